This is an optimization exercise on Yosys and OpenROAD, whose aim is small area and a short achievable clock period, not a production implementation. Function was checked by simulation only, so behaviour that the tests miss may differ from the original. The runs stand in the order in which they began. Some may have run side by side, so a run need not build on the results above it, and the first need not be the original design. Not every run is shown, and edits may drop behaviour that the tests do not exercise.

$ cat flow/run.sh
#!/bin/bash
# synth_recipe.tcl (not shown) runs the flow's synth.tcl, then flattens the netlist and writes it again
# the make line also repeats each setting of config.mk as NAME=value (left out here)
make -C /OpenROAD-flow-scripts/flow DESIGN_CONFIG=/design/flow/config.mk WORK_HOME=/design/flow/orfs CLKGATE_MAP_FILE= SYNTH_SCRIPT=/design/flow/synth_recipe.tcl finish
$ cat flow/config.mk
export PLATFORM = sky130hd
export DESIGN_NAME = ddr2_frontend
export DESIGN_NICKNAME = ddr2_frontend
export VERILOG_FILES = /design/flow/design.v
export SDC_FILE = /design/flow/constraint.sdc
export NUM_CORES = 4
export LEC_CHECK = 0
export CAP_MARGIN = 20
export CORE_MARGIN = 2
export CORE_UTILIZATION = 40
export SLEW_MARGIN = 20
$ cat flow/constraint.sdc
create_clock -name core_clock -period 3.8 [get_ports {CLK}]
set_input_delay 0.7600 -clock core_clock [delete_from_list [all_inputs] [get_ports {CLK}]]
set_output_delay 0.7600 -clock core_clock [all_outputs]
set_load 0.01 [all_outputs]
$ cat flow/design.v
`timescale 1ns/1ps
package ddr2_frontend_pkg;
    localparam logic [2:0] NOP = 3'b000;
    localparam logic [2:0] SCR = 3'b001;
    localparam logic [2:0] SCW = 3'b010;
    localparam logic [2:0] BLR = 3'b011;
    localparam logic [2:0] BLW = 3'b100;
    localparam int WORD_W = 16;
    localparam int DEPTH_LOG2 = 6;
    localparam int COUNT_W = DEPTH_LOG2 + 1;
    localparam logic [COUNT_W-1:0] FILL_LIMIT = 7'd33;
endpackage
`timescale 1ns/1ps
import ddr2_frontend_pkg::*;
module ddr2_sync_fifo
#(
    parameter int WIDTH      = 16,
    parameter int DEPTH_LOG2 = 6
) (
    input  logic               CLK,
    input  logic               RESET,
    input  logic               put_i,
    input  logic               get_i,
    input  logic [WIDTH-1:0]   data_i,
    output logic [WIDTH-1:0]   data_o,
    output logic [COUNT_W-1:0] fillcount_o,
    output logic               full_bar_o,
    output logic               empty_bar_o
);
    localparam int DEPTH = 1 << DEPTH_LOG2;
    logic [WIDTH-1:0]      mem [DEPTH];
    logic [DEPTH_LOG2-1:0] wr_ptr;
    logic [DEPTH_LOG2-1:0] rd_ptr;
    logic [COUNT_W-1:0]    count;
    logic                  do_put;
    logic                  do_get;
    assign do_put = put_i && full_bar_o;
    assign do_get = get_i && empty_bar_o;
    assign full_bar_o  = (count != COUNT_W'(DEPTH));
    assign empty_bar_o = (count != '0);
    assign fillcount_o = count;
    always_ff @(posedge CLK) begin
        if (do_put) begin
            mem[wr_ptr] <= data_i;
        end
        if (do_get) begin
            data_o <= mem[rd_ptr];
        end
    end
    always_ff @(posedge CLK) begin
        if (RESET) begin
            wr_ptr <= '0;
            rd_ptr <= '0;
            count  <= '0;
        end else begin
            if (do_put) begin
                wr_ptr <= wr_ptr + 1'b1;
            end
            if (do_get) begin
                rd_ptr <= rd_ptr + 1'b1;
            end
            case ({do_put, do_get})
                2'b10:   count <= count + 1'b1;
                2'b01:   count <= count - 1'b1;
                default: count <= count;
            endcase
        end
    end
endmodule
`timescale 1ns/1ps
import ddr2_frontend_pkg::*;
module ddr2_host_queues
#(
    parameter int CMD_W = 31
) (
    input  logic               CLK,
    input  logic               RESET,
    input  logic               cmd_put_i,
    input  logic [CMD_W-1:0]   cmd_entry_i,
    input  logic               put_data_i,
    input  logic [WORD_W-1:0]  din_i,
    output logic [COUNT_W-1:0] fillcount_o,
    output logic               notfull_o,
    input  logic               cmd_get_i,
    input  logic               data_get_i,
    output logic               cmd_valid_o,
    output logic [CMD_W-1:0]   cmd_entry_o,
    output logic               data_valid_o,
    output logic [WORD_W-1:0]  data_word_o
);
    logic cmd_full_bar;
    logic data_full_bar;
    logic cmd_accept;
    assign notfull_o = (fillcount_o < FILL_LIMIT) && cmd_full_bar && data_full_bar;
    assign cmd_accept = cmd_put_i && notfull_o;
    ddr2_sync_fifo #(
        .WIDTH      (CMD_W),
        .DEPTH_LOG2 (DEPTH_LOG2)
    ) u_cmd_fifo (
        .CLK         (CLK),
        .RESET       (RESET),
        .put_i       (cmd_accept),
        .get_i       (cmd_get_i),
        .data_i      (cmd_entry_i),
        .data_o      (cmd_entry_o),
        .fillcount_o (),
        .full_bar_o  (cmd_full_bar),
        .empty_bar_o (cmd_valid_o)
    );
    ddr2_sync_fifo #(
        .WIDTH      (WORD_W),
        .DEPTH_LOG2 (DEPTH_LOG2)
    ) u_data_fifo (
        .CLK         (CLK),
        .RESET       (RESET),
        .put_i       (put_data_i),
        .get_i       (data_get_i),
        .data_i      (din_i),
        .data_o      (data_word_o),
        .fillcount_o (fillcount_o),
        .full_bar_o  (data_full_bar),
        .empty_bar_o (data_valid_o)
    );
endmodule
`timescale 1ns/1ps
import ddr2_frontend_pkg::*;
module ddr2_return_path
#(
    parameter int ADDR_WIDTH = 25
) (
    input  logic                  CLK,
    input  logic                  RESET,
    input  logic                  put_return_i,
    input  logic [ADDR_WIDTH-1:0] return_addr_i,
    input  logic [WORD_W-1:0]     return_data_i,
    input  logic                  fetching_i,
    output logic [WORD_W-1:0]     dout_o,
    output logic [ADDR_WIDTH-1:0] raddr_o,
    output logic                  validout_o,
    output logic                  notfull_o,
    output logic [COUNT_W-1:0]    fillcount_o
);
    localparam int ENTRY_W = ADDR_WIDTH + WORD_W;
    logic [ENTRY_W-1:0] head_bits;
    logic               empty_bar;
    logic               pop;
    assign pop = fetching_i && empty_bar;
    ddr2_sync_fifo #(
        .WIDTH      (ENTRY_W),
        .DEPTH_LOG2 (DEPTH_LOG2)
    ) u_return_fifo (
        .CLK         (CLK),
        .RESET       (RESET),
        .put_i       (put_return_i),
        .get_i       (pop),
        .data_i      ({return_addr_i, return_data_i}),
        .data_o      (head_bits),
        .fillcount_o (fillcount_o),
        .full_bar_o  (notfull_o),
        .empty_bar_o (empty_bar)
    );
    assign dout_o  = head_bits[WORD_W-1:0];
    assign raddr_o = head_bits[ENTRY_W-1:WORD_W];
    always_ff @(posedge CLK) begin
        if (RESET) begin
            validout_o <= 1'b0;
        end else begin
            validout_o <= pop;
        end
    end
endmodule
`timescale 1ns/1ps
module ddr2_rank_select #(
    parameter int RANK_BITS = 1
) (
    input  logic                       CLK,
    input  logic                       RESET,
    input  logic                       init_ready_i,
    input  logic                       csbar_i,
    input  logic                       cmd_get_i,
    input  logic                       cmd_valid_i,
    input  logic [RANK_BITS-1:0]       cmd_rank_i,
    output logic [(1<<RANK_BITS)-1:0]  csbar_o
);
    localparam int NUM_RANKS = 1 << RANK_BITS;
    logic                 taken_q;
    logic [RANK_BITS-1:0] cur_rank;
    always_ff @(posedge CLK) begin
        if (RESET) begin
            taken_q <= 1'b0;
        end else if (cmd_get_i && cmd_valid_i) begin
            taken_q <= 1'b1;
        end
    end
    assign cur_rank = taken_q ? cmd_rank_i : '0;
    always_comb begin
        if (!init_ready_i) begin
            csbar_o = {NUM_RANKS{csbar_i}};
        end else begin
            csbar_o           = '1;
            csbar_o[cur_rank] = csbar_i;
        end
    end
endmodule
`timescale 1ns/1ps
import ddr2_frontend_pkg::*;
module ddr2_frontend
#(
    parameter int ADDR_WIDTH = 25,
    parameter int RANK_BITS  = 1
) (
    input  logic                       CLK,
    input  logic                       RESET,
    input  logic [2:0]                 cmd_i,
    input  logic [1:0]                 sz_i,
    input  logic [ADDR_WIDTH-1:0]      addr_i,
    input  logic [RANK_BITS-1:0]       rank_i,
    input  logic                       cmd_put_i,
    input  logic [15:0]                din_i,
    input  logic                       put_data_i,
    input  logic                       fetching_i,
    output logic [15:0]                dout_o,
    output logic [ADDR_WIDTH-1:0]      raddr_o,
    output logic [6:0]                 fillcount_o,
    output logic                       validout_o,
    output logic                       notfull_o,
    input  logic                       be_get_cmd_i,
    output logic                       be_cmd_valid_o,
    output logic [2:0]                 be_cmd_o,
    output logic [1:0]                 be_sz_o,
    output logic [ADDR_WIDTH-1:0]      be_addr_o,
    output logic [RANK_BITS-1:0]       be_rank_o,
    input  logic                       be_get_data_i,
    output logic                       be_data_valid_o,
    output logic [15:0]                be_data_o,
    input  logic                       be_put_return_i,
    input  logic [ADDR_WIDTH-1:0]      be_return_addr_i,
    input  logic [15:0]                be_return_data_i,
    output logic                       be_return_notfull_o,
    output logic [6:0]                 be_return_fillcount_o,
    input  logic                       init_ready_i,
    input  logic                       csbar_i,
    output logic [(1<<RANK_BITS)-1:0]  csbar_o
);
    localparam int CMD_W = ADDR_WIDTH + 3 + 2 + RANK_BITS;
    logic [CMD_W-1:0] host_cmd;
    logic [CMD_W-1:0] cmd_head;
    assign host_cmd = {addr_i, cmd_i, sz_i, rank_i};
    assign be_addr_o = cmd_head[CMD_W-1 -: ADDR_WIDTH];
    assign be_cmd_o  = cmd_head[RANK_BITS+2 +: 3];
    assign be_sz_o   = cmd_head[RANK_BITS +: 2];
    assign be_rank_o = cmd_head[RANK_BITS-1:0];
    ddr2_host_queues #(
        .CMD_W (CMD_W)
    ) u_host_queues (
        .CLK          (CLK),
        .RESET        (RESET),
        .cmd_put_i    (cmd_put_i),
        .cmd_entry_i  (host_cmd),
        .put_data_i   (put_data_i),
        .din_i        (din_i),
        .fillcount_o  (fillcount_o),
        .notfull_o    (notfull_o),
        .cmd_get_i    (be_get_cmd_i),
        .data_get_i   (be_get_data_i),
        .cmd_valid_o  (be_cmd_valid_o),
        .cmd_entry_o  (cmd_head),
        .data_valid_o (be_data_valid_o),
        .data_word_o  (be_data_o)
    );
    ddr2_return_path #(
        .ADDR_WIDTH (ADDR_WIDTH)
    ) u_return_path (
        .CLK           (CLK),
        .RESET         (RESET),
        .put_return_i  (be_put_return_i),
        .return_addr_i (be_return_addr_i),
        .return_data_i (be_return_data_i),
        .fetching_i    (fetching_i),
        .dout_o        (dout_o),
        .raddr_o       (raddr_o),
        .validout_o    (validout_o),
        .notfull_o     (be_return_notfull_o),
        .fillcount_o   (be_return_fillcount_o)
    );
    ddr2_rank_select #(
        .RANK_BITS (RANK_BITS)
    ) u_rank_select (
        .CLK          (CLK),
        .RESET        (RESET),
        .init_ready_i (init_ready_i),
        .csbar_i      (csbar_i),
        .cmd_get_i    (be_get_cmd_i),
        .cmd_valid_i  (be_cmd_valid_o),
        .cmd_rank_i   (be_rank_o),
        .csbar_o      (csbar_o)
    );
endmodule
==> results of run 1 <==
## per-stage QoR
stage | worst slack [ns] | hold slack (ns) | utilization | area [µm²] | TNS (ns)
after CTS | 0.0610 | 0.113 | 0.468 | 258000 | 0
after floorplan | -0.0309 | 0.463 | - | 221000 | -8.23
after detailed placement | -0.149 | 0.518 | 0.434 | 239000 | -0.219
after global placement | -0.316 | 0.508 | 0.434 | 239000 | -0.713
after global routing | 0.0525 | 0.152 | 0.468 | 258000 | 0
final | 0.163 | 0.203 | 0.468 | 258000 | 0
## critical path, cell delays in order (launching register included)
cell      delay (ns)
dfxtp_1         0.31
or4_4           0.58
o21ai_2         0.19
buf_6           0.21
nand3_2         0.18
ha_2            0.29
ha_1            0.29
nor2b_1         0.16
o21ai_1         0.20
a21boi_1        0.15
or4_1           0.49
nand3_1         0.12
mux2_2          0.34
## layer usage
layer	track usage	wire, µm
met1	0.285	238000
met4	0.0490	14100
met2	0.321	273000
met5	0	27
met3	0.0344	46500
## sequential cells by signal, summed over array words and instances (netlist names)
signal,count
u_host_queues.u_data_fifo.data_o,16
u_host_queues.u_cmd_fifo.mem,1984
u_rank_select.taken_q,1
u_host_queues.u_cmd_fifo.data_o,31
u_return_path.validout_o,1
u_host_queues.u_data_fifo.mem,1024
u_return_path.u_return_fifo.wr_ptr,6
u_host_queues.u_cmd_fifo.rd_ptr,6
u_host_queues.u_cmd_fifo.count,7
u_return_path.u_return_fifo.data_o,41
u_host_queues.u_data_fifo.wr_ptr,6
u_host_queues.u_cmd_fifo.wr_ptr,6
u_return_path.u_return_fifo.count,7
u_host_queues.u_data_fifo.rd_ptr,6
u_return_path.u_return_fifo.rd_ptr,6
u_host_queues.u_data_fifo.count,7
u_return_path.u_return_fifo.mem,2624
## path summary, 6_finish.rpt
kind	from	endpoint	slack [ns]
worst min-delay path	be_return_data_i[3]	u_return_path.u_return_fifo.mem[40][3]	0.20
worst max register to register	u_host_queues.u_data_fifo.count[0]	u_host_queues.u_cmd_fifo.count[6]	0.16
worst max-delay path	u_host_queues.u_data_fifo.count[0]	u_host_queues.u_cmd_fifo.count[6]	0.16
worst min register to register	u_rank_select.taken_q	u_rank_select.taken_q	0.54
## Yosys cell counts, types with 57 or more instances
library cell  number
nor2_1           432
a2111oi_0         86
o21ai_0          150
clkbuf_1         250
a21oi_1          122
a211oi_1         102
nor3_1            57
edfxtp_1        5720
buf_2            184
dfxtp_1           59
mux2i_1          872
mux4_2          1161
nand2_1          119
o22ai_1          170
o221ai_1         119
## cells in the final DEF, fill, tap and decap left out, drive strengths merged, types with 46 or more instances in the layout
cell type         n
a2111oi          86
a211oi          102
a21oi           122
a31o             46
buf             871
clkbuf          724
clkdlybuf4s50   116
clkinv          261
dfxtp            59
edfxtp         5720
inv              52
mux2i           872
mux4           1161
nand2           119
nor2            432
nor3             57
o21ai           171
o221ai          119
o22ai           170
## cells by family after synthesis
family | synth area share
compound gates | 0.0297
xor+xnor | 0.00123
fa+ha+maj | 0.00163
buf+inv | 0.0138
flops | 0.781
mux | 0.158
simple gates | 0.0142
## timing repair
item                       CTS  global route
hold buffers                 1             0
pin swaps                    0             0
resized for setup            5             2
setup buffers                0             0
setup endpoints to repair    3             1
hold endpoints to repair    15             0
## area by class of cell
type,count,area (µm²),area share
Multi-Input combinational cell,3775,46400,0.179
Timing Repair Buffer,988,11000,0.0425
Sequential cell,5779,173000,0.669
Inverter,24,91.3,0.000353
Clock buffer,724,15500,0.0600
Clock inverter,346,3390,0.0131
Antenna cell,16,40.0,0.000155
Tap cell,7287,9120,0.0353
==> flow_summary.ini, run 1 <==
[min_path]
hold_path_class = input port to flop
whs_path_depth = 1

[logic_synthesis]
syn_area_per_cell_um2 = 21.8
syn_area_um2 = 221000
yosys-top-cells-area = edfxtp_1 (78%), mux4_2 (12%), mux2i_1 (3.9%)
synth-edff-count = 5720
yosysTopAreaCell = edfxtp_1
synth.yosys.warnings = 5
ys_types = 67
syn-instance-count = 10200
seq_area_frac_synth = 0.781
async_reset_ff_frac = 0
synth_fp_nets = 10300
ys_seq_elements = 5779
synth_top_area_frac = 0.776
synth_flop_cell = edfxtp_1

[sta]
fin_skew_ns = 0.0791
slew_viol_final = 0
fin_crit_ns = 3.64
period_share = 0.957
fmax_ghz = 0.275
hold_viol_final = 0
rsz0062_at_grt = false
max_slew.worst_pin.slew_ns = 1.22
slew_headroom = 0.181
finalSetupViolations = 0

[die]
die_h_um = 748
fp.dieArea_um2 = 559000
std_cell_rows = 273
core_um2 = 552000
start_util = 0.401
die_w_um = 748
ioPinCount = 207

[route]
via_count = 109000
ant_nets = 0
drt_iter0_drc = 13300
dr.pass1.iters = 6
drt_wl_total_um = 572000
wl_per_cell_um = 30.2
drc = 0
viasPerCell = 5.77

[grt]
globalRouteOverflowTotal = 0
grt_pass1_vias = 111000
track_usage = 0.199
antenna_found_initial = 42
grt_pass1_wl_um = 815000
grt_max_degree = 94

[clock_network]
cts.clk_slew.worst_paths_ns = 0.06
clkSinkCount = 5779
cts_buffer_depth = 4
numCtsBuffers = 596
cts_tree = built
clock_latency_ns = 1.11
root_buffer = clkbuf_16
htreeDepth = 6

[critical_path]
cp_max_fo = 5
endpoint_kind = flop
crit_arrival_ns = 4.57
criticalPathCategory = flop to flop
worstPathRequired_ns = 4.74
start_kind = flop
reg2reg_depth = 12

[layout]
nets = 11300
syn_to_final_growth_pct = 16.8
drive_gt1_frac = 0.262
fillCellCount = 44900
final_cells = 18900

[run_status]
status = timing/DRC/antenna clean

[placed_design]
hpwl_um = 341000
place_congestion = 0.801
dpl.cell_count = 17900
io_buffers = 206

[job]
maxCapViolations = 0
Power of run 1 is not shown: the default activity estimate is doubtful for this run.
==> run 2, diff against run 1 <==
--- a/flow/design.v
+++ b/flow/design.v
@@ -26,5 +26,7 @@
     output logic [COUNT_W-1:0] fillcount_o,
     output logic               full_bar_o,
-    output logic               empty_bar_o
+    output logic               empty_bar_o,
+    output logic               do_put_o,
+    output logic               do_get_o
 );
     localparam int DEPTH = 1 << DEPTH_LOG2;
@@ -33,11 +35,19 @@
     logic [DEPTH_LOG2-1:0] rd_ptr;
     logic [COUNT_W-1:0]    count;
+    logic                  full_bar_q;
+    logic                  empty_bar_q;
     logic                  do_put;
     logic                  do_get;
-    assign do_put = put_i && full_bar_o;
-    assign do_get = get_i && empty_bar_o;
-    assign full_bar_o  = (count != COUNT_W'(DEPTH));
-    assign empty_bar_o = (count != '0);
+    logic                  inc;
+    logic                  dec;
+    assign do_put = put_i && full_bar_q;
+    assign do_get = get_i && empty_bar_q;
+    assign inc    = do_put && !do_get;
+    assign dec    = do_get && !do_put;
+    assign full_bar_o  = full_bar_q;
+    assign empty_bar_o = empty_bar_q;
     assign fillcount_o = count;
+    assign do_put_o    = do_put;
+    assign do_get_o    = do_get;
     always_ff @(posedge CLK) begin
         if (do_put) begin
@@ -50,19 +60,22 @@
     always_ff @(posedge CLK) begin
         if (RESET) begin
-            wr_ptr <= '0;
-            rd_ptr <= '0;
-            count  <= '0;
+            wr_ptr      <= '0;
+            rd_ptr      <= '0;
+            count       <= '0;
+            full_bar_q  <= 1'b1;
+            empty_bar_q <= 1'b0;
         end else begin
-            if (do_put) begin
-                wr_ptr <= wr_ptr + 1'b1;
+            if (do_put) wr_ptr <= wr_ptr + 1'b1;
+            if (do_get) rd_ptr <= rd_ptr + 1'b1;
+            if (inc) count <= count + 1'b1;
+            if (dec) count <= count - 1'b1;
+            if (inc) begin
+                empty_bar_q <= 1'b1;
+                full_bar_q  <= (count != COUNT_W'(DEPTH - 1));
             end
-            if (do_get) begin
-                rd_ptr <= rd_ptr + 1'b1;
+            if (dec) begin
+                full_bar_q  <= 1'b1;
+                empty_bar_q <= (count != COUNT_W'(1));
             end
-            case ({do_put, do_get})
-                2'b10:   count <= count + 1'b1;
-                2'b01:   count <= count - 1'b1;
-                default: count <= count;
-            endcase
         end
     end
@@ -89,9 +102,12 @@
     output logic [WORD_W-1:0]  data_word_o
 );
-    logic cmd_full_bar;
-    logic data_full_bar;
     logic cmd_accept;
-    assign notfull_o = (fillcount_o < FILL_LIMIT) && cmd_full_bar && data_full_bar;
-    assign cmd_accept = cmd_put_i && notfull_o;
+    logic notfull_q;
+    logic cmd_do_put, cmd_do_get;
+    logic dat_do_put, dat_do_get;
+    logic cmd_full_bar, data_full_bar;
+    logic [COUNT_W-1:0] cmd_count;
+    assign notfull_o  = notfull_q;
+    assign cmd_accept = cmd_put_i && notfull_q;
     ddr2_sync_fifo #(
         .WIDTH      (CMD_W),
@@ -104,7 +120,9 @@
         .data_i      (cmd_entry_i),
         .data_o      (cmd_entry_o),
-        .fillcount_o (),
+        .fillcount_o (cmd_count),
         .full_bar_o  (cmd_full_bar),
-        .empty_bar_o (cmd_valid_o)
+        .empty_bar_o (cmd_valid_o),
+        .do_put_o    (cmd_do_put),
+        .do_get_o    (cmd_do_get)
     );
     ddr2_sync_fifo #(
@@ -120,6 +138,26 @@
         .fillcount_o (fillcount_o),
         .full_bar_o  (data_full_bar),
-        .empty_bar_o (data_valid_o)
+        .empty_bar_o (data_valid_o),
+        .do_put_o    (dat_do_put),
+        .do_get_o    (dat_do_get)
     );
+    logic d_lt33_next;
+    logic c_nf_next;
+    always_comb begin
+        case ({dat_do_put, dat_do_get})
+            2'b10:   d_lt33_next = (fillcount_o < 7'd32);
+            2'b01:   d_lt33_next = (fillcount_o < 7'd34);
+            default: d_lt33_next = (fillcount_o < 7'd33);
+        endcase
+        case ({cmd_do_put, cmd_do_get})
+            2'b10:   c_nf_next = (cmd_count != 7'd63) && (cmd_count != 7'd64);
+            2'b01:   c_nf_next = 1'b1;
+            default: c_nf_next = (cmd_count != 7'd64);
+        endcase
+    end
+    always_ff @(posedge CLK) begin
+        if (RESET) notfull_q <= 1'b1;
+        else       notfull_q <= d_lt33_next && c_nf_next;
+    end
 endmodule
 `timescale 1ns/1ps
@@ -145,5 +183,4 @@
     logic               empty_bar;
     logic               pop;
-    assign pop = fetching_i && empty_bar;
     ddr2_sync_fifo #(
         .WIDTH      (ENTRY_W),
@@ -153,19 +190,18 @@
         .RESET       (RESET),
         .put_i       (put_return_i),
-        .get_i       (pop),
+        .get_i       (fetching_i),
         .data_i      ({return_addr_i, return_data_i}),
         .data_o      (head_bits),
         .fillcount_o (fillcount_o),
         .full_bar_o  (notfull_o),
-        .empty_bar_o (empty_bar)
+        .empty_bar_o (empty_bar),
+        .do_put_o    (),
+        .do_get_o    (pop)
     );
     assign dout_o  = head_bits[WORD_W-1:0];
     assign raddr_o = head_bits[ENTRY_W-1:WORD_W];
     always_ff @(posedge CLK) begin
-        if (RESET) begin
-            validout_o <= 1'b0;
-        end else begin
-            validout_o <= pop;
-        end
+        if (RESET) validout_o <= 1'b0;
+        else       validout_o <= pop;
     end
 endmodule
@@ -195,9 +231,6 @@
     assign cur_rank = taken_q ? cmd_rank_i : '0;
     always_comb begin
-        if (!init_ready_i) begin
-            csbar_o = {NUM_RANKS{csbar_i}};
-        end else begin
-            csbar_o           = '1;
-            csbar_o[cur_rank] = csbar_i;
+        for (int r = 0; r < NUM_RANKS; r++) begin
+            csbar_o[r] = csbar_i | (init_ready_i & (cur_rank != RANK_BITS'(r)));
         end
     end
==> run 2 against run 1 <==
Still clean. Global-route usage rose by 1.6 points. Maximum frequency fell by 0.87%. Flip-flop and latch count rose by 7. Count of clock-buffer cells in the layout rose by 18. Die area barely moved. Via count rose by 2.5%. Clock skew rose by 0.030 ns. Register-to-register slack got worse by 0.03 ns.
==> flow_summary.ini, run 2 <==
[critical_path]
crit_path_cell_trace = buf_12, buf_4, mux4_2, a2111oi_0, buf_4, nor4_1, buf_4
crit_path_top_delay_cell = a2111oi_0
path_buf_inv = 4
worstPathRequired_ns = 4.67
criticalPathCategory = flop to flop
max_stage_delay_ns = 1.13
crit_arrival_ns = 4.54
cpLargestDelayFamily = buffers and inverters
endpoint_kind = flop
cp_max_fo = 40
crit_path_frequent_cell = buf_4
start_kind = flop

[route]
wl_per_cell_um = 32.4
drt_wl_total_um = 618000
via_count = 112000
dr.pass1.iters = 8
ant_nets = 0
drc = 0
drt_iter0_drc = 14800
viasPerCell = 5.87

[clock_network]
cts.clk_slew.worst_paths_ns = 0.06
cts_buffer_depth = 4
clock_latency_ns = 1.12
cts_resized = 0
root_buffer = clkbuf_16
cts_tree = built
numCtsBuffers = 598
htreeDepth = 6
clkSinkCount = 5786

[sta]
max_slew.worst_pin.slew_ns = 1.31
slew_viol_final = 0
hold_viol_final = 0
period_share = 0.966
fmax_ghz = 0.273
finalSetupViolations = 0
rsz0062_at_grt = false
holdWs_ns = 0.0988
slew_headroom = 0.107
fin_crit_ns = 3.67
fin_skew_ns = 0.109

[logic_synthesis]
synth_commonest_cells = edfxtp_1 (5720), mux4_2 (1090), mux2i_1 (795), nor2_1 (356), clkbuf_1 (229)
synth_flop_cell = edfxtp_1
synth_fp_nets = 10300
synth_most_common_cell = edfxtp_1
syn_area_per_cell_um2 = 21.7
synth_top_area_frac = 0.775
ys_seq_elements = 5786
syn_area_um2 = 222000
syn-instance-count = 10200
yosys-top-cells-area = edfxtp_1 (78%), mux4_2 (11%), mux2i_1 (3.6%)
async_reset_ff_frac = 0
ys_types = 78
yosysTopAreaCell = edfxtp_1
synth-edff-count = 5720
synth.yosys.warnings = 6
seq_area_frac_synth = 0.781

[die]
ioPinCount = 207
std_cell_rows = 273
start_util = 0.401
fp.dieArea_um2 = 560000
core_um2 = 552000
die_w_um = 748
die_h_um = 748

[run_status]
status = timing/DRC/antenna clean

[layout]
largest_register_ffs = 2624
final_cell_mix = edfxtp_1 (5720), mux4_2 (1090), mux2i_1 (795)
nets = 11400
regArea_um2 = 173000
drive_gt1_frac = 0.267
fillCellCount = 44800
largest_register = u_return_path.u_return_fifo.mem
multi_input_area_um2 = 46300
layout_commonest_cell = edfxtp_1
syn_to_final_growth_pct = 16.6
reg_top3 = u_return_path.u_return_fifo.mem x2624, u_host_queues.u_cmd_fifo.mem x1984, u_host_queues.u_data_fifo.mem x1024

[job]
maxCapViolations = 0

[placed_design]
place_congestion = 0.860
io_buffers = 206
hpwl_um = 373000

[grt]
antenna_found_initial = 36
grt_pass1_wl_um = 864000
track_usage = 0.215
grt_max_degree = 77
grt_pass1_vias = 112000
globalRouteOverflowTotal = 0

[min_path]
hold_path_class = input port to flop
==> run 2: changes by cell type after synthesis, sizes merged, moves of 74 or more <==
| cell | before | now |
|---|---|---|
| mux2i | 872 | 795 |
| mux2 | 11 | 85 |
| nor2 | 432 | 356 |
| a22o | 2 | 90 |
| a22oi | 17 | 111 |
| o21ai | 171 | 69 |
| a211oi | 102 | 193 |
==> run 2: layout make-up <==
class / count / share of cell area
well taps: 7287 / 0.0353
clock inverters: 347 / 0.0138
flip-flops and latches: 5786 / 0.670
multi-input cells: 3816 / 0.179
diodes: 9 / 0.0000872
repair buffers: 1050 / 0.0404
clock buffers: 742 / 0.0607
inverters: 18 / 0.000266
==> run 2: final timing paths <==
check	startpoint	to	slack (ns)	cells after the start
worst min-delay path	be_return_data_i[7]	u_return_path.u_return_fifo.mem[28][7]	0.1	1
worst min register to register	u_host_queues.u_cmd_fifo.empty_bar_q	u_host_queues.u_cmd_fifo.empty_bar_q	0.50	2
worst max-delay path	u_host_queues.u_cmd_fifo.rd_ptr[0]	u_host_queues.u_cmd_fifo.data_o[25]	0.13	7
worst max register to register	u_host_queues.u_cmd_fifo.rd_ptr[0]	u_host_queues.u_cmd_fifo.data_o[25]	0.13	7
==> run 2: kinds of logic (layout without fill, tap and decap cells) <==
logic type,count (synthesis),after routing,share of synthesized area
compound gates,1061,1061,0.0351
xor+xnor,47,47,0.00186
fa+ha+maj,22,22,0.00124
buf+inv,609,2157,0.0142
flops,5786,5786,0.781
mux,1970,1970,0.151
other cells,0,9,0
simple gates,716,716,0.0152
==> run 2: metrics by stage <==
stage	instance area (µm²)	utilization	setup slack, ns	TNS (ns)	std cells
final	258000	0.468	0.131	0	19100
after detailed placement	239000	0.433	0.147	0	18000
after floorplan	222000	-	-0.0684	-19.04	10200
after global routing	258000	0.468	0.0921	0	19000
after CTS	258000	0.468	0.188	0	19000
after global placement	239000	0.433	-0.137	-0.137	18000
==> run 2: metal layers <==
layer / track usage / part of all wire / vias up
li1: - / - / 45300
met2: 0.345 / 0.47 / 5617
met3: 0.0375 / 0.087 / 936
met1: 0.303 / 0.40 / 60100
met4: 0.0654 / 0.033 / 24
met5: 0 / 0.00024 / -
==> run 2: timing repair <==
item / 4_1_cts / 5_1_grt
hold buffers: 1 / 0
endpoints found under the hold margin: 9 / 0
setup buffers: 0 / 0
Power of run 2 is not shown: the default activity estimate is doubtful for this run.
==> run 3, diff against run 2 <==
--- a/flow/design.v
+++ b/flow/design.v
@@ -31,14 +31,16 @@
 );
     localparam int DEPTH = 1 << DEPTH_LOG2;
-    logic [WIDTH-1:0]      mem [DEPTH];
-    logic [DEPTH_LOG2-1:0] wr_ptr;
-    logic [DEPTH_LOG2-1:0] rd_ptr;
-    logic [COUNT_W-1:0]    count;
-    logic                  full_bar_q;
-    logic                  empty_bar_q;
-    logic                  do_put;
-    logic                  do_get;
-    logic                  inc;
-    logic                  dec;
+    localparam int NLO   = 8;
+    localparam int NHI   = DEPTH / NLO;
+    logic [WIDTH-1:0]   mem [DEPTH];
+    logic [NLO-1:0]     wr_lo, rd_lo;
+    logic [NHI-1:0]     wr_hi, rd_hi;
+    logic [COUNT_W-1:0] count;
+    logic               full_bar_q;
+    logic               empty_bar_q;
+    logic               do_put;
+    logic               do_get;
+    logic               inc;
+    logic               dec;
     assign do_put = put_i && full_bar_q;
     assign do_get = get_i && empty_bar_q;
@@ -50,22 +52,54 @@
     assign do_put_o    = do_put;
     assign do_get_o    = do_get;
+    logic [DEPTH-1:0] wr_row;
+    always_comb begin
+        for (int i = 0; i < DEPTH; i++) begin
+            wr_row[i] = wr_hi[i / NLO] && wr_lo[i % NLO];
+        end
+    end
     always_ff @(posedge CLK) begin
-        if (do_put) begin
-            mem[wr_ptr] <= data_i;
+        for (int i = 0; i < DEPTH; i++) begin
+            if (do_put && wr_row[i]) begin
+                mem[i] <= data_i;
+            end
+        end
+    end
+    logic [WIDTH-1:0] grp [NHI];
+    logic [WIDTH-1:0] rd_word;
+    always_comb begin
+        for (int g = 0; g < NHI; g++) begin
+            grp[g] = '0;
+            for (int k = 0; k < NLO; k++) begin
+                grp[g] = grp[g] | (mem[g * NLO + k] & {WIDTH{rd_lo[k]}});
+            end
         end
+        rd_word = '0;
+        for (int g = 0; g < NHI; g++) begin
+            rd_word = rd_word | (grp[g] & {WIDTH{rd_hi[g]}});
+        end
+    end
+    always_ff @(posedge CLK) begin
         if (do_get) begin
-            data_o <= mem[rd_ptr];
+            data_o <= rd_word;
         end
     end
     always_ff @(posedge CLK) begin
         if (RESET) begin
-            wr_ptr      <= '0;
-            rd_ptr      <= '0;
+            wr_lo       <= NLO'(1);
+            wr_hi       <= NHI'(1);
+            rd_lo       <= NLO'(1);
+            rd_hi       <= NHI'(1);
             count       <= '0;
             full_bar_q  <= 1'b1;
             empty_bar_q <= 1'b0;
         end else begin
-            if (do_put) wr_ptr <= wr_ptr + 1'b1;
-            if (do_get) rd_ptr <= rd_ptr + 1'b1;
+            if (do_put) begin
+                wr_lo <= {wr_lo[NLO-2:0], wr_lo[NLO-1]};
+                if (wr_lo[NLO-1]) wr_hi <= {wr_hi[NHI-2:0], wr_hi[NHI-1]};
+            end
+            if (do_get) begin
+                rd_lo <= {rd_lo[NLO-2:0], rd_lo[NLO-1]};
+                if (rd_lo[NLO-1]) rd_hi <= {rd_hi[NHI-2:0], rd_hi[NHI-1]};
+            end
             if (inc) count <= count + 1'b1;
             if (dec) count <= count - 1'b1;
--- a/flow/config.mk
+++ b/flow/config.mk
@@ -8,4 +8,5 @@
 export CAP_MARGIN = 20
 export CORE_MARGIN = 2
-export CORE_UTILIZATION = 40
+export CORE_UTILIZATION = 60
+export SETUP_SLACK_MARGIN = 1.6
 export SLEW_MARGIN = 20
==> run 3 against run 2 <==
Still clean. Sequential share of layout area up 2.1 points. Hold slack better by 0.014 ns. Cell count fell by 7.7%. Worst setup slack improved by 0.76 ns. Clock skew shrank 0.076 ns. Register-to-register slack better by 0.89 ns. Count of clock-buffer cells in the layout grew 8. Synthesized cell count up 10%. Critical path depth is 6 lower. Global-route usage up 18 points. Critical path type is now flop to output port. Critical endpoint is now raddr_o[20]. Highest routed layer unchanged.
==> flow_summary.ini, run 3 <==
[layout]
nets = 12600
largest_register = u_return_path.u_return_fifo.mem
reg_top3 = u_return_path.u_return_fifo.mem x2624, u_host_queues.u_cmd_fifo.mem x1984, u_host_queues.u_data_fifo.mem x1024
final_cell_mix = edfxtp_1 (5720), a22oi_1 (2613), nand4_1 (792)
syn_to_final_growth_pct = 20.5
largest_register_ffs = 2624
layout_commonest_cell = edfxtp_1
drive_gt1_frac = 0.231

[die]
std_cell_rows = 216
die_w_um = 595
ioPinCount = 207
die_h_um = 595
core_um2 = 347000
fp.dieArea_um2 = 354000
start_util = 0.604

[clock_network]
htreeDepth = 6
clkSinkCount = 5846
cts.clk_slew.worst_paths_ns = 0.06
cts_tree = built
root_buffer = clkbuf_16
cts_buffer_depth = 4
clock_latency_ns = 1.06
numCtsBuffers = 582

[grt]
antenna_found_initial = 57
use_met1 = 0.557
track_usage = 0.399
met3_usage = 0.0901
grt_pass1_wl_um = 979000
grt-busiest-layer = met2
grt_max_degree = 98
globalRouteOverflowTotal = 0
grt_pass1_vias = 121000
met2_usage = 0.611

[sta]
period_share = 0.765
slew_headroom = 0.119
hold_viol_final = 0
slew_viol_final = 0
max_slew.worst_pin.slew_ns = 1.32
holdWs_ns = 0.113
finalSetupViolations = 0
rsz0062_at_grt = true
fin_skew_ns = 0.0335
fin_crit_ns = 2.91
fmax_ghz = 0.344

[logic_synthesis]
ys_seq_elements = 5846
synth_comb_area_leader = compound AO/OA/AOI/OAI gates
synthMuxAreaShare = 0.000251
synth.yosys.warnings = 12
yosys.area_share.adder = 0.000956
yosysTopAreaCell = edfxtp_1
synth_compound_area_frac = 0.117
synth_fp_nets = 11300
synth-edff-count = 5720
seq_area_frac_synth = 0.832
syn_area_per_cell_um2 = 18.6
yosys.area_share.simple = 0.0348
synth_top_area_frac = 0.820
async_reset_ff_frac = 0
syn-instance-count = 11200
synth_most_common_cell = edfxtp_1
syn_area_um2 = 209000
yosys-top-cells-area = edfxtp_1 (82%), a22oi_1 (11%), nand4_1 (2.4%)
ys_types = 47
synthXorXnorAreaFrac = 0.000585
synth_commonest_cells = edfxtp_1 (5720), a22oi_1 (3168), nand4_1 (792), clkbuf_1 (727), nand2_1 (203)
synth_flop_cell = edfxtp_1

[critical_path]
r2r_start = u_host_queues.u_cmd_fifo.rd_lo[0]
max_stage_delay_ns = 0.81
criticalPathCategory = flop to output port
crit_path_top_delay_cell = edfxtp_1
crit_arrival_ns = 2.15
path_buf_inv = 1
crit_path_cell_trace = buf_2
cpLargestDelayFamily = flip-flops
worstPathRequired_ns = 3.04
cp_max_fo = 2
start_kind = flop
cp-startpoint = u_return_path.u_return_fifo.data_o[36]
endpoint_kind = output port

[route]
via_count = 129000
dr.pass1.iters = 9
ant_nets = 0
viasPerCell = 7.33
drt_iter0_drc = 22900
wl_per_cell_um = 41.1
drt_wl_total_um = 722000
drc = 0

[placed_design]
hpwl_um = 391000
place_congestion = 0.894
io_buffers = 206

[run_status]
status = timing/DRC/antenna clean

[job]
maxCapViolations = 0

[min_path]
hold_path_class = input port to flop
hold_start = be_return_data_i[6]
-- run 3: cell types whose count changed in the layout (fill, tap and decap cells not counted), moves of 124 or more --
cell | before | now
and3_4 | 0 | 130
o22ai_1 | 160 | 0
a22oi_1 | 111 | 2613
mux2i_1 | 795 | 3
a22oi_2 | 0 | 555
nor2_4 | 124 | 0
buf_6 | 0 | 152
a211oi_1 | 192 | 4
mux4_2 | 1090 | 0
nand4_1 | 4 | 792
nor2_1 | 229 | 22
-- run 3: cells by family after synthesis --
group,Yosys count
DFF,5846
AOI/OAI and AO/OA,3295
and+or+nand+nor,1251
buffers and inverters,806
adders and majority gates,16
xor gates and xnor gates,14
muxes,5
-- run 3: layer usage --
metal	vias up	part of all wire
met3	1589	0.13
met2	10300	0.46
li1	50600	-
met5	-	0.00019
met4	18	0.055
met1	66500	0.36
-- run 3: worst paths after layout --
kind	endpoint	slack (ns)	cells past startpoint
setup / recovery	raddr_o[20]	0.89	1
hold / removal	u_return_path.u_return_fifo.mem[8][6]	0.11	1
hold reg to reg	u_return_path.u_return_fifo.wr_lo[6]	0.49	2
setup reg to reg	u_host_queues.u_cmd_fifo.data_o[20]	1.02	7
-- run 3: area by class of cell --
type / count / area (µm²)
timing repair buffer: 1413 / 17600
fill: 20800 / 94400
tap: 4578 / 5730
clock inverter: 290 / 2010
multi-input combinational: 4623 / 36100
inverter: 36 / 235
sequential: 5846 / 174000
antenna: 50 / 125
clock buffer: 750 / 16100
timing repair inverter: 1 / 8.76
-- run 3: through the flow --
stage | std cells | instance area, µm² | setup WS, ns | TNS, ns | utilization
2_1_floorplan | 11200 | 210000 | 1.52 | 0 | -
5_1_grt | 17600 | 252000 | 0.945 | 0 | 0.728
6_report | 17600 | 252000 | 0.894 | 0 | 0.728
3_5_place_dp | 15900 | 222000 | 0.563 | 0 | 0.640
3_3_place_gp | 15900 | 222000 | -0.119 | -0.119 | 0.640
4_1_cts | 17400 | 249000 | 0.883 | 0 | 0.719
-- run 3: repair_timing --
item / CTS / global route
hold buffers: 1 / 0
hold endpoints to repair: 8 / 0
gates resized for setup: 1265 / 269
cloned: 116 / 15
endpoints found under the setup margin: 2820 / 1219
pin swaps: 436 / 320
setup buffers: 329 / 135
Power of run 3 is not shown: the default activity estimate is doubtful for this run.
==> run 4, diff against run 3 <==
--- a/flow/design.v
+++ b/flow/design.v
@@ -80,5 +80,7 @@
     end
     always_ff @(posedge CLK) begin
-        if (do_get) begin
+        if (RESET) begin
+            data_o <= '0;
+        end else if (do_get) begin
             data_o <= rd_word;
         end
--- a/flow/config.mk
+++ b/flow/config.mk
@@ -8,5 +8,7 @@
 export CAP_MARGIN = 20
 export CORE_MARGIN = 2
-export CORE_UTILIZATION = 60
-export SETUP_SLACK_MARGIN = 1.6
+export CORE_UTILIZATION = 65
+export CTS_CLUSTER_DIAMETER = 80
+export CTS_CLUSTER_SIZE = 24
+export SETUP_SLACK_MARGIN = 1.3
 export SLEW_MARGIN = 20
==> run 4 against run 3 <==
Still clean. Cell area shrank 6.3%. Core utilization grew 0.76 points. Flip-flop and latch count is the same. Register-to-register slack is essentially flat.
==> flow_summary.ini, run 4 <==
[run_status]
status = timing/DRC/antenna clean

[clock_network]
cts_buffer_depth = 4
clkSinkCount = 5846
numCtsBuffers = 282
cts.clk_slew.worst_paths_ns = 0.10
root_buffer = clkbuf_16
holdBufCountCts = 0
cts_tree = built
htreeDepth = 5
clock_latency_ns = 0.96

[sta]
postLayoutSetupSlackWorst_ns = 1.03
period_share = 0.728
max_slew.worst_pin.slew_ns = 1.29
fin_crit_ns = 2.77
fin_skew_ns = 0.0464
hold_viol_final = 0
slew_headroom = 0.141
rsz0062_at_grt = true
fmax_ghz = 0.362
final.setup.tns_ns = 0
slew_viol_final = 0
finalSetupViolations = 0

[logic_synthesis]
yosysTopAreaCell = edfxtp_1
yosys-top-cells-area = edfxtp_1 (80%), a22oi_1 (11%), nand4_1 (2.2%)
ys_types = 50
synth_top_area_frac = 0.804
synth_fp_nets = 11600
syn-instance-count = 11400
synth_compound_area_frac = 0.116
syn_area_um2 = 210000
synth-edff-count = 5632
synth.yosys.warnings = 12
synthMuxAreaShare = 0.0000476
synth_commonest_cells = edfxtp_1 (5632), a22oi_1 (2993), nand4_1 (731), buf_2 (440), clkbuf_1 (276)
syn_area_per_cell_um2 = 18.4
yosys.area_share.adder = 0.000952
ys_seq_elements = 5846
seq_area_frac_synth = 0.824
synth_comb_area_leader = compound AO/OA/AOI/OAI gates
synthXorXnorAreaFrac = 0.000833
yosys.area_share.simple = 0.0391
synth_flop_cell = edfxtp_1
synth_most_common_cell = edfxtp_1
async_reset_ff_frac = 0

[route]
drc = 0
drt_wl_total_um = 654000
drt_iter0_drc = 24200
viasPerCell = 7.51
wl_per_cell_um = 39.4
via_count = 125000
ant_nets = 0
dr.pass1.iters = 13

[die]
ioPinCount = 207
fp.dieArea_um2 = 328000
core_um2 = 322000
start_util = 0.654
std_cell_rows = 208
die_h_um = 573
die_w_um = 573

[layout]
layout_commonest_cell = edfxtp_1
drive_gt1_frac = 0.156
reg_top3 = u_return_path.u_return_fifo.mem x2624, u_host_queues.u_cmd_fifo.mem x1984, u_host_queues.u_data_fifo.mem x1024
nets = 12200
largest_register_ffs = 2624
final_cell_mix = edfxtp_1 (5632), a22oi_1 (2740), nand4_1 (731)
largest_register = u_return_path.u_return_fifo.mem
syn_to_final_growth_pct = 12.4

[critical_path]
criticalPathCategory = flop to flop
r2r_end = u_return_path.u_return_fifo.data_o[28]
path_buf_inv = 3
crit_path_top_delay_cell = a222oi_1
endpoint_kind = flop
start_kind = flop
cp_max_fo = 10
crit_path_cell_trace = buf_4, buf_8, buf_4, a22oi_2, nand4_1, a222oi_1, nand4_1, nor3b_2
crit_arrival_ns = 3.60
cp-startpoint = u_return_path.u_return_fifo.rd_lo[5]
r2r_setup_slack_ns = 1.03
cpLargestDelayFamily = compound AO/OA/AOI/OAI gates
r2r_start = u_return_path.u_return_fifo.rd_lo[5]
reg2reg_depth = 8
max_stage_delay_ns = 0.88
worstPathRequired_ns = 4.63

[placed_design]
io_buffers = 206
place_congestion = 0.913
dp_worst_setup_slack_ns = 0.443
hpwl_um = 359000

[job]
maxCapViolations = 0

[grt]
globalRouteOverflowTotal = 0
grt_max_degree = 90
grt_pass1_wl_um = 877000
antenna_found_initial = 44
track_usage = 0.379
grt_pass1_vias = 113000

[min_path]
whs_endpoint = u_host_queues.u_cmd_fifo.mem[43][15]
hold_path_class = input port to flop
whs_path_depth = 1
hold_start = addr_i[9]
run 4: cell count changes after synthesis, sizes merged, moves of 96 or more:
cell	previous run	this run
a22oi	3168	2993
buf	39	524
clkbuf	731	277
nor2	24	120
run 4: worst max-delay path by stage:
stage / to / slack (ns) / depth (start not counted)
finish: u_return_path.u_return_fifo.data_o[28] / 1.03 / 8
global route: u_return_path.u_return_fifo.data_o[1] / 1.07 / 7
CTS: csbar_o[1] / 1.05 / 4
detailed placement: u_host_queues.u_cmd_fifo.count[5] / 0.44 / 9
global placement: u_host_queues.u_cmd_fifo.count[5] / 0.47 / 9
floorplan: u_host_queues.u_data_fifo.count[2] / 1.30 / 8
run 4: cell families (layout without fill, tap and decap cells):
family,count (synthesis),count (layout)
xor+xnor,20,20
other cells,0,29
buf+inv,837,1679
simple gates,1424,1432
fa+ha+maj,16,16
compound gates,3292,3292
flops,5846,5846
mux,1,1
run 4: stage by stage:
step / utilization / cell area [µm²] / hold WS [ns] / cells
2_1_floorplan: - / 211000 / 0.445 / 11400
3_3_place_gp: 0.689 / 222000 / 0.454 / 15800
3_5_place_dp: 0.689 / 222000 / 0.466 / 15800
4_1_cts: 0.724 / 233000 / 0.0101 / 16400
5_1_grt: 0.735 / 236000 / 0.0564 / 16600
6_report: 0.735 / 237000 / 0.0619 / 16600
run 4: area by class of cell:
cell class | count | area (µm²)
diodes | 29 | 72.6
clock buffers | 442 | 7910
clock inverters | 18 | 215
fillers | 19200 | 85100
inverters | 36 | 141
multi-input cells | 4761 | 34900
flip-flops and latches | 5846 | 174000
well taps | 4305 | 5390
repair buffers | 1183 | 14300
run 4: layer usage:
metal / vias to the layer above / global-route usage / share of wire
li1: 49500 / - / -
met1: 63900 / 0.576 / 0.36
met2: 10300 / 0.549 / 0.44
met3: 1177 / 0.0857 / 0.15
met4: 24 / 0.131 / 0.041
met5: - / 0 / 0.00025
run 4: what timing repair did:
item                                    4_1_cts  5_1_grt
setup buffers                               160      111
pin swaps                                    76      240
endpoints found under the setup margin      310      316
cloned                                       13       53
resized for setup                           395      315
hold endpoints to repair                      0        0
Power of run 4 is not shown: the default activity estimate is doubtful for this run.
==> run 5, diff against run 4 <==
--- a/flow/design.v
+++ b/flow/design.v
@@ -246,27 +246,13 @@
     parameter int RANK_BITS = 1
 ) (
-    input  logic                       CLK,
-    input  logic                       RESET,
     input  logic                       init_ready_i,
     input  logic                       csbar_i,
-    input  logic                       cmd_get_i,
-    input  logic                       cmd_valid_i,
-    input  logic [RANK_BITS-1:0]       cmd_rank_i,
+    input  logic [RANK_BITS-1:0]       cur_rank_i,
     output logic [(1<<RANK_BITS)-1:0]  csbar_o
 );
     localparam int NUM_RANKS = 1 << RANK_BITS;
-    logic                 taken_q;
-    logic [RANK_BITS-1:0] cur_rank;
-    always_ff @(posedge CLK) begin
-        if (RESET) begin
-            taken_q <= 1'b0;
-        end else if (cmd_get_i && cmd_valid_i) begin
-            taken_q <= 1'b1;
-        end
-    end
-    assign cur_rank = taken_q ? cmd_rank_i : '0;
     always_comb begin
         for (int r = 0; r < NUM_RANKS; r++) begin
-            csbar_o[r] = csbar_i | (init_ready_i & (cur_rank != RANK_BITS'(r)));
+            csbar_o[r] = csbar_i | (init_ready_i & (cur_rank_i != RANK_BITS'(r)));
         end
     end
@@ -356,11 +342,7 @@
         .RANK_BITS (RANK_BITS)
     ) u_rank_select (
-        .CLK          (CLK),
-        .RESET        (RESET),
         .init_ready_i (init_ready_i),
         .csbar_i      (csbar_i),
-        .cmd_get_i    (be_get_cmd_i),
-        .cmd_valid_i  (be_cmd_valid_o),
-        .cmd_rank_i   (be_rank_o),
+        .cur_rank_i   (be_rank_o),
         .csbar_o      (csbar_o)
     );
--- a/flow/config.mk
+++ b/flow/config.mk
@@ -11,4 +11,4 @@
 export CTS_CLUSTER_DIAMETER = 80
 export CTS_CLUSTER_SIZE = 24
-export SETUP_SLACK_MARGIN = 1.3
+export SETUP_SLACK_MARGIN = 1.55
 export SLEW_MARGIN = 20
==> run 5 against run 4 <==
Still clean on timing, DRC and antenna. Area after synthesis about the same. First-iteration DRC count down 5.3%. Flip-flop and latch count shrank 1. Maximum frequency up 4.8%. Wire length fell by 0.77%. Sequential share of layout area fell by 1.2 points. Via count about the same. Cell count up 0.37%. Critical path depth decreased by 2. Critical path type unchanged. Largest cell class unchanged.
==> flow_summary.ini, run 5 <==
[logic_synthesis]
yosysTopAreaCell = edfxtp_1
synth-edff-count = 5632
ys_seq_elements = 5845
syn-instance-count = 11400
seq_area_frac_synth = 0.824
syn_area_per_cell_um2 = 18.4
ys_types = 48
synth_fp_nets = 11500
synth_most_common_cell = edfxtp_1
async_reset_ff_frac = 0
syn_area_um2 = 210000
synth_flop_cell = edfxtp_1
synth_top_area_frac = 0.804
synth.yosys.warnings = 12
yosys-top-cells-area = edfxtp_1 (80%), a22oi_1 (11%), nand4_1 (2.3%)
synth_commonest_cells = edfxtp_1 (5632), a22oi_1 (2984), nand4_1 (781), buf_2 (407), clkbuf_1 (313)

[job]
maxCapViolations = 0

[critical_path]
cp_max_fo = 17
r2r_setup_slack_ns = 1.16
r2r_end = u_return_path.u_return_fifo.data_o[38]
crit_path_frequent_cell = nand4_1
max_stage_delay_ns = 0.99
worstPathRequired_ns = 4.60
crit_path_top_delay_cell = a222oi_1
path_depth = 6
endpoint_kind = flop
path_buf_inv = 1
cp-startpoint = u_return_path.u_return_fifo.rd_lo[3]
start_kind = flop
criticalPathCategory = flop to flop
r2r_start = u_return_path.u_return_fifo.rd_lo[3]
reg2reg_depth = 6
endpoint = u_return_path.u_return_fifo.data_o[38]
crit_path_cell_trace = buf_16, a22oi_1, nand4_1, a222oi_1, nand4_1, nor3b_2
crit_arrival_ns = 3.43
cpLargestDelayFamily = compound AO/OA/AOI/OAI gates

[die]
start_util = 0.654
ioPinCount = 207
die_w_um = 573
die_h_um = 573
std_cell_rows = 208
core_um2 = 322000
fp.dieArea_um2 = 328000

[layout]
reg_top3 = u_return_path.u_return_fifo.mem x2624, u_host_queues.u_cmd_fifo.mem x1984, u_host_queues.u_data_fifo.mem x1024
largest_register_ffs = 2624
multi_input_area_um2 = 36100
nets = 12300
layout_commonest_cell = edfxtp_1
largest_register = u_return_path.u_return_fifo.mem
final_cell_mix = edfxtp_1 (5632), a22oi_1 (2565), nand4_1 (781)
fillCellCount = 18500
regArea_um2 = 174000
drive_gt1_frac = 0.193
syn_to_final_growth_pct = 14.4

[route]
drc = 0
drt_iter0_drc = 22900
wl_per_cell_um = 38.9
via_count = 125000
viasPerCell = 7.49
wl_met3_um = 93700
drt-met1-wl_um = 238000
drt_wl_total_um = 649000
dr.pass1.iters = 13
highest_layer = met5
met2_length_um = 291000
ant_nets = 0

[sta]
holdWs_ns = 0.223
rsz0062_at_grt = true
fin_skew_ns = 0.0396
hold_viol_final = 0
finalSetupViolations = 0
slew_viol_final = 0
final.setup.tns_ns = 0
period_share = 0.694
slew_headroom = 0.205
postLayoutSetupSlackWorst_ns = 1.16
fin_crit_ns = 2.64
fmax_ghz = 0.379
max_slew.worst_pin.slew_ns = 1.19

[grt]
track_usage = 0.379
grt_max_degree = 81
antenna_found_initial = 25
grt_pass1_wl_um = 883000
grt_pass1_vias = 116000
globalRouteOverflowTotal = 0

[clock_network]
clock_latency_ns = 0.95
holdBufCountCts = 0
root_buffer = clkbuf_16
clkSinkCount = 5845
cts_tree = built
numCtsBuffers = 282
cts_buffer_depth = 4
htreeDepth = 5
cts.clk_slew.worst_paths_ns = 0.10

[placed_design]
hpwl_um = 340000
place_congestion = 0.883
io_buffers = 206
dp_worst_setup_slack_ns = 0.553

[min_path]
hold_path_class = input port to flop

[run_status]
status = timing/DRC/antenna clean
[run 5: worst min-delay path by stage]
| stage | from | depth (start not counted) | endpoint | slack, ns |
|---|---|---|---|---|
| floorplan | u_host_queues.u_data_fifo.wr_lo[7] | 2 | u_host_queues.u_data_fifo.wr_lo[7] | 0.45 |
| global route | din_i[14] | 1 | u_host_queues.u_data_fifo.mem[24][14] | 0.21 |
| CTS | din_i[14] | 1 | u_host_queues.u_data_fifo.mem[24][14] | 0.17 |
| global placement | u_host_queues.u_cmd_fifo.rd_hi[6] | 2 | u_host_queues.u_cmd_fifo.rd_hi[7] | 0.45 |
| finish | din_i[14] | 1 | u_host_queues.u_data_fifo.mem[24][14] | 0.22 |
| detailed placement | u_host_queues.u_cmd_fifo.rd_hi[6] | 2 | u_host_queues.u_cmd_fifo.rd_hi[7] | 0.46 |
[run 5: per-stage QoR]
step | util | area (µm²) | std cells
after detailed placement | 0.687 | 221000 | 15700
final | 0.748 | 241000 | 16700
after global routing | 0.748 | 241000 | 16700
after CTS | 0.735 | 236000 | 16500
after global placement | 0.687 | 221000 | 15700
after floorplan | - | 211000 | 11400
[run 5: what timing repair did]
item	4_1_cts	5_1_grt
gates cloned	77	49
endpoints found under the setup margin	2484	531
gates resized for setup	1171	409
pin swaps	237	326
setup buffers	270	125
[run 5: metal layers]
layer  track usage  vias up
met2         0.564     9933
met1         0.571    64100
met3        0.0767     1163
met4         0.129       12
li1              -    49700
met5             0        -
[run 5: area by class of cell]
| cell class | count | area share |
|---|---|---|
| clock inverter | 17 | 0.000655 |
| antenna | 14 | 0.000146 |
| clock buffer | 405 | 0.0322 |
| timing repair buffer | 1290 | 0.0713 |
| inverter | 36 | 0.000853 |
| timing repair inverter | 1 | 0.0000260 |
| sequential | 5845 | 0.722 |
| tap | 4305 | 0.0224 |
| multi-input combinational | 4769 | 0.150 |
[run 5: cell families after synthesis]
group           count (synthesis)  share of synthesized area
compound gates               3296                      0.117
flops                        5845                      0.824
xor+xnor                       17                   0.000708
mux                             2                  0.0000952
simple gates                 1419                     0.0390
buf+inv                       836                     0.0185
fa+ha+maj                      16                   0.000952
Power of run 5 is not shown: the default activity estimate is doubtful for this run.
==> run 6, diff against run 5 <==
==> flow/flow/run.sh (new file) <==
#!/bin/bash
set -euo pipefail
bash standard.sh \
  "BUFFER_PORTS_ARGS=-buffer_cell sky130_fd_sc_hd__buf_4" \
  "MATCH_CELL_FOOTPRINT=0" \
  finish > flow_make.log 2>&1
==> flow/standard.sh (new file) <==
#!/bin/bash
# synth_recipe.tcl (not shown) runs the flow's synth.tcl, then flattens the netlist and writes it again
# the make line also repeats each setting of config.mk as NAME=value (left out here)
make -C /OpenROAD-flow-scripts/flow DESIGN_CONFIG=/design/flow/config.mk WORK_HOME=/design/flow/orfs CLKGATE_MAP_FILE= SYNTH_SCRIPT=/design/flow/synth_recipe.tcl "${@:-finish}"
removed: flow/run.sh
==> run 6 against run 5 <==
Cell count is 0.56% higher. Maximum frequency is 3.0% lower. Via count is 2.3% higher. Still clean on timing, DRC and antenna. Worst setup slack worse by 0.082 ns.
==> flow_summary.ini, run 6 <==
[grt]
grt_max_degree = 65
grt_pass1_vias = 119000
grt_pass1_wl_um = 930000
track_usage = 0.404
antenna_found_initial = 42
globalRouteOverflowTotal = 0

[layout]
largest_register = u_return_path.u_return_fifo.mem
syn_to_final_growth_pct = 14.2
final_cell_mix = edfxtp_1 (5632), a22oi_1 (2630), nand4_1 (781)
drive_gt1_frac = 0.195
reg_top3 = u_return_path.u_return_fifo.mem x2624, u_host_queues.u_cmd_fifo.mem x1984, u_host_queues.u_data_fifo.mem x1024
largest_register_ffs = 2624
utilization = 0.747
layout_commonest_cell = edfxtp_1
nets = 12400

[sta]
fmax_ghz = 0.368
fin_crit_ns = 2.72
max_slew.worst_pin.slew_ns = 1.24
hold_viol_final = 0
slew_headroom = 0.170
finalSetupViolations = 0
final.setup.tns_ns = 0
period_share = 0.716
fin_skew_ns = 0.0411
slew_viol_final = 0
rsz0062_at_grt = true

[route]
viasPerCell = 7.62
wl_per_cell_um = 40.7
drt_iter0_drc = 25500
via_count = 128000
drt_wl_total_um = 683000
drc = 0
ant_nets = 0
dr.pass1.iters = 9

[logic_synthesis]
synth_commonest_cells = edfxtp_1 (5632), a22oi_1 (2984), nand4_1 (781), buf_2 (407), clkbuf_1 (313)
seq_area_frac_synth = 0.824
synth-edff-count = 5632
synth_most_common_cell = edfxtp_1
syn-instance-count = 11400
syn_area_um2 = 210000
synth_fp_nets = 11500
ys_seq_elements = 5845
synth_flop_cell = edfxtp_1
async_reset_ff_frac = 0
yosys-top-cells-area = edfxtp_1 (80%), a22oi_1 (11%), nand4_1 (2.3%)
syn_area_per_cell_um2 = 18.4
synth.yosys.warnings = 12
yosysTopAreaCell = edfxtp_1
ys_types = 48
synth_top_area_frac = 0.804

[die]
fp.dieArea_um2 = 328000
std_cell_rows = 208
die_w_um = 573
start_util = 0.654
die_h_um = 573
core_um2 = 322000
ioPinCount = 207

[placed_design]
hpwl_um = 360000
place_congestion = 0.898
io_buffers = 206

[critical_path]
crit_arrival_ns = 3.52
cpLargestDelayFamily = compound AO/OA/AOI/OAI gates
crit_path_cell_trace = buf_12, a22oi_1, nand4_1, a222oi_1, and4_4, nor3_2
max_stage_delay_ns = 0.90
crit_path_top_delay_cell = a222oi_1
cp_max_fo = 58
path_buf_inv = 1
start_kind = flop
worstPathRequired_ns = 4.60
endpoint_kind = flop
criticalPathCategory = flop to flop

[clock_network]
clock_latency_ns = 0.97
root_buffer = clkbuf_16
htreeDepth = 5
clkSinkCount = 5845
cts.clk_slew.worst_paths_ns = 0.10
cts_buffer_depth = 4
numCtsBuffers = 282
holdBufCountCts = 0
cts_tree = built

[min_path]
hold_path_class = input port to flop

[run_status]
status = timing/DRC/antenna clean

[job]
maxCapViolations = 0
run 6: changes by cell type in the layout (fill, tap and decap cells not counted), sizes merged, moves of 2 or more:
cell	previous run	this run
diode	14	17
bufbuf	27	0
clkdlybuf4s50	8	0
buf	1215	1293
and3	194	202
clkinvlp	14	16
bufinv	0	2
clkbuf	445	480
run 6: worst paths after layout:
path | start | to | slack [ns] | cells past startpoint
setup / recovery | u_return_path.u_return_fifo.rd_lo[3] | u_return_path.u_return_fifo.data_o[27] | 1.08 | 6
hold / removal | put_data_i | u_host_queues.u_data_fifo.wr_lo[7] | 0.21 | 4
setup reg to reg | u_return_path.u_return_fifo.rd_lo[3] | u_return_path.u_return_fifo.data_o[27] | 1.08 | 6
hold reg to reg | u_host_queues.u_cmd_fifo.rd_hi[2] | u_host_queues.u_cmd_fifo.rd_hi[3] | 0.47 | 2
run 6: routing by layer:
metal / vias up / global-route usage / wire length, µm / part of all wire
met1: 65100 / 0.580 / 241000 / 0.35
met3: 1546 / 0.128 / 110000 / 0.16
met2: 11200 / 0.587 / 300000 / 0.44
met5: - / 0.00247 / 356 / 0.00052
met4: 40 / 0.156 / 30900 / 0.045
li1: 49900 / - / - / -
run 6: worst register-to-register path: stages (launching register included):
cell and delay (ns):
dfxtp_4 0.49, buf_12 0.29, a22oi_1 0.29, nand4_1 0.17
a222oi_1 0.90, and4_4 0.38, nor3_2 0.05
run 6: final cells by class:
class	count	area [µm²]
Inverter	36	196
Tap cell	4305	5390
Fill cell	18600	81400
Clock inverter	21	248
Antenna cell	17	42.5
Multi-Input combinational cell	4777	36100
Timing Repair inverter	1	5.00
Clock buffer	409	7760
Sequential cell	5845	174000
Timing Repair Buffer	1364	16700
run 6: kinds of logic after synthesis:
logic type,share of synthesized area
AND/OR/NAND/NOR,0.0390
multiplexers,0.0000952
XOR/XNOR,0.000708
buffers and inverters,0.0185
adder cells (fa/ha/maj),0.000952
flip-flops,0.824
AO/OA/AOI/OAI,0.117
run 6: repair_timing:
action                                  in CTS  in global routing
endpoints found under the setup margin    3807               1251
gates resized for setup                    698                348
pin swaps                                  280                288
gates cloned                                91                 22
setup buffers                              363                133
run 6: metrics by stage:
stage / hold WS (ns) / std cells / setup WS (ns) / area, µm²
final: 0.208 / 16800 / 1.08 / 240000
after global routing: 0.213 / 16800 / 1.12 / 240000
after CTS: 0.149 / 16600 / 1.21 / 237000
after detailed placement: 0.455 / 15700 / 0.727 / 220000
after global placement: 0.446 / 15700 / 0.715 / 220000
after floorplan: 0.445 / 11400 / 1.24 / 211000
Power of run 6 is not shown: the default activity estimate is doubtful for this run.
==> run 7, diff against run 6 <==
--- a/flow/design.v
+++ b/flow/design.v
@@ -31,5 +31,5 @@
 );
     localparam int DEPTH = 1 << DEPTH_LOG2;
-    localparam int NLO   = 8;
+    localparam int NLO   = 16;
     localparam int NHI   = DEPTH / NLO;
     logic [WIDTH-1:0]   mem [DEPTH];
==> flow/run.sh (new file) <==
#!/bin/bash
# synth_recipe.tcl (not shown) runs the flow's synth.tcl, then flattens the netlist and writes it again
# the make line also repeats each setting of config.mk as NAME=value (left out here)
make -C /OpenROAD-flow-scripts/flow DESIGN_CONFIG=/design/flow/config.mk WORK_HOME=/design/flow/orfs CLKGATE_MAP_FILE= SYNTH_SCRIPT=/design/flow/synth_recipe.tcl finish
--- a/flow/config.mk
+++ b/flow/config.mk
@@ -12,3 +12,3 @@
 export CTS_CLUSTER_SIZE = 24
 export SETUP_SLACK_MARGIN = 1.55
-export SLEW_MARGIN = 20
+export SLEW_MARGIN = 50
removed: flow/flow/run.sh
removed: flow/standard.sh
==> run 7 against run 6 <==
Clock skew rose by 0.0019 ns. Count of clock-buffer cells in the layout rose by 5. Area after synthesis barely moved. Synthesized cell count fell by 5.0%. Global-route usage fell by 3.0 points. Die area barely moved. Critical path type unchanged. Largest cell class unchanged.
==> flow_summary.ini, run 7 <==
[die]
fp.dieArea_um2 = 328000
start_util = 0.654
die_w_um = 573
ioPinCount = 207
die_h_um = 573
core_um2 = 321000
std_cell_rows = 208

[layout]
nets = 11600
largest_register_ffs = 2624
drive_gt1_frac = 0.212
layout_commonest_cell = edfxtp_1
largest_register = u_return_path.u_return_fifo.mem
final_cell_mix = edfxtp_1 (5632), a22o_1 (1386), a221oi_1 (861)
syn_to_final_growth_pct = 14.4
reg_top3 = u_return_path.u_return_fifo.mem x2624, u_host_queues.u_cmd_fifo.mem x1984, u_host_queues.u_data_fifo.mem x1024

[route]
drc = 0
wl_met3_um = 76400
drt-met1-wl_um = 236000
wl_per_cell_um = 39.8
drt_wl_total_um = 635000
highest_layer = met5
viasPerCell = 7.57
ant_nets = 0
drt_iter0_drc = 20800
via_count = 121000
met2_length_um = 292000
dr.pass1.iters = 8

[clock_network]
holdBufCountCts = 0
cts_tree = built
numCtsBuffers = 283
cts.clk_slew.worst_paths_ns = 0.10
htreeDepth = 5
clkSinkCount = 5869
root_buffer = clkbuf_16
clock_latency_ns = 0.96
cts_buffer_depth = 4

[sta]
fin_crit_ns = 2.63
period_share = 0.693
slew_headroom = 0.441
slew_viol_final = 0
final.setup.tns_ns = 0
hold_viol_final = 0
fin_skew_ns = 0.0430
finalSetupViolations = 0
rsz0062_at_grt = true
fmax_ghz = 0.380
postLayoutSetupSlackWorst_ns = 1.17
holdWs_ns = 0.0914
max_slew.worst_pin.slew_ns = 0.837

[critical_path]
start_kind = flop
crit_path_frequent_cell = buf_12
crit_path_cell_trace = buf_12, buf_12, buf_16, a22o_4, a221oi_4, nand4_1, a22oi_2, a311oi_1
crit_arrival_ns = 3.42
crit_path_top_delay_cell = nand4_1
criticalPathCategory = flop to flop
cpLargestDelayFamily = compound AO/OA/AOI/OAI gates
endpoint_kind = flop
cp_max_fo = 5
path_buf_inv = 3
worstPathRequired_ns = 4.59
max_stage_delay_ns = 0.61

[job]
maxCapViolations = 0

[logic_synthesis]
syn_area_um2 = 210000
yosysTopAreaCell = edfxtp_1
synth.yosys.warnings = 12
async_reset_ff_frac = 0
synth_flop_cell = edfxtp_1
synth_top_area_frac = 0.804
seq_area_frac_synth = 0.827
syn-instance-count = 10900
yosys-top-cells-area = edfxtp_1 (80%), a221oi_1 (5.9%), a22o_1 (5.9%)
synth-edff-count = 5632
syn_area_per_cell_um2 = 19.4
synth_most_common_cell = edfxtp_1
synth_commonest_cells = edfxtp_1 (5632), a221oi_1 (1410), a22o_1 (1408), clkbuf_1 (392), nand4_1 (352)
ys_seq_elements = 5869
ys_types = 46
synth_fp_nets = 11000

[placed_design]
dp_worst_setup_slack_ns = 0.526
io_buffers = 206
place_congestion = 0.909
hpwl_um = 368000

[grt]
track_usage = 0.374
grt_max_degree = 103
grt_pass1_vias = 112000
grt_pass1_wl_um = 866000
antenna_found_initial = 20
globalRouteOverflowTotal = 0

[run_status]
status = timing/DRC/antenna clean

[min_path]
hold_path_class = input port to flop
## run 7: changes by cell type in the layout (fill, tap and decap cells not counted), moves of 80 or more
cell	before	now
a22oi_2	362	134
a221oi_4	0	89
a221oi_1	2	861
buf_4	761	484
a311oi_1	0	80
a221oi_2	1	460
a22oi_1	2630	42
nand4_1	781	352
a222oi_1	88	0
a22o_1	0	1386
## run 7: final cells by class
type                    count  area (µm²)
clock buffers             414        7790
diodes                      9        22.5
clock inverters            17         198
well taps                4305        5390
inverters                  15        73.8
repair buffers           1110       13800
multi-input cells        4211       38900
fillers                 18100       80800
flip-flops and latches   5869      174000
## run 7: final timing paths
kind                                        start                                 endpoint  slack (ns)  cells past startpoint
min reg2reg   u_host_queues.u_data_fifo.data_o[9]      u_host_queues.u_data_fifo.data_o[9]        0.51                      2
min                          be_return_addr_i[13]  u_return_path.u_return_fifo.mem[35][29]        0.09                      1
max reg2reg  u_return_path.u_return_fifo.rd_lo[1]   u_return_path.u_return_fifo.data_o[27]        1.17                      8
max          u_return_path.u_return_fifo.rd_lo[1]   u_return_path.u_return_fifo.data_o[27]        1.17                      8
## run 7: kinds of logic after synthesis
group	count (synthesis)	share of synthesized area
and+or+nand+nor	941	0.0239
DFF	5869	0.827
muxes	2	0.0000952
xor gates and xnor gates	17	0.000708
buffers and inverters	784	0.0162
adders and majority gates	16	0.000952
AOI/OAI and AO/OA	3234	0.131
## run 7: layer usage
metal,global-route usage,vias to the layer above
li1,-,48000
met1,0.556,62700
met2,0.570,8862
met3,0.0602,1108
met4,0.141,8
met5,0,-
## run 7: through the flow
stage                     utilization  instance area, µm²  instances
after floorplan                     -              211000      10900
after global placement          0.686              220000      15100
after detailed placement        0.690              222000      15200
after CTS                       0.737              237000      15800
after global routing            0.748              241000      15900
final                           0.748              241000      16000
## run 7: what timing repair did
item,4_1_cts,5_1_grt
endpoints found under the setup margin,262,158
setup buffers,174,67
pin swaps,267,249
gates resized for setup,1455,320
cloned,30,24
endpoints found under the hold margin,0,0
Power of run 7 is not shown: the default activity estimate is doubtful for this run.
==> run 8, diff against run 7 <==
--- a/flow/design.v
+++ b/flow/design.v
@@ -31,9 +31,6 @@
 );
     localparam int DEPTH = 1 << DEPTH_LOG2;
-    localparam int NLO   = 16;
-    localparam int NHI   = DEPTH / NLO;
     logic [WIDTH-1:0]   mem [DEPTH];
-    logic [NLO-1:0]     wr_lo, rd_lo;
-    logic [NHI-1:0]     wr_hi, rd_hi;
+    logic [DEPTH-1:0]   rd_row;
     logic [COUNT_W-1:0] count;
     logic               full_bar_q;
@@ -52,29 +49,17 @@
     assign do_put_o    = do_put;
     assign do_get_o    = do_get;
-    logic [DEPTH-1:0] wr_row;
-    always_comb begin
-        for (int i = 0; i < DEPTH; i++) begin
-            wr_row[i] = wr_hi[i / NLO] && wr_lo[i % NLO];
-        end
-    end
     always_ff @(posedge CLK) begin
-        for (int i = 0; i < DEPTH; i++) begin
-            if (do_put && wr_row[i]) begin
-                mem[i] <= data_i;
+        if (do_put) begin
+            mem[0] <= data_i;
+            for (int i = 1; i < DEPTH; i++) begin
+                mem[i] <= mem[i - 1];
             end
         end
     end
-    logic [WIDTH-1:0] grp [NHI];
     logic [WIDTH-1:0] rd_word;
     always_comb begin
-        for (int g = 0; g < NHI; g++) begin
-            grp[g] = '0;
-            for (int k = 0; k < NLO; k++) begin
-                grp[g] = grp[g] | (mem[g * NLO + k] & {WIDTH{rd_lo[k]}});
-            end
-        end
         rd_word = '0;
-        for (int g = 0; g < NHI; g++) begin
-            rd_word = rd_word | (grp[g] & {WIDTH{rd_hi[g]}});
+        for (int i = 0; i < DEPTH; i++) begin
+            rd_word = rd_word | (mem[i] & {WIDTH{rd_row[i]}});
         end
     end
@@ -88,27 +73,18 @@
     always_ff @(posedge CLK) begin
         if (RESET) begin
-            wr_lo       <= NLO'(1);
-            wr_hi       <= NHI'(1);
-            rd_lo       <= NLO'(1);
-            rd_hi       <= NHI'(1);
+            rd_row      <= DEPTH'(1) << (DEPTH - 1);
             count       <= '0;
             full_bar_q  <= 1'b1;
             empty_bar_q <= 1'b0;
         end else begin
-            if (do_put) begin
-                wr_lo <= {wr_lo[NLO-2:0], wr_lo[NLO-1]};
-                if (wr_lo[NLO-1]) wr_hi <= {wr_hi[NHI-2:0], wr_hi[NHI-1]};
-            end
-            if (do_get) begin
-                rd_lo <= {rd_lo[NLO-2:0], rd_lo[NLO-1]};
-                if (rd_lo[NLO-1]) rd_hi <= {rd_hi[NHI-2:0], rd_hi[NHI-1]};
-            end
-            if (inc) count <= count + 1'b1;
-            if (dec) count <= count - 1'b1;
             if (inc) begin
+                count       <= count + 1'b1;
+                rd_row      <= {rd_row[DEPTH-2:0], rd_row[DEPTH-1]};
                 empty_bar_q <= 1'b1;
                 full_bar_q  <= (count != COUNT_W'(DEPTH - 1));
             end
             if (dec) begin
+                count       <= count - 1'b1;
+                rd_row      <= {rd_row[0], rd_row[DEPTH-1:1]};
                 full_bar_q  <= 1'b1;
                 empty_bar_q <= (count != COUNT_W'(1));
==> run 8 against run 7 <==
Flip-flop and latch count increased by 72. Synthesized cell count is 6.6% higher. Hold slack better by 0.062 ns. Non-clock buffer count down 235. Via count rose by 9.1%. Count of clock-buffer cells in the layout grew 61. Clock skew decreased by 0.0063 ns. First-iteration DRC count increased by 38%.
==> flow_summary.ini, run 8 <==
[logic_synthesis]
yosysTopAreaCell = edfxtp_1
synth_commonest_cells = edfxtp_1 (5632), a22oi_1 (2225), nand4_1 (584), clkbuf_1 (504), nor2_1 (404)
yosys-top-cells-area = edfxtp_1 (80%), a22oi_1 (7.9%), dfxtp_1 (2.9%)
synth.yosys.warnings = 9
synth-edff-count = 5632
async_reset_ff_frac = 0
ys_types = 47
syn_area_per_cell_um2 = 18.3
synth_most_common_cell = edfxtp_1
syn_area_um2 = 212000
synth_fp_nets = 11700
seq_area_frac_synth = 0.826
synth_flop_cell = edfxtp_1
syn-instance-count = 11600
ys_seq_elements = 5941
synth_top_area_frac = 0.797

[route]
wl_per_cell_um = 43.2
dr.pass1.iters = 9
via_count = 132000
ant_nets = 0
drc = 0
drt_wl_total_um = 711000
drt_iter0_drc = 28600
viasPerCell = 8.00

[grt]
grt-busiest-layer = met1
grt_max_degree = 150
met2_usage = 0.588
met3_usage = 0.133
grt_pass1_wl_um = 956000
use_met1 = 0.605
globalRouteOverflowTotal = 0
grt_pass1_vias = 121000
track_usage = 0.419
antenna_found_initial = 24

[sta]
finalSetupViolations = 0
rsz0062_at_grt = true
fin_skew_ns = 0.0367
max_slew.worst_pin.slew_ns = 0.838
slew_headroom = 0.441
slew_viol_final = 0
fmax_ghz = 0.409
hold_viol_final = 0
fin_crit_ns = 2.45
period_share = 0.644
final.setup.tns_ns = 0

[die]
core_um2 = 325000
die_h_um = 575
std_cell_rows = 209
ioPinCount = 207
start_util = 0.654
fp.dieArea_um2 = 331000
die_w_um = 575

[layout]
drive_gt1_frac = 0.115
fillCellCount = 19600
layout_commonest_cell = edfxtp_1
regArea_um2 = 176000
nets = 12000
multi_input_area_um2 = 33500
largest_register = u_return_path.u_return_fifo.mem
largest_register_ffs = 2624
syn_to_final_growth_pct = 10.8
final_cell_mix = edfxtp_1 (5632), a22oi_1 (2225), nand4_1 (584)
reg_top3 = u_return_path.u_return_fifo.mem x2624, u_host_queues.u_cmd_fifo.mem x1984, u_host_queues.u_data_fifo.mem x1024

[critical_path]
r2r_setup_slack_ns = 1.50
start_kind = flop
cp_max_fo = 3
crit_arrival_ns = 1.69
cp-startpoint = u_host_queues.u_cmd_fifo.data_o[0]
endpoint = csbar_o[1]
reg2reg_depth = 6
endpoint_kind = output port
worstPathRequired_ns = 3.04
r2r_start = u_host_queues.u_cmd_fifo.rd_row[44]
criticalPathCategory = flop to output port
r2r_end = u_host_queues.u_cmd_fifo.data_o[23]

[placed_design]
hpwl_um = 435000
place_congestion = 0.915
io_buffers = 206

[clock_network]
htreeDepth = 5
numCtsBuffers = 286
root_buffer = clkbuf_16
clock_latency_ns = 0.98
clkSinkCount = 5941
cts_tree = built
cts.clk_slew.worst_paths_ns = 0.09
cts_buffer_depth = 4

[run_status]
status = timing/DRC/antenna clean

[min_path]
hold_path_class = input port to flop

[job]
maxCapViolations = 0
-- run 8: changes by cell type in the layout (fill, tap and decap cells not counted), moves of 105 or more --
cell,previous run,this run
a22oi_1,42,2225
a22o_1,1386,208
a221oi_1,861,207
a221oi_2,460,5
nor2_1,121,404
a21oi_1,123,377
nand4_1,352,584
nand2_1,214,14
mux2i_1,2,196
buf_4,484,326
a22oi_2,134,0
buf_6,188,83
-- run 8: cell families after synthesis --
group,after synthesis,synth area share
buffers and inverters,841,0.0170
multiplexers,199,0.00940
flip-flops,5941,0.826
AO/OA/AOI/OAI,3218,0.112
AND/OR/NAND/NOR,1345,0.0340
adder cells (fa/ha/maj),16,0.000943
XOR/XNOR,15,0.000619
-- run 8: timing repair --
item / CTS / global route
setup buffers: 24 / 13
gates cloned: 0 / 12
resized for setup: 705 / 43
endpoints found under the setup margin: 1177 / 984
hold buffers: 0 / 0
pin swaps: 4 / 5
-- run 8: area by class of cell --
| cell class | instances | area share |
|---|---|---|
| Inverter | 17 | 0.000447 |
| Clock buffer | 475 | 0.0343 |
| Clock inverter | 13 | 0.000548 |
| Sequential cell | 5941 | 0.749 |
| Timing Repair Buffer | 875 | 0.0498 |
| Multi-Input combinational cell | 4793 | 0.142 |
| Antenna cell | 25 | 0.000266 |
| Tap cell | 4325 | 0.0230 |
| Timing Repair inverter | 2 | 0.0000745 |
-- run 8: worst max-delay path, cell delays in order, from the launching register on --
cell and delay, ns:
dfxtp_4 0.41, inv_4 0.04, a21o_1 0.14, buf_2 0.13
-- run 8: through the flow --
step | std cells | cell area, µm² | setup WS [ns] | utilization | hold WS, ns
floorplan | 11600 | 212000 | -37.27 | - | 0.426
global placement | 15700 | 221000 | 0.314 | 0.682 | 0.429
detailed placement | 15900 | 226000 | 0.280 | 0.695 | 0.432
CTS | 16400 | 234000 | 1.19 | 0.722 | 0.101
global route | 16400 | 235000 | 1.34 | 0.724 | 0.145
finish | 16500 | 235000 | 1.35 | 0.724 | 0.153
-- run 8: layer usage --
layer	part of all wire	vias up	wire, µm
li1	-	49000	-
met1	0.34	66300	243000
met2	0.42	14000	301000
met3	0.18	2336	126000
met4	0.059	24	41700
met5	0.00027	-	194
-- run 8: how the worst min path moves through the flow --
stage	startpoint	end	cells past startpoint
3_5_place_dp	u_host_queues.u_cmd_fifo.mem[41][2]	u_host_queues.u_cmd_fifo.mem[42][2]	0
4_1_cts	RESET	u_host_queues.u_cmd_fifo.full_bar_q	2
5_1_grt	RESET	u_host_queues.u_cmd_fifo.full_bar_q	2
3_3_place_gp	u_return_path.u_return_fifo.mem[26][34]	u_return_path.u_return_fifo.mem[27][34]	0
6_report	RESET	u_host_queues.u_cmd_fifo.full_bar_q	2
2_1_floorplan	u_host_queues.u_cmd_fifo.mem[51][10]	u_host_queues.u_cmd_fifo.mem[52][10]	0
Power of run 8 is not shown: the default activity estimate is doubtful for this run.
==> run 9, diff against run 8 <==
--- a/flow/design.v
+++ b/flow/design.v
@@ -28,5 +28,6 @@
     output logic               empty_bar_o,
     output logic               do_put_o,
-    output logic               do_get_o
+    output logic               do_get_o,
+    output logic [WIDTH-1:0]   rd_word_o
 );
     localparam int DEPTH = 1 << DEPTH_LOG2;
@@ -64,4 +65,5 @@
         end
     end
+    assign rd_word_o = rd_word;
     always_ff @(posedge CLK) begin
         if (RESET) begin
@@ -112,5 +114,6 @@
     output logic [CMD_W-1:0]   cmd_entry_o,
     output logic               data_valid_o,
-    output logic [WORD_W-1:0]  data_word_o
+    output logic [WORD_W-1:0]  data_word_o,
+    output logic               cmd_rank_n_o
 );
     logic cmd_accept;
@@ -120,4 +123,5 @@
     logic cmd_full_bar, data_full_bar;
     logic [COUNT_W-1:0] cmd_count;
+    logic [CMD_W-1:0]   cmd_rd_word;
     assign notfull_o  = notfull_q;
     assign cmd_accept = cmd_put_i && notfull_q;
@@ -136,6 +140,11 @@
         .empty_bar_o (cmd_valid_o),
         .do_put_o    (cmd_do_put),
-        .do_get_o    (cmd_do_get)
+        .do_get_o    (cmd_do_get),
+        .rd_word_o   (cmd_rd_word)
     );
+    always_ff @(posedge CLK) begin
+        if (RESET)           cmd_rank_n_o <= 1'b1;
+        else if (cmd_do_get) cmd_rank_n_o <= !cmd_rd_word[0];
+    end
     ddr2_sync_fifo #(
         .WIDTH      (WORD_W),
@@ -152,5 +161,6 @@
         .empty_bar_o (data_valid_o),
         .do_put_o    (dat_do_put),
-        .do_get_o    (dat_do_get)
+        .do_get_o    (dat_do_get),
+        .rd_word_o   ()
     );
     logic d_lt33_next;
@@ -209,5 +219,6 @@
         .empty_bar_o (empty_bar),
         .do_put_o    (),
-        .do_get_o    (pop)
+        .do_get_o    (pop),
+        .rd_word_o   ()
     );
     assign dout_o  = head_bits[WORD_W-1:0];
@@ -225,12 +236,10 @@
     input  logic                       csbar_i,
     input  logic [RANK_BITS-1:0]       cur_rank_i,
+    input  logic                       cur_rank_n_i,
     output logic [(1<<RANK_BITS)-1:0]  csbar_o
 );
     localparam int NUM_RANKS = 1 << RANK_BITS;
-    always_comb begin
-        for (int r = 0; r < NUM_RANKS; r++) begin
-            csbar_o[r] = csbar_i | (init_ready_i & (cur_rank_i != RANK_BITS'(r)));
-        end
-    end
+    assign csbar_o[0] = csbar_i | (init_ready_i & cur_rank_i[0]);
+    assign csbar_o[1] = csbar_i | (init_ready_i & cur_rank_n_i);
 endmodule
 `timescale 1ns/1ps
@@ -277,4 +286,5 @@
     logic [CMD_W-1:0] host_cmd;
     logic [CMD_W-1:0] cmd_head;
+    logic             cmd_rank_n;
     assign host_cmd = {addr_i, cmd_i, sz_i, rank_i};
     assign be_addr_o = cmd_head[CMD_W-1 -: ADDR_WIDTH];
@@ -298,5 +308,6 @@
         .cmd_entry_o  (cmd_head),
         .data_valid_o (be_data_valid_o),
-        .data_word_o  (be_data_o)
+        .data_word_o  (be_data_o),
+        .cmd_rank_n_o (cmd_rank_n)
     );
     ddr2_return_path #(
@@ -321,4 +332,5 @@
         .csbar_i      (csbar_i),
         .cur_rank_i   (be_rank_o),
+        .cur_rank_n_i (cmd_rank_n),
         .csbar_o      (csbar_o)
     );
--- a/flow/config.mk
+++ b/flow/config.mk
@@ -8,7 +8,7 @@
 export CAP_MARGIN = 20
 export CORE_MARGIN = 2
-export CORE_UTILIZATION = 65
+export CORE_UTILIZATION = 70
 export CTS_CLUSTER_DIAMETER = 80
 export CTS_CLUSTER_SIZE = 24
 export SETUP_SLACK_MARGIN = 1.55
-export SLEW_MARGIN = 50
+export SLEW_MARGIN = 20
==> run 9 against run 8 <==
Register-to-register slack lost 0.07 ns. Wire length is 2.8% higher. Critical path type unchanged. Still clean on timing, DRC and antenna. First-iteration DRC count grew 11%.
==> flow_summary.ini, run 9 <==
[placed_design]
hpwl_um = 376000
place_congestion = 0.945
io_buffers = 206

[logic_synthesis]
ys_seq_elements = 5942
synth.yosys.warnings = 8
syn-instance-count = 11600
synth_fp_nets = 11700
seq_area_frac_synth = 0.825
synth_top_area_frac = 0.796
synth_commonest_cells = edfxtp_1 (5632), a22oi_1 (2212), nand4_1 (580), nor2_1 (493), clkbuf_1 (418)
yosys-top-cells-area = edfxtp_1 (80%), a22oi_1 (7.8%), dfxtp_1 (2.9%)
yosysTopAreaCell = edfxtp_1
synth_most_common_cell = edfxtp_1
synth-edff-count = 5632
async_reset_ff_frac = 0
synth_flop_cell = edfxtp_1
ys_types = 51
syn_area_um2 = 212000
syn_area_per_cell_um2 = 18.3

[critical_path]
max_stage_delay_ns = 0.40
criticalPathCategory = flop to output port
endpoint = csbar_o[0]
r2r_setup_slack_ns = 1.43
worstPathRequired_ns = 3.04
r2r_end = u_host_queues.u_data_fifo.data_o[2]
r2r_start = u_host_queues.u_data_fifo.rd_row[55]
crit_path_top_delay_cell = dfxtp_4
endpoint_kind = output port
reg2reg_depth = 6
start_kind = flop
cp-startpoint = u_host_queues.u_cmd_fifo.data_o[0]
crit_path_cell_trace = a21o_1, buf_2
crit_arrival_ns = 1.67
cp_max_fo = 3

[clock_network]
root_buffer = clkbuf_16
clock_latency_ns = 0.98
numCtsBuffers = 286
cts_buffer_depth = 4
clkSinkCount = 5942
htreeDepth = 5
cts.clk_slew.worst_paths_ns = 0.09
cts_tree = built

[layout]
syn_to_final_growth_pct = 9.31
reg_top3 = u_return_path.u_return_fifo.mem x2624, u_host_queues.u_cmd_fifo.mem x1984, u_host_queues.u_data_fifo.mem x1024
nets = 11900
drive_gt1_frac = 0.106
layout_commonest_cell = edfxtp_1
final_cell_mix = edfxtp_1 (5632), a22oi_1 (2212), nand4_1 (580)
largest_register = u_return_path.u_return_fifo.mem
largest_register_ffs = 2624

[sta]
hold_viol_final = 0
slew_headroom = 0.0846
fmax_ghz = 0.411
slew_viol_final = 0
fin_crit_ns = 2.43
finalSetupViolations = 0
period_share = 0.640
max_slew.worst_pin.slew_ns = 1.37
rsz0062_at_grt = true
fin_skew_ns = 0.0394
final.setup.tns_ns = 0

[grt]
antenna_found_initial = 46
track_usage = 0.457
grt_pass1_vias = 121000
grt_max_degree = 191
grt_pass1_wl_um = 960000
globalRouteOverflowTotal = 0

[route]
ant_nets = 0
via_count = 134000
drt_wl_total_um = 731000
drc = 0
viasPerCell = 8.33
drt_iter0_drc = 31700
dr.pass1.iters = 9
wl_per_cell_um = 45.4

[die]
die_h_um = 555
core_um2 = 302000
start_util = 0.703
fp.dieArea_um2 = 308000
ioPinCount = 207
die_w_um = 555
std_cell_rows = 202

[job]
maxCapViolations = 0

[run_status]
status = timing/DRC/antenna clean

[min_path]
hold_path_class = input port to flop
run 9: cell types whose count changed after synthesis, moves of 85 or more:
cell / delta
a211oi_1: +87
a21oi_1: -87
buf_2: +116
nor2_1: +89
clkbuf_1: -86
o21ai_0: -85
run 9: cell families (layout without fill, tap and decap cells):
kind of cell,after synthesis,count (layout),share of synthesized area
other,0,99,0
muxes,197,197,0.00929
DFF,5942,5942,0.825
buffers and inverters,840,1286,0.0173
xor gates and xnor gates,16,16,0.000660
AOI/OAI and AO/OA,3132,3132,0.111
adders and majority gates,16,16,0.000942
and+or+nand+nor,1437,1437,0.0356
run 9: area by class of cell:
type	count	area (µm²)
antenna	99	248
sequential	5942	176000
tap	3978	4980
multi-input combinational	4798	33500
clock buffer	486	8250
fill	16700	70100
inverter	15	76.3
clock inverter	12	108
timing repair buffer	773	8930
run 9: worst min-delay path by stage:
stage	startpoint	end	depth (start not counted)
4_1_cts	be_return_data_i[0]	u_return_path.u_return_fifo.mem[0][0]	1
3_5_place_dp	u_return_path.u_return_fifo.mem[25][9]	u_return_path.u_return_fifo.mem[26][9]	0
3_3_place_gp	u_return_path.u_return_fifo.mem[29][37]	u_return_path.u_return_fifo.mem[30][37]	0
2_1_floorplan	u_host_queues.cmd_rank_n_o	u_host_queues.cmd_rank_n_o	2
5_1_grt	be_return_addr_i[9]	u_return_path.u_return_fifo.mem[0][25]	1
6_report	be_return_data_i[0]	u_return_path.u_return_fifo.mem[0][0]	1
run 9: what timing repair did:
action | 4_1_cts | 5_1_grt
hold buffers | 0 | 0
setup buffers | 90 | 72
setup endpoints to repair | 1154 | 809
gates resized for setup | 698 | 32
gates cloned | 3 | 4
pin swaps | 0 | 3
run 9: critical path: cells and delay by family (launching register included):
kind	cells	cell delay (ns)
buf+inv	1	0.13
compound gates	1	0.17
flops	1	0.40
run 9: metal layers:
layer  up-vias  global-route usage  part of all wire
li1      48900                   -                 -
met1     65800               0.634              0.32
met2     16200               0.621              0.41
met3      3249               0.189              0.20
met4        37               0.253             0.070
met5         -                   0           0.00049
run 9: per-stage QoR:
step	hold slack (ns)	cells	area (µm²)	setup slack, ns	util
2_1_floorplan	0.423	11600	212000	-37.27	-
3_3_place_gp	0.428	15300	220000	0.408	0.729
3_5_place_dp	0.432	15300	220000	0.406	0.729
4_1_cts	0.304	15900	231000	1.33	0.763
5_1_grt	0.350	16000	232000	1.36	0.767
6_report	0.335	16100	232000	1.37	0.768
Power of run 9 is not shown: the default activity estimate is doubtful for this run.

static timing again, ports no longer ideal:
No port has a modelled driver above. Below, the same layouts with a new extraction and two added sets of constraints.
Step 1, drivers: a clkbuf_16 drives CLK and a buf_2 each remaining input, both assumed.
Step 2 adds t to the input delays and takes it off the output delays; t is the mean of the earliest and latest rising clock arrival at the registers after step 1. Input paths then give back, and output paths get back, about the clock's delay inside the block.
Slacks: ideal / step 1 / step 2; pairs: ideal / step 1.
run	t (ns)	setup slack, ns	hold WS [ns]
run 1	1.183	0.163 / 0.083 / -0.131	0.203 / 0.098 / 0.543
run 2	1.192	0.131 / 0.131 / 0.130	0.099 / 0.013 / 0.504
run 3	1.175	0.894 / 0.760 / 0.583	0.113 / 0.053 / 0.490
run 4	1.048	1.034 / 1.034 / 0.275	0.062 / -0.011 / 0.476
run 5	1.038	1.162 / 1.162 / 0.590	0.223 / 0.145 / 0.489
run 6	1.035	1.080 / 1.080 / 0.615	0.208 / 0.138 / 0.475
run 7	1.048	1.168 / 1.168 / 0.733	0.091 / 0.057 / 0.509
run 8	1.078	1.354 / 1.235 / 0.538	0.153 / 0.066 / 0.444
run 9	1.063	1.367 / 1.265 / 0.671	0.335 / 0.258 / 0.445
Met with ideal ports but missed after step 2: setup timing in run 1. The setup slack of run 8, which loses most, moves by -0.119 ns with the drivers and by -0.816 ns with both steps.
